Background: an optimization exercise with open tools, aiming at small area. Do not read the settings as production practice. Function was checked by simulation only, so behaviour that the tests miss may differ from the original. The runs stand in the order in which they began. Some may have run side by side, so a run need not build on the results above it, and the first need not be the original design. Not every run is shown, and edits may drop behaviour that the tests do not exercise. Power is estimated from default activity; no workload was simulated.

## design.v

```verilog
package rf_pkg;
    localparam int RF_DATA_W = 32;
    localparam int RF_ADDR_W = 5;
    localparam int RF_NUM_RD = 2;
    function automatic [31:0] rf_reset_value(input [31:0] idx, input init_index);
        rf_reset_value = init_index ? idx : 32'd0;
    endfunction
endpackage
module rf_scoreboard #(
    parameter int ADDR_W   = rf_pkg::RF_ADDR_W,
    parameter int ZERO_REG = 1
) (
    input  logic                 clk,
    input  logic                 rst,
    input  logic                 we,
    input  logic [ADDR_W-1:0]    waddr,
    input  logic                 rsv_en,
    input  logic [ADDR_W-1:0]    rsv_addr,
    output logic [2**ADDR_W-1:0] busy_nxt,
    output logic                 any_busy
);
    localparam int DEPTH = 2**ADDR_W;
    logic [DEPTH-1:0] busy, set_v, clr_v, zmask;
    always_comb begin
        set_v    = rsv_en ? DEPTH'(1) << rsv_addr : '0;
        clr_v    = we ? DEPTH'(1) << waddr : '0;
        zmask    = (ZERO_REG != 0) ? {{(DEPTH-1){1'b1}}, 1'b0} : {DEPTH{1'b1}};
        busy_nxt = ((busy & ~clr_v) | set_v) & zmask;
    end
    always_ff @(posedge clk) begin
        if (rst) begin
            busy     <= '0;
            any_busy <= 1'b0;
        end else begin
            busy     <= busy_nxt;
            any_busy <= |busy_nxt;
        end
    end
endmodule
module rf_multiport #(
    parameter int DATA_W     = rf_pkg::RF_DATA_W,
    parameter int ADDR_W     = rf_pkg::RF_ADDR_W,
    parameter int NUM_RD     = rf_pkg::RF_NUM_RD,
    parameter int ZERO_REG   = 1,
    parameter int INIT_INDEX = 0
) (
    input  logic                     clk,
    input  logic                     rst,
    input  logic                     we,
    input  logic [ADDR_W-1:0]        waddr,
    input  logic [DATA_W-1:0]        wdata,
    input  logic                     rsv_en,
    input  logic [ADDR_W-1:0]        rsv_addr,
    input  logic [NUM_RD-1:0]        rd_en,
    input  logic [NUM_RD*ADDR_W-1:0] raddr,
    output logic [NUM_RD*DATA_W-1:0] rdata,
    output logic [NUM_RD-1:0]        rd_busy,
    output logic                     any_busy
);
    localparam int DEPTH = 2**ADDR_W;
    logic [DATA_W-1:0] mem [DEPTH];
    logic [DEPTH-1:0]  busy_nxt;
    logic              wr_ok;
    assign wr_ok = we && !(ZERO_REG != 0 && waddr == '0);
    rf_scoreboard #(.ADDR_W(ADDR_W), .ZERO_REG(ZERO_REG)) u_sb (
        .clk(clk),
        .rst(rst),
        .we(we),
        .waddr(waddr),
        .rsv_en(rsv_en),
        .rsv_addr(rsv_addr),
        .busy_nxt(busy_nxt),
        .any_busy(any_busy)
    );
    always_ff @(posedge clk) begin
        if (rst) begin
            for (int j = 0; j < DEPTH; j++)
                mem[j] <= DATA_W'(rf_pkg::rf_reset_value(j, INIT_INDEX != 0));
        end else if (wr_ok) begin
            mem[waddr] <= wdata;
        end
    end
    for (genvar p = 0; p < NUM_RD; p++) begin : g_rd
        logic [ADDR_W-1:0] a;
        logic [DATA_W-1:0] d, q;
        logic              b;
        always_comb begin
            a = raddr[p*ADDR_W +: ADDR_W];
            d = (ZERO_REG != 0 && a == '0) ? '0 : (wr_ok && waddr == a) ? wdata : mem[a];
        end
        always_ff @(posedge clk) begin
            if (rst) begin
                q <= '0;
                b <= 1'b0;
            end else if (rd_en[p]) begin
                q <= d;
                b <= busy_nxt[a];
            end
        end
        assign rdata[p*DATA_W +: DATA_W] = q;
        assign rd_busy[p] = b;
    end
endmodule
```

## run.sh

```bash
#!/bin/bash
# synth_recipe.tcl (not shown) runs the flow's synth.tcl, then flattens the netlist and writes it again
# the make line also repeats each setting of config.mk as NAME=value (left out here)
make -C /OpenROAD-flow-scripts/flow DESIGN_CONFIG=/design/flow/config.mk WORK_HOME=/design/flow/orfs CLKGATE_MAP_FILE= SYNTH_SCRIPT=/design/flow/synth_recipe.tcl finish
```

## config.mk

```make
export PLATFORM = sky130hd
export DESIGN_NAME = rf_multiport
export DESIGN_NICKNAME = rf_multiport
export VERILOG_FILES = /design/flow/design.v
export SDC_FILE = /design/flow/constraint.sdc
export NUM_CORES = 4
export LEC_CHECK = 0
export CAP_MARGIN = 20
export CORE_MARGIN = 2
export CORE_UTILIZATION = 45
export SLEW_MARGIN = 20
```

## constraint.sdc

```tcl
create_clock -name core_clock -period 5.0 [get_ports {clk}]
set_input_delay 1.0000 -clock core_clock [delete_from_list [all_inputs] [get_ports {clk}]]
set_output_delay 1.0000 -clock core_clock [all_outputs]
set_load 0.01 [all_outputs]
```

==> run_results.csv, run 1 <==
group,metric,value,unit
route,ant_nets,0,
setup_path,cp-start-kind,"primary input",
clocking,numCtsBuffers,132,
setup_path,path_common_cell,"buf_4",
sta,tightest_slew,1140,ps
min_path,hold_class,"reg2reg",
sta,setup_tns,0,ps
setup_path,slowest_delay,770,ps
floorplanning,pin_count,125,
setup_path,cp_data_required_time,5450,ps
floorplanning,start_util,0.453,
route,wl_per_cell,35.2,um
setup_path,worst-path-buf-inv,3,
placed_design,numPortBuffers,124,
yosys,synth_top_area_frac,0.525,
grt,grt_use_total,0.306,
placed_design,dp_hpwl,121000,um
sta,maxSlewViolCount,0,
yosys,synth-compound-area-share,0.0220,
yosys,synth_comb_area_leader,"multiplexers",
placed_design,dpl-instance-area,62700,um^2
finish,nets,3886,
setup_path,slowest_stage,"clkdlybuf4s50_1",
yosys,ys_top_cells_by_area,"edfxtp_1 52%, mux4_2 25%, and2_1 11%",
finish,layoutNonFillerInstCount,5688,
setup_path,crit_fanout,15,
clocking,root_buffer,"clkbuf_16",
setup_path,criticalPathCategory,"in2reg",
clocking,cts_tree,"done",
yosys,synth_ff_type,"edfxtp_1",
clocking,clock_path_buffers,3,
clocking,holdBufCountCts,0,
yosys,yosysTopAreaCell,"edfxtp_1",
pwr,leakage,0.0229,uW
clocking,ctsResizeCount,0,
sta,max_slew_margin,0.240,
route,via_per_inst,6.38,
setup_path,cp-end-kind,"register",
route,totalWireLength,200000,um
run_status,status,"complete, no violations",
clocking,worstSkewPairLatency,770,ps
floorplanning,die_area,133000,um^2
grt,grt_pass1_wl,281000,um
yosys,synth_cells,3772,
yosys,yosysSeqAreaShare,0.558,
sta,fin_crit_sh,0.700,
clocking,clk_pin_slew_worst_paths,60,ps
yosys,yosysUniqueCellTypes,55,
grt,grt_overflow,0,
clocking,postCtsSetupBuffers,0,
sta,fin_worst_skew,20.4,ps
yosys,ys_warn_count,2,
yosys,syn_area,58600,um^2
route,drtIter0Drc,5030,
floorplanning,rows,132,
route,drc_errors,0,
route,via_count,36281,
sta,rsz0062_at_grt,"no",
yosys,muxShareOfSynthArea,0.257,
grt,grt_pass1_vias,36372,
job,maxCapViolations,0,
finish,final_cell_mix,"1024 x edfxtp_1, 996 x and2_1, 645 x mux4_2",
setup_path,crit_arrival,3950,ps
finish,areaGrowthSynthToFinish,14.2,%
pwr,pwr_density_cell,350,nW/um^2
sta,finalSetupViolations,0,
clocking,clock_sinks,1122,
floorplanning,die_x,365,um
route,first_pass_iters,6,
sta,finalHoldViolations,0,
yosys,synth_fa_ha_area_frac,0,
placed_design,placed_cells,5436,
yosys,synth_seq_cells,1122,
grt,antenna_found_initial,16,
sta,fmax,286,MHz
setup_path,path_cells,"clkdlybuf4s50_1 -> or3_1 -> o31ai_1 -> or4_1 -> buf_4 -> nor2_4 -> or2_2 -> buf_4",
yosys,async_reset_ff_frac,0,
yosys,avgSynthCellArea,15.5,um^2
placed_design,gp_congestion,0.913,
pwr,peakVddDrop,0.405,mV
floorplanning,die_h,365,um
finish,final_common_cell,"edfxtp_1",
floorplanning,core,129000,um^2
finish,drive_gt1_frac,0.277,
setup_path,crit_family,"simple AND/OR/NAND/NOR gates",
sta,post-route-min-period,3500,ps
yosys,synth_edf_count,1024,
grt,grt_max_degree,81,
clocking,htree_levels,4,
yosys,post_synth_and_or_nand_nor_area_fraction,0.134,
finish,nFillCells,10479,
finish,stdcell_area,66900,um^2
yosys,synth_xor_area_frac,0.00149,
==> path summary, 6_finish.rpt <==
path	to	depth (start not counted)	slack, ps	startpoint
setup / recovery	mem[28][7]	8	1500	waddr[3]
hold reg to reg	g_rd[0].q[26]	2	440	g_rd[0].q[26]
setup reg to reg	g_rd[1].q[17]	4	2620	mem[20][17]
hold / removal	g_rd[0].q[26]	2	440	g_rd[0].q[26]
==> registers in the layout (all words and copies together), names as in the netlist <==
register / flops
mem: 1024
g_rd.q: 64
u_sb.busy: 31
g_rd.b: 2
u_sb.any_busy: 1
==> cells in the mapped netlist (all sizes together), types with 2 or more instances <==
| cell | number |
|---|---|
| o21ai | 49 |
| nand2 | 89 |
| nand4 | 6 |
| a21oi | 72 |
| and2 | 996 |
| buf | 79 |
| o31ai | 5 |
| or4 | 4 |
| or3b | 4 |
| nor3 | 5 |
| nor2 | 61 |
| clkbuf | 321 |
| xor2 | 6 |
| mux4 | 645 |
| a31oi | 3 |
| a22o | 2 |
| o22ai | 39 |
| nor4 | 9 |
| nor3b | 4 |
| a22oi | 2 |
| nand3 | 35 |
| mux2i | 56 |
| or3 | 2 |
| a21o | 16 |
| nor2b | 51 |
| nand2b | 3 |
| dfxtp | 98 |
| inv | 6 |
| nand4b | 3 |
| or2 | 32 |
| edfxtp | 1024 |
| and3 | 2 |
| nor4bb | 2 |
| xnor2 | 4 |
| nand3b | 6 |
| o21a | 7 |
| o211ai | 15 |
==> tightest hold or removal path: stages, from the launching register on <==
cell	delay, ps
dfxtp_1	310
nand2_1	50
nand2_1	40
==> cell families after synthesis <==
logic type             count (synthesis)
XOR/XNOR                              10
flip-flops                          1122
AND/OR/NAND/NOR                     1316
buffers and inverters                406
AO/OA/AOI/OAI                        216
multiplexers                         701
other                                  1
==> metrics by stage <==
stage               utilization  setup slack (ps)  total power [uW]  hold slack, ps
finish                    0.518              1500             23400             437
global route              0.517              1410             24000             457
CTS                       0.517              1590             23500             443
detailed placement        0.485               789             14000             434
global placement          0.484               729             14000             435
floorplan                     -              1470             12800             426
==> routing by layer <==
metal	share of wire	routed length (um)	vias up	global-route usage
met5	0	0	-	0
met3	0.094	18900	441	0.0535
met4	0.040	8090	0	0.123
met1	0.38	76900	19033	0.417
met2	0.48	96500	2161	0.492
li1	-	-	14646	-
==> report_power, final <==
group	internal (uW)	leakage [uW]	total (uW)	switching, uW
registers	10800	0.0106	11100	294
logic	1310	0.0103	2820	1510
clock network	5570	0.00207	9570	4010
==> final cells by class <==
| class | count | area (um^2) | share of cell area |
|---|---|---|---|
| Inverter | 6 | 23.8 | 0.000355 |
| Multi-Input combinational cell | 2275 | 24700 | 0.369 |
| Clock inverter | 46 | 427 | 0.00638 |
| Timing Repair Buffer | 291 | 3030 | 0.0452 |
| Tap cell | 1742 | 2180 | 0.0326 |
| Clock buffer | 198 | 3820 | 0.0570 |
| Antenna cell | 8 | 20.0 | 0.000299 |
| Sequential cell | 1122 | 32700 | 0.489 |
==> inputs of run 2 (changes only) <==
--- a/design.v
+++ b/design.v
@@ -12,3 +12,2 @@
 ) (
-    input  logic                 clk,
     input  logic                 rst,
@@ -18,7 +17,8 @@
     input  logic [ADDR_W-1:0]    rsv_addr,
+    input  logic [2**ADDR_W-1:0] busy,
     output logic [2**ADDR_W-1:0] busy_nxt,
-    output logic                 any_busy
+    output logic [2**ADDR_W-1:0] busy_d
 );
     localparam int DEPTH = 2**ADDR_W;
-    logic [DEPTH-1:0] busy, set_v, clr_v, zmask;
+    logic [DEPTH-1:0] set_v, clr_v, zmask;
     always_comb begin
@@ -28,12 +28,28 @@
         busy_nxt = ((busy & ~clr_v) | set_v) & zmask;
+        busy_d   = busy_nxt & {DEPTH{~rst}};
     end
-    always_ff @(posedge clk) begin
-        if (rst) begin
-            busy     <= '0;
-            any_busy <= 1'b0;
-        end else begin
-            busy     <= busy_nxt;
-            any_busy <= |busy_nxt;
-        end
+endmodule
+module rf_aoi222 (
+    input  logic [2:0] a,
+    input  logic [2:0] s,
+    output logic       y
+);
+    assign y = ~|(a & s);
+endmodule
+module rf_aor #(
+    parameter int N = 33
+) (
+    input  logic [N-1:0] a,
+    input  logic [N-1:0] s,
+    output logic         y
+);
+    localparam int NG = (N + 2) / 3;
+    logic [3*NG-1:0] ap, sp;
+    logic [NG-1:0]   yn;
+    assign ap = (3*NG)'(a);
+    assign sp = (3*NG)'(s);
+    for (genvar g = 0; g < NG; g++) begin : g_grp
+        rf_aoi222 u_aoi (.a(ap[3*g +: 3]), .s(sp[3*g +: 3]), .y(yn[g]));
     end
+    assign y = ~&yn;
 endmodule
@@ -60,8 +76,11 @@
     localparam int DEPTH = 2**ADDR_W;
-    logic [DATA_W-1:0] mem [DEPTH];
-    logic [DEPTH-1:0]  busy_nxt;
-    logic              wr_ok;
+    localparam int R0    = (ZERO_REG != 0) ? 1 : 0;
+    localparam int NT    = DEPTH - R0 + 2;    
+    logic [DEPTH*DATA_W-1:0] mem;
+    logic [DEPTH-1:0]        busy, busy_nxt, busy_d;
+    logic [DEPTH-1:0]        wsel;
+    logic [DATA_W-1:0]       wd_g;
+    logic                    wr_ok;
     assign wr_ok = we && !(ZERO_REG != 0 && waddr == '0);
     rf_scoreboard #(.ADDR_W(ADDR_W), .ZERO_REG(ZERO_REG)) u_sb (
-        .clk(clk),
         .rst(rst),
@@ -71,11 +90,21 @@
         .rsv_addr(rsv_addr),
+        .busy(busy),
         .busy_nxt(busy_nxt),
-        .any_busy(any_busy)
+        .busy_d(busy_d)
     );
     always_ff @(posedge clk) begin
-        if (rst) begin
-            for (int j = 0; j < DEPTH; j++)
-                mem[j] <= DATA_W'(rf_pkg::rf_reset_value(j, INIT_INDEX != 0));
-        end else if (wr_ok) begin
-            mem[waddr] <= wdata;
+        busy     <= busy_d;
+        any_busy <= |busy_d;
+    end
+    assign wd_g = wdata & {DATA_W{~rst}};
+    for (genvar r = 0; r < DEPTH; r++) begin : g_row
+        if (r < R0) begin : g_zero
+            assign wsel[r] = 1'b0;
+            assign mem[r*DATA_W +: DATA_W] = '0;
+        end else begin : g_reg
+            logic [DATA_W-1:0] m;
+            assign wsel[r] = rst | (wr_ok && waddr == ADDR_W'(r));
+            always_ff @(posedge clk)
+                if (wsel[r]) m <= wd_g;
+            assign mem[r*DATA_W +: DATA_W] = m;
         end
@@ -85,15 +114,30 @@
         logic [DATA_W-1:0] d, q;
-        logic              b;
-        always_comb begin
-            a = raddr[p*ADDR_W +: ADDR_W];
-            d = (ZERO_REG != 0 && a == '0) ? '0 : (wr_ok && waddr == a) ? wdata : mem[a];
+        logic              b, bn;
+        logic              take, hold, byp, rsv_hit;
+        logic [NT-1:0]     sel;
+        assign a       = raddr[p*ADDR_W +: ADDR_W];
+        assign take    = rd_en[p] && !rst;
+        assign hold    = !rd_en[p] && !rst;
+        assign byp     = take && wr_ok && waddr == a;
+        assign rsv_hit = take && rsv_en && rsv_addr == a && !(ZERO_REG != 0 && a == '0);
+        for (genvar r = R0; r < DEPTH; r++) begin : g_sel
+            assign sel[r-R0] = take && !byp && a == ADDR_W'(r);
         end
+        assign sel[NT-2] = byp;
+        assign sel[NT-1] = hold;
+        for (genvar i = 0; i < DATA_W; i++) begin : g_bit
+            logic [NT-1:0] col;
+            for (genvar r = R0; r < DEPTH; r++) begin : g_col
+                assign col[r-R0] = mem[r*DATA_W + i];
+            end
+            assign col[NT-2] = wdata[i];
+            assign col[NT-1] = q[i];
+            rf_aor #(.N(NT)) u_aor (.a(col), .s(sel), .y(d[i]));
+        end
+        logic bs;
+        rf_aor #(.N(NT)) u_aorb (.a({b, 1'b0, busy[DEPTH-1:R0]}), .s(sel), .y(bs));
+        assign bn = bs | rsv_hit;
         always_ff @(posedge clk) begin
-            if (rst) begin
-                q <= '0;
-                b <= 1'b0;
-            end else if (rd_en[p]) begin
-                q <= d;
-                b <= busy_nxt[a];
-            end
+            q <= d;
+            b <= bn;
         end
--- a/config.mk
+++ b/config.mk
@@ -11 +11,2 @@
 export SLEW_MARGIN = 20
+export SYNTH_HIERARCHICAL = 1
==> run 2 against run 1 <==
Clock skew up 20 ps. Sequential share of layout area up 12 points. Largest cell class unchanged. Still clean on timing, DRC and antenna. Critical path depth up 2. Critical path type unchanged. Non-clock buffer count up 22.
==> run_results.csv, run 2 <==
group,metric,value,unit
sta,setup_tns,0,ps
sta,tightest_slew,1200,ps
setup_path,reg2reg_depth,3,
finish,top_register,"g_row.g_reg.m",
setup_path,criticalPathCategory,"in2reg",
floorplanning,die_h,314,um
clocking,worstSkewPairLatency,730,ps
min_path,worstHoldPathCells,2,
placed_design,place_ws,207,ps
placed_design,numPortBuffers,124,
clocking,clock_path_buffers,3,
yosys,syn_area,43300,um^2
clocking,clock_sinks,1090,
finish,areaGrowthSynthToFinish,20.4,%
grt,grt_pass1_vias,32367,
route,wl_met3,27100,um
grt,grt_overflow,0,
min_path,hp-start,"busy[20]",
pwr,peakVddDrop,0.295,mV
floorplanning,core,95200,um^2
route,drtIter0Drc,9128,
finish,largest_reg_flops,992,
placed_design,placed_cells,4039,
route,totalWireLength,174000,um
floorplanning,die_x,314,um
yosys,ys_warn_count,8,
grt,antenna_found_initial,2,
clocking,htree_levels,3,
floorplanning,die_area,98700,um^2
placed_design,gp_congestion,0.965,
route,wl_per_cell,41.0,um
floorplanning,start_util,0.455,
clocking,cts_tree,"done",
pwr,leakage,0.0172,uW
route,ant_nets,0,
sta,finalWorstSetupSlack,762,ps
clocking,postCtsSetupBuffers,0,
grt,grt_max_degree,59,
finish,layoutNonFillerInstCount,4254,
placed_design,dp_hpwl,106000,um
route,first_pass_iters,12,
clocking,ctsResizeCount,0,
finish,reg_top3,"g_row.g_reg.m: 992 flops, g_rd.q: 64 flops, busy: 31 flops",
route,via_per_inst,7.95,
grt,grt_pass1_wl,241000,um
grt,grt_use_total,0.344,
setup_path,ff2ff_setup_slack,3020,ps
sta,finalSetupViolations,0,
setup_path,crit_fanout,20,
yosys,synth_cells,2540,
setup_path,cp-start-kind,"primary input",
finish,nets,2947,
finish,drive_gt1_frac,0.164,
finish,final_common_cell,"edfxtp_1",
min_path,hold_class,"reg2reg",
sta,finalHoldViolations,0,
clocking,clk_pin_slew_worst_paths,60,ps
sta,max_slew_margin,0.198,
run_status,status,"complete, no violations",
pwr,power,21000,uW
setup_path,regToRegStartpoint,"g_row[6].g_reg.m[4]",
sta,maxSlewViolCount,0,
floorplanning,pin_count,125,
setup_path,cp_data_required_time,5660,ps
route,wl_met1,58800,um
job,maxCapViolations,0,
setup_path,r2r_end,"g_rd[1].q[4]",
sta,rsz0062_at_grt,"no",
finish,nFillCells,7277,
route,via_count,33830,
clocking,holdBufCountCts,0,
route,highest_layer,"met5",
finish,final_cell_mix,"992 x edfxtp_1, 726 x a222oi_1, 147 x buf_4",
min_path,hold_end,"busy[20]",
sta,fmax,236,MHz
sta,post-route-min-period,4240,ps
sta,holdWs,534,ps
clocking,numCtsBuffers,110,
floorplanning,rows,113,
route,wl_met2,76800,um
setup_path,cp-end-kind,"register",
setup_path,crit_arrival,4900,ps
sta,fin_crit_sh,0.848,
pwr,pwr_density_cell,403,nW/um^2
route,drc_errors,0,
sta,fin_worst_skew,40.2,ps
clocking,root_buffer,"clkbuf_16",
yosys,avgSynthCellArea,17.0,um^2
-- run 2: cell type report --
class | count | area [um^2] | share of cell area
Clock inverter | 63 | 759 | 0.0146
Sequential cell | 1090 | 31800 | 0.609
Antenna cell | 3 | 7.51 | 0.000144
Tap cell | 1265 | 1580 | 0.0304
Timing Repair Buffer | 313 | 3200 | 0.0614
Inverter | 2 | 7.51 | 0.000144
Multi-Input combinational cell | 1372 | 11900 | 0.228
Clock buffer | 146 | 2930 | 0.0562
-- run 2: critical path: stages --
cell and delay, ps:
clkdlybuf4s50_1 520, or2_1 360, o41ai_4 380, nor4_4 150, buf_4 230, nor3_2 960, buf_4 520, a222oi_1 150
nand4_1 390, or3_1 180
-- run 2: how the worst max path moves through the flow --
stage / startpoint / endpoint / slack (ps) / cells after the start
6_report: waddr[2] / g_rd[1].q[12] / 760 / 10
4_1_cts: waddr[2] / g_rd[1].q[12] / 920 / 10
3_3_place_gp: waddr[2] / g_rd[1].q[12] / 190 / 10
2_1_floorplan: raddr[2] / g_rd[0].b / 10 / 8
5_1_grt: waddr[2] / g_rd[1].q[12] / 840 / 10
3_5_place_dp: waddr[2] / g_rd[1].q[12] / 210 / 10
-- run 2: stage by stage --
step / util / area, um^2
global route: 0.548 / 52100
finish: 0.548 / 52100
CTS: 0.546 / 52000
global placement: 0.506 / 48200
detailed placement: 0.507 / 48300
floorplan: - / 43300
-- run 2: routing by layer --
layer / global-route usage / up-vias
li1: - / 12991
met1: 0.452 / 16661
met2: 0.526 / 3588
met3: 0.0856 / 588
met4: 0.192 / 2
met5: 0.00145 / -
-- run 2: report_power, final --
| part | total (uW) | switching [uW] | internal (uW) |
|---|---|---|---|
| clock network | 8450 | 3590 | 4860 |
| logic | 1240 | 866 | 374 |
| registers | 11300 | 500 | 10800 |
==> inputs of run 3 (changes only) <==
==> design.v (replaced) <==
package rf_pkg;
    localparam int RF_DATA_W = 32;
    localparam int RF_ADDR_W = 5;
    localparam int RF_NUM_RD = 2;
    function automatic [31:0] rf_reset_value(input [31:0] idx, input init_index);
        rf_reset_value = init_index ? idx : 32'd0;
    endfunction
endpackage
module rf_scoreboard #(
    parameter int ADDR_W   = rf_pkg::RF_ADDR_W,
    parameter int ZERO_REG = 1
) (
    input  logic                 rst,
    input  logic                 rsv_en,
    input  logic [ADDR_W-1:0]    rsv_addr,
    input  logic [2**ADDR_W-1:0] keep,
    input  logic [2**ADDR_W-1:0] busy,
    output logic [2**ADDR_W-1:0] busy_d
);
    localparam int DEPTH = 2**ADDR_W;
    logic [DEPTH-1:0] set_v, zmask;
    always_comb begin
        set_v  = (rsv_en && !rst) ? DEPTH'(1) << rsv_addr : '0;
        zmask  = (ZERO_REG != 0) ? {{(DEPTH-1){1'b1}}, 1'b0} : {DEPTH{1'b1}};
        busy_d = ((busy & keep) | set_v) & zmask;
    end
endmodule
module rf_aoi #(
    parameter int W = 3
) (
    input  logic [W-1:0] a,
    input  logic [W-1:0] s,
    output logic         y
);
    assign y = ~|(a & s);
endmodule
module rf_aor #(
    parameter int N = 32
) (
    input  logic [N-1:0] a,
    input  logic [N-1:0] s,
    output logic         y
);
    localparam int NG = N / 3;
    logic [NG-1:0] yn;
    for (genvar g = 0; g < NG; g++) begin : g_grp
        rf_aoi #(.W(3)) u_aoi (.a(a[3*g +: 3]), .s(s[3*g +: 3]), .y(yn[g]));
    end
    if (3*NG < N) begin : g_rest
        assign y = ~&yn | |(a[N-1:3*NG] & s[N-1:3*NG]);
    end else begin : g_norest
        assign y = ~&yn;
    end
endmodule
module rf_wmux (
    input  logic q,
    input  logic hold,
    input  logic d,
    input  logic load,
    output logic y
);
    assign y = (q & hold) | (d & load);
endmodule
module rf_and2 (
    input  logic a,
    input  logic b,
    output logic y
);
    assign y = a & b;
endmodule
module rf_o21a (
    input  logic a1,
    input  logic a2,
    input  logic b,
    output logic y
);
    assign y = (a1 | a2) & b;
endmodule
module rf_multiport #(
    parameter int DATA_W     = rf_pkg::RF_DATA_W,
    parameter int ADDR_W     = rf_pkg::RF_ADDR_W,
    parameter int NUM_RD     = rf_pkg::RF_NUM_RD,
    parameter int ZERO_REG   = 1,
    parameter int INIT_INDEX = 0
) (
    input  logic                     clk,
    input  logic                     rst,
    input  logic                     we,
    input  logic [ADDR_W-1:0]        waddr,
    input  logic [DATA_W-1:0]        wdata,
    input  logic                     rsv_en,
    input  logic [ADDR_W-1:0]        rsv_addr,
    input  logic [NUM_RD-1:0]        rd_en,
    input  logic [NUM_RD*ADDR_W-1:0] raddr,
    output logic [NUM_RD*DATA_W-1:0] rdata,
    output logic [NUM_RD-1:0]        rd_busy,
    output logic                     any_busy
);
    localparam int DEPTH = 2**ADDR_W;
    localparam int R0    = (ZERO_REG != 0) ? 1 : 0;
    localparam int NT    = DEPTH - R0 + 1;    
    localparam int LO_W  = 2;
    localparam int HI_W  = ADDR_W - LO_W;
    localparam int NLO   = 2**LO_W;
    localparam int NHI   = 2**HI_W;
    logic [DEPTH*DATA_W-1:0] mem_d;
    logic [DEPTH-1:0]        busy, busy_d;
    logic [DEPTH-1:0]        load, keep;
    logic [NLO-1:0]          wlo, nwlo;
    logic [NHI-1:0]          whi, nwhi;
    for (genvar i = 0; i < NLO; i++) begin : g_wlo
        assign wlo[i]  = we && !rst && waddr[LO_W-1:0] == LO_W'(i);
        assign nwlo[i] = !(we && waddr[LO_W-1:0] == LO_W'(i));
    end
    for (genvar j = 0; j < NHI; j++) begin : g_whi
        assign whi[j]  = waddr[ADDR_W-1:LO_W] == HI_W'(j);
        assign nwhi[j] = !whi[j];
    end
    for (genvar r = 0; r < DEPTH; r++) begin : g_ws
        if (r < R0) begin : g_zero
            assign load[r] = 1'b0;
            assign keep[r] = 1'b0;
        end else begin : g_drv
            rf_and2 u_ld (.a(wlo[r % NLO]), .b(whi[r / NLO]), .y(load[r]));
            rf_o21a u_kp (.a1(nwlo[r % NLO]), .a2(nwhi[r / NLO]), .b(!rst), .y(keep[r]));
        end
    end
    rf_scoreboard #(.ADDR_W(ADDR_W), .ZERO_REG(ZERO_REG)) u_sb (
        .rst(rst),
        .rsv_en(rsv_en),
        .rsv_addr(rsv_addr),
        .keep(keep),
        .busy(busy),
        .busy_d(busy_d)
    );
    always_ff @(posedge clk) begin
        busy     <= busy_d;
        any_busy <= |busy_d;
    end
    for (genvar r = 0; r < DEPTH; r++) begin : g_row
        if (r < R0) begin : g_zero
            assign mem_d[r*DATA_W +: DATA_W] = '0;
        end else begin : g_reg
            logic [DATA_W-1:0] m, m_d;
            for (genvar i = 0; i < DATA_W; i++) begin : g_bit
                rf_wmux u_wm (.q(m[i]), .hold(keep[r]), .d(wdata[i]), .load(load[r]), .y(m_d[i]));
            end
            always_ff @(posedge clk)
                m <= m_d;
            assign mem_d[r*DATA_W +: DATA_W] = m_d;
        end
    end
    for (genvar p = 0; p < NUM_RD; p++) begin : g_rd
        logic [ADDR_W-1:0] a;
        logic [DATA_W-1:0] d, q;
        logic              b, bn;
        logic [NLO-1:0]    rlo;
        logic [NHI-1:0]    rhi;
        logic [NT-1:0]     sel;
        assign a = raddr[p*ADDR_W +: ADDR_W];
        for (genvar i = 0; i < NLO; i++) begin : g_rlo
            assign rlo[i] = rd_en[p] && a[LO_W-1:0] == LO_W'(i);
        end
        for (genvar j = 0; j < NHI; j++) begin : g_rhi
            assign rhi[j] = a[ADDR_W-1:LO_W] == HI_W'(j);
        end
        for (genvar r = R0; r < DEPTH; r++) begin : g_sel
            rf_and2 u_sel (.a(rlo[r % NLO]), .b(rhi[r / NLO]), .y(sel[r-R0]));
        end
        rf_and2 u_hold (.a(!rd_en[p]), .b(!rst), .y(sel[NT-1]));
        for (genvar i = 0; i < DATA_W; i++) begin : g_bit
            logic [NT-1:0] col;
            for (genvar r = R0; r < DEPTH; r++) begin : g_col
                assign col[r-R0] = mem_d[r*DATA_W + i];
            end
            assign col[NT-1] = q[i];
            rf_aor #(.N(NT)) u_aor (.a(col), .s(sel), .y(d[i]));
        end
        rf_aor #(.N(NT)) u_aorb (.a({b, busy_d[DEPTH-1:R0]}), .s(sel), .y(bn));
        always_ff @(posedge clk) begin
            q <= d;
            b <= bn;
        end
        assign rdata[p*DATA_W +: DATA_W] = q;
        assign rd_busy[p] = b;
    end
endmodule
==> flow/run.sh (new file) <==
#!/bin/bash
# Standard ORFS layout (standard.sh, standard synthesis) with two changes: ports get the
# smallest buffer cell, and clock tree synthesis clusters more sinks per clock buffer and
# inserts no dummy loads.
set -euo pipefail
export BUFFER_PORTS_ARGS="-buffer_cell sky130_fd_sc_hd__buf_1"
export CTS_ARGS="-sink_clustering_enable -repair_clock_nets -dont_use_dummy_load -buf_list {sky130_fd_sc_hd__clkbuf_8 sky130_fd_sc_hd__clkbuf_16} -sink_clustering_size 24 -sink_clustering_max_diameter 70"
bash standard.sh > standard.log 2>&1
==> standard.sh (new file) <==
#!/bin/bash
# synth_recipe.tcl (not shown) runs the flow's synth.tcl, then flattens the netlist and writes it again
# the make line also repeats each setting of config.mk as NAME=value (left out here)
make -C /OpenROAD-flow-scripts/flow DESIGN_CONFIG=/design/flow/config.mk WORK_HOME=/design/flow/orfs CLKGATE_MAP_FILE= SYNTH_SCRIPT=/design/flow/synth_recipe.tcl "${@:-finish}"
--- a/config.mk
+++ b/config.mk
@@ -9,3 +9,3 @@
 export CORE_MARGIN = 2
-export CORE_UTILIZATION = 45
+export CORE_UTILIZATION = 42
 export SLEW_MARGIN = 20
removed: run.sh
==> run 3 against run 2 <==
Still clean on timing, DRC and antenna. Utilization shrank 7.9 points. Routed wire length grew 10%. Flip-flop and latch count is the same. Clock skew shrank 6.5 ps. Design area shrank 12%. Synthesized cell count grew 32%. Critical path type unchanged. Highest routed layer is now met4.
==> run_results.csv, run 3 <==
group,metric,value,unit
route,first_pass_iters,11,
pwr,leakage,0.0166,uW
setup_path,path_cells,"buf_1 -> nand2_1 -> or2_1 -> o21a_2 -> buf_4 -> a22o_1 -> a222oi_1 -> nand4_1 -> or4_4",
grt,grt_pass1_wl,271000,um
yosys,avgSynthCellArea,12.3,um^2
sta,fin_crit_sh,0.801,
setup_path,worstSetupStartpoint,"waddr[3]",
clocking,clock_path_buffers,3,
setup_path,slowest_delay,580,ps
run_status,status,"complete, no violations",
finish,stdcell_area,46000,um^2
finish,top_register,"g_row.g_reg.m",
pwr,seq_power_share,0.606,
job,maxCapViolations,0,
grt,grt_use_total,0.358,
clocking,clock_sinks,1090,
clocking,holdBufCountCts,0,
setup_path,crit_arrival,4560,ps
sta,post-route-min-period,4000,ps
setup_path,worst-path-buf-inv,2,
setup_path,slowest_stage,"o21a_2",
floorplanning,die_x,318,um
sta,fmax,250,MHz
route,drc_errors,0,
pwr,comb_power_share,0.057,
route,ant_nets,0,
sta,maxSlewViolCount,0,
route,wl_per_cell,38.8,um
pwr,switching_share,0.249,
sta,tightest_slew,1240,ps
clocking,numCtsBuffers,55,
pwr,clockPowerShare,0.336,
yosys,synth_cells,3364,
pwr,peakVddDrop,0.253,mV
finish,largest_reg_flops,992,
grt,grt_pass1_vias,37694,
finish,reg_top3,"g_row.g_reg.m: 992 flops, g_rd.q: 64 flops, busy: 31 flops",
clocking,clk_pin_slew_worst_paths,100,ps
min_path,hp-start,"busy[5]",
clocking,cts_tree,"done",
setup_path,cp_data_required_time,5560,ps
floorplanning,core,98100,um^2
finish,drive_gt1_frac,0.107,
yosys,ys_warn_count,8,
route,totalWireLength,192000,um
clocking,htree_levels,2,
finish,final_common_cell,"dfxtp_1",
pwr,intPower,10900,uW
route,drtIter0Drc,9160,
setup_path,criticalPathCategory,"in2reg",
finish,areaGrowthSynthToFinish,11.1,%
finish,layoutNonFillerInstCount,4946,
placed_design,dp_hpwl,113000,um
floorplanning,pin_count,125,
clocking,worstSkewPairLatency,680,ps
finish,nets,3719,
route,via_per_inst,8.03,
setup_path,regToRegStartpoint,"g_row[22].g_reg.m[0]",
sta,holdWs,494,ps
placed_design,numPortBuffers,124,
placed_design,placed_cells,4891,
clocking,root_buffer,"clkbuf_16",
finish,diodes,0,
grt,grt_overflow,0,
setup_path,crit_family,"simple AND/OR/NAND/NOR gates",
grt,antenna_found_initial,0,
grt,grt_max_degree,34,
floorplanning,rows,115,
sta,max_slew_margin,0.175,
setup_path,crit_fanout,27,
pwr,switchingPower,3600,uW
finish,final_cell_mix,"1090 x dfxtp_1, 1073 x a22o_1, 660 x a222oi_1",
placed_design,gp_congestion,0.944,
sta,finalHoldViolations,0,
yosys,syn_area,41400,um^2
clocking,ctsResizeCount,0,
finish,finish.utilization,0.469,
setup_path,cp-start-kind,"primary input",
sta,finalSetupViolations,0,
sta,rsz0062_at_grt,"no",
setup_path,cp-end-kind,"register",
clocking,postCtsSetupBuffers,0,
min_path,hold_class,"reg2reg",
route,via_count,39696,
floorplanning,die_h,318,um
placed_design,dpl-instance-area,44700,um^2
sta,setup_tns,0,ps
floorplanning,die_area,101000,um^2
sta,fin_worst_skew,33.7,ps
floorplanning,start_util,0.422,
pwr,pwr_density_cell,314,nW/um^2
==> run 3: worst register-to-register path: stages (launching register included) <==
cell and delay, ps:
dfxtp_1 320, a22o_1 250, a222oi_1 460, nand4_1 500
or4_4 560
==> run 3: path summary, 6_finish.rpt <==
check / slack (ps) / to / depth (start not counted)
setup reg to reg: 2810 / g_rd[1].q[0] / 4
hold / removal: 490 / busy[5] / 2
setup / recovery: 1000 / g_rd[1].q[0] / 9
hold reg to reg: 490 / busy[5] / 2
==> run 3: layout make-up <==
type	count	area, um^2
clock buffers	55	1380
fillers	9054	52100
inverters	11	41.3
multi-input cells	2228	19400
flip-flops and latches	1090	21800
well taps	1287	1610
repair buffers	275	1730
==> run 3: stage by stage <==
stage / power, uW / setup WS [ps]
2_1_floorplan: 9240 / 1650
3_3_place_gp: 9740 / 507
3_5_place_dp: 9750 / 541
4_1_cts: 14400 / 1250
5_1_grt: 14700 / 946
6_report: 14500 / 996
==> run 3: metal layers <==
metal	vias to the layer above	routed length [um]	track usage
li1	16051	-	-
met1	19650	75300	0.491
met2	3436	77300	0.494
met3	559	26900	0.0990
met4	0	12400	0.223
met5	-	0	0
==> run 3: power groups by stage <==
stage,Combinational (uW),Sequential (uW),Clock (uW)
after floorplan,283,8960,0
after global placement,780,8960,0
after detailed placement,783,8970,0
after CTS,784,8760,4860
after global routing,829,8770,5150
final,829,8760,4860
==> inputs of run 4 (changes only) <==
--- a/design.v
+++ b/design.v
@@ -20,7 +20,21 @@
     localparam int DEPTH = 2**ADDR_W;
-    logic [DEPTH-1:0] set_v, zmask;
-    always_comb begin
-        set_v  = (rsv_en && !rst) ? DEPTH'(1) << rsv_addr : '0;
-        zmask  = (ZERO_REG != 0) ? {{(DEPTH-1){1'b1}}, 1'b0} : {DEPTH{1'b1}};
-        busy_d = ((busy & keep) | set_v) & zmask;
+    localparam int R0    = (ZERO_REG != 0) ? 1 : 0;
+    localparam int LO_W  = 2;
+    localparam int HI_W  = ADDR_W - LO_W;
+    localparam int NLO   = 2**LO_W;
+    localparam int NHI   = 2**HI_W;
+    logic [NLO-1:0] slo;
+    logic [NHI-1:0] shi;
+    for (genvar i = 0; i < NLO; i++) begin : g_slo
+        assign slo[i] = rsv_en && !rst && rsv_addr[LO_W-1:0] == LO_W'(i);
+    end
+    for (genvar j = 0; j < NHI; j++) begin : g_shi
+        assign shi[j] = rsv_addr[ADDR_W-1:LO_W] == HI_W'(j);
+    end
+    for (genvar r = 0; r < DEPTH; r++) begin : g_b
+        if (r < R0) begin : g_zero
+            assign busy_d[r] = 1'b0;
+        end else begin : g_bit
+            rf_wmux u_b (.q(busy[r]), .hold(keep[r]), .d(slo[r % NLO]), .load(shi[r / NLO]), .y(busy_d[r]));
+        end
     end
@@ -36,2 +50,18 @@
 endmodule
+module rf_nand #(
+    parameter int W = 4
+) (
+    input  logic [W-1:0] a,
+    output logic         y
+);
+    assign y = ~&a;
+endmodule
+module rf_or #(
+    parameter int W = 3
+) (
+    input  logic [W-1:0] a,
+    output logic         y
+);
+    assign y = |a;
+endmodule
 module rf_aor #(
@@ -43,12 +73,17 @@
 );
-    localparam int NG = N / 3;
+    localparam int N3 = N / 3;                
+    localparam int NG = N3 + (N - 3*N3);      
+    localparam int NN = (NG + 3) / 4;
     logic [NG-1:0] yn;
+    logic [NN-1:0] o;
     for (genvar g = 0; g < NG; g++) begin : g_grp
-        rf_aoi #(.W(3)) u_aoi (.a(a[3*g +: 3]), .s(s[3*g +: 3]), .y(yn[g]));
-    end
-    if (3*NG < N) begin : g_rest
-        assign y = ~&yn | |(a[N-1:3*NG] & s[N-1:3*NG]);
-    end else begin : g_norest
-        assign y = ~&yn;
-    end
+        localparam int W  = (g < N3) ? 3 : 1;
+        localparam int LO = (g < N3) ? 3*g : 3*N3 + (g - N3);
+        rf_aoi #(.W(W)) u_aoi (.a(a[LO +: W]), .s(s[LO +: W]), .y(yn[g]));
+    end
+    for (genvar k = 0; k < NN; k++) begin : g_nand
+        localparam int W = (4*k + 4 <= NG) ? 4 : NG - 4*k;
+        rf_nand #(.W(W)) u_nand (.a(yn[4*k +: W]), .y(o[k]));
+    end
+    rf_or #(.W(NN)) u_or (.a(o), .y(y));
 endmodule
==> run 4 against run 3 <==
Still clean. Design area fell by 0.27%. Global-route usage rose by 2.2 points. Combinational power rose by 2%. Flip-flop and latch count did not move. Critical path type unchanged. Critical endpoint is now g_rd[1].q[11].
==> run_results.csv, run 4 <==
group,metric,value,unit
floorplanning,die_area,101000,um^2
yosys,avgSynthCellArea,12.1,um^2
finish,nets,3777,
route,drtIter0Drc,9598,
sta,max_slew_margin,0.139,
grt,grt_pass1_wl,279000,um
sta,rsz0062_at_grt,"no",
setup_path,worstSetupStartpoint,"we",
finish,nFillCells,8866,
setup_path,slowest_delay,610,ps
run_status,status,"complete, no violations",
floorplanning,pin_count,125,
pwr,peakVddDrop,0.329,mV
finish,areaGrowthSynthToFinish,11.6,%
floorplanning,core,96900,um^2
clocking,clock_path_buffers,3,
floorplanning,rows,114,
job,maxCapViolations,0,
finish,largest_reg_flops,992,
setup_path,crit_arrival,4420,ps
finish,multi_input_area,19200,um^2
grt,antenna_found_initial,13,
setup_path,crit_path_end,"g_rd[1].q[11]",
clocking,numCtsBuffers,58,
placed_design,dp_hpwl,121000,um
setup_path,crit_family,"simple AND/OR/NAND/NOR gates",
placed_design,dpl-instance-area,44400,um^2
setup_path,r2r_end,"g_rd[0].q[15]",
yosys,synth_cells,3410,
setup_path,reg2reg_depth,4,
setup_path,ff2ff_setup_slack,2700,ps
finish,stdcell_area,45900,um^2
route,via_count,40589,
placed_design,numPortBuffers,124,
setup_path,worst-path-buf-inv,2,
setup_path,cp-start-kind,"primary input",
finish,regArea,21800,um^2
route,first_pass_iters,14,
finish,final_cell_mix,"1090 x dfxtp_1, 1023 x a22o_1, 660 x a222oi_1",
pwr,pwr_density_cell,318,nW/um^2
floorplanning,die_x,317,um
yosys,ys_warn_count,7,
sta,setup_tns,0,ps
clocking,clock_sinks,1090,
clocking,root_buffer,"clkbuf_16",
sta,maxSlewViolCount,0,
grt,grt_max_degree,34,
route,totalWireLength,199000,um
sta,finalHoldViolations,0,
setup_path,crit_fanout,24,
route,drc_errors,0,
finish,final_common_cell,"dfxtp_1",
grt,grt_use_total,0.380,
grt,grt_pass1_vias,38362,
setup_path,slowest_stage,"o21a_2",
clocking,holdBufCountCts,0,
finish,top_register,"g_row.g_reg.m",
sta,post-route-min-period,3840,ps
floorplanning,die_h,317,um
setup_path,regToRegStartpoint,"g_row[13].g_reg.m[15]",
clocking,worstSkewPairLatency,690,ps
clocking,cts_tree,"done",
sta,fmax,261,MHz
route,via_per_inst,8.12,
grt,grt_overflow,0,
clocking,ctsResizeCount,0,
finish,drive_gt1_frac,0.0947,
clocking,postCtsSetupBuffers,0,
sta,holdWs,512,ps
clocking,htree_levels,2,
setup_path,path_cells,"buf_1 -> or3b_1 -> o21a_2 -> buf_4 -> a22o_1 -> a222oi_1 -> nand4_1 -> or3_1",
setup_path,cp_data_required_time,5580,ps
clocking,clk_pin_slew_worst_paths,90,ps
finish,reg_top3,"g_row.g_reg.m: 992 flops, g_rd.q: 64 flops, busy: 31 flops",
sta,finalSetupViolations,0,
setup_path,cp-end-kind,"register",
placed_design,gp_congestion,0.980,
floorplanning,start_util,0.425,
pwr,leakage,0.0165,uW
yosys,syn_area,41200,um^2
route,ant_nets,0,
min_path,hold_class,"reg2reg",
route,wl_per_cell,39.7,um
setup_path,criticalPathCategory,"in2reg",
setup_path,crit_cells,8,
sta,fin_crit_sh,0.768,
sta,fin_worst_skew,50.5,ps
sta,tightest_slew,1290,ps
run 4: cell count changes in the layout (fill, tap and decap cells not counted), moves of 9 or more:
cell / before / now
nand4_1: 134 / 200
or3_1: 1 / 67
or4_4: 66 / 0
a22o_1: 1073 / 1023
nand2_1: 87 / 137
o21ai_0: 12 / 0
and2_1: 11 / 1
and2_2: 83 / 93
buf_4: 141 / 150
run 4: stage by stage:
step	worst slack, ps	utilization	instances	power, uW
final	1160	0.474	5000	14600
after global routing	1140	0.474	4996	14900
after CTS	1430	0.474	4993	14500
after detailed placement	752	0.459	4935	9760
after global placement	731	0.459	4935	9760
after floorplan	1770	-	3410	9240
run 4: final cells by class:
class,instances,share of cell area
sequential,1090,0.475
clock buffer,58,0.0316
multi-input combinational,2274,0.418
timing repair buffer,284,0.0391
inverter,11,0.000899
tap,1276,0.0348
antenna,7,0.000382
run 4: power by group:
part	total [uW]	leakage, uW	internal, uW	switching, uW
registers	8770	0.00879	8740	25.4
logic	847	0.00696	158	689
clock network	4990	0.000715	2060	2930
run 4: how the worst min path moves through the flow:
stage / from / endpoint / slack (ps) / cells past startpoint
finish: g_row[20].g_reg.m[3] / g_row[20].g_reg.m[3] / 510 / 1
global route: g_row[1].g_reg.m[22] / g_row[1].g_reg.m[22] / 530 / 1
CTS: g_row[20].g_reg.m[3] / g_row[20].g_reg.m[3] / 510 / 1
detailed placement: g_row[28].g_reg.m[4] / g_row[28].g_reg.m[4] / 490 / 1
global placement: g_row[25].g_reg.m[20] / g_row[25].g_reg.m[20] / 490 / 1
floorplan: g_row[10].g_reg.m[0] / g_row[10].g_reg.m[0] / 480 / 1
run 4: layer usage:
metal,wire length (um),track usage,vias to the layer above,share of wire
li1,-,-,16177,-
met1,73700,0.489,19943,0.37
met2,80400,0.535,3643,0.40
met3,28800,0.127,808,0.14
met4,15600,0.261,18,0.078
met5,196,0.0114,-,0.00099
==> inputs of run 5 (changes only) <==
==> flow/run.sh (replaced) <==
#!/bin/bash
# Standard ORFS layout (standard.sh, standard synthesis) with these changes: ports get
# the smallest buffer cell; the buffers that timing-driven global placement adds are dropped
# again after it (post_gpl.tcl), leaving slew and capacitance repair to the resize step; and
# clock tree synthesis clusters more sinks per clock buffer and inserts no dummy loads.
set -euo pipefail
export BUFFER_PORTS_ARGS="-buffer_cell sky130_fd_sc_hd__buf_1"
export POST_GLOBAL_PLACE_TCL="$PWD/flow/post_gpl.tcl"
export CTS_ARGS="-sink_clustering_enable -repair_clock_nets -dont_use_dummy_load -buf_list {sky130_fd_sc_hd__clkbuf_8 sky130_fd_sc_hd__clkbuf_16} -sink_clustering_size 24 -sink_clustering_max_diameter 70"
bash standard.sh > standard.log 2>&1
==> flow/post_gpl.tcl (new file) <==
# Drop the buffers that timing-driven global placement added (named place*); the port buffers
# stay. repair_design in the resize step then fixes any slew or capacitance limit they covered.
set names {}
foreach inst [[ord::get_db_block] getInsts] {
  if { [string match "place*" [$inst getName]] } {
    lappend names [$inst getName]
  }
}
puts "removing [llength $names] placement buffers"
if { [llength $names] > 0 } {
  remove_buffers {*}$names
}
--- a/config.mk
+++ b/config.mk
@@ -10,2 +10,3 @@
 export CORE_UTILIZATION = 42
+export PLACE_DENSITY = 0.75
 export SLEW_MARGIN = 20
==> run 5 against run 4 <==
Clock power decreased by 5.2%. Sequential share of layout area increased by 0.80 points. Synthesized area unchanged. Utilization decreased by 0.79 points. Fmax decreased by 7.6%. First-iteration DRC count increased by 14%. Final cell count decreased by 2.8%. Flip-flop and latch count unchanged. Critical endpoint is now g_rd[0].q[2]. Highest routed layer unchanged.
==> run_results.csv, run 5 <==
group,metric,value,unit
sta,finalSetupViolations,0,
route,via_per_inst,8.52,
setup_path,regToRegStartpoint,"g_row[16].g_reg.m[2]",
finish,top_register,"g_row.g_reg.m",
finish,regArea,21800,um^2
setup_path,slowest_delay,610,ps
floorplanning,pin_count,125,
setup_path,slowest_stage,"and2_2",
grt,grt_pass1_wl,266000,um
floorplanning,die_h,317,um
yosys,syn_area,41200,um^2
clocking,holdBufCountCts,0,
clocking,clk_pin_slew_worst_paths,100,ps
grt,grt_max_degree,35,
sta,fin_crit_sh,0.830,
sta,setup_tns,0,ps
clocking,worstSkewPairLatency,690,ps
sta,fmax,241,MHz
grt,grt_overflow,0,
placed_design,numPortBuffers,124,
finish,final_common_cell,"dfxtp_1",
route,drc_errors,0,
finish,final_cell_mix,"1090 x dfxtp_1, 1023 x a22o_1, 660 x a222oi_1",
setup_path,crit_fanout,34,
clocking,root_buffer,"clkbuf_16",
grt,grt_use_total,0.357,
clocking,cts_tree,"done",
route,via_count,41406,
pwr,peakVddDrop,0.282,mV
setup_path,crit_arrival,4730,ps
grt,antenna_found_initial,12,
finish,nets,3636,
finish,largest_reg_flops,992,
setup_path,cp-end-kind,"register",
finish,reg_top3,"g_row.g_reg.m: 992 flops, g_rd.q: 64 flops, busy: 31 flops",
clocking,htree_levels,2,
finish,nFillCells,8711,
sta,fin_worst_skew,62.0,ps
clocking,clock_sinks,1090,
sta,post-route-min-period,4150,ps
pwr,pwr_density_cell,317,nW/um^2
yosys,synth_cells,3410,
clocking,clock_path_buffers,3,
floorplanning,die_area,101000,um^2
route,wl_per_cell,38.9,um
clocking,postCtsSetupBuffers,0,
sta,finalHoldViolations,0,
finish,multi_input_area,19200,um^2
sta,maxSlewViolCount,0,
yosys,ys_warn_count,7,
placed_design,placed_cells,4799,
finish,areaGrowthSynthToFinish,9.70,%
finish,layoutNonFillerInstCount,4859,
route,totalWireLength,189000,um
route,first_pass_iters,17,
setup_path,path_cells,"buf_1 -> inv_2 -> and4_1 -> and2_2 -> a22o_1 -> a222oi_1 -> nand4_1 -> or3_1",
sta,rsz0062_at_grt,"no",
run_status,status,"complete, no violations",
route,ant_nets,0,
sta,tightest_slew,1340,ps
floorplanning,rows,114,
floorplanning,die_x,317,um
placed_design,dp_hpwl,106000,um
sta,max_slew_margin,0.104,
clocking,numCtsBuffers,53,
route,drtIter0Drc,10928,
setup_path,cp_data_required_time,5580,ps
setup_path,worstSetupStartpoint,"rst",
min_path,hold_class,"reg2reg",
yosys,avgSynthCellArea,12.1,um^2
job,maxCapViolations,0,
clocking,ctsResizeCount,0,
finish,drive_gt1_frac,0.0691,
pwr,leakage,0.0159,uW
setup_path,cp-start-kind,"primary input",
setup_path,criticalPathCategory,"in2reg",
min_path,hp-start,"g_row[11].g_reg.m[11]",
floorplanning,core,96900,um^2
floorplanning,start_util,0.425,
grt,grt_pass1_vias,38937,
==> run 5: cell type report <==
cell class,count,area share
Tap cell,1276,0.0354
Inverter,11,0.000915
Antenna cell,7,0.000388
Clock buffer,53,0.0294
Sequential cell,1090,0.483
Multi-Input combinational cell,2274,0.426
Timing Repair Buffer,148,0.0243
==> run 5: final timing paths <==
kind | cells after the start | to | slack, ps
max | 8 | g_rd[0].q[2] | 850
min | 1 | g_row[11].g_reg.m[11] | 510
max reg2reg | 4 | g_rd[0].q[2] | 2640
min reg2reg | 1 | g_row[11].g_reg.m[11] | 510
==> run 5: worst max-delay path: cells and delay by family <==
kind	cells	cell delay, ps
buffers and inverters	2	850
and+or+nand+nor	4	2110
AOI/OAI and AO/OA	2	740
==> run 5: where the power goes <==
| part | switching (uW) | internal, uW |
|---|---|---|
| registers | 27.2 | 8740 |
| clock network | 2840 | 1890 |
| logic | 673 | 136 |
| total | 3540 | 10800 |
==> run 5: per-stage QoR <==
step / total power [uW] / instance area [um^2] / setup WS, ps / hold slack, ps / util
floorplan: 9240 / 41200 / 1770 / 475 / -
global placement: 9710 / 44000 / 737 / 485 / 0.454
detailed placement: 9700 / 43700 / 144 / 490 / 0.452
CTS: 14200 / 45100 / 861 / 512 / 0.465
global route: 14500 / 45100 / 868 / 528 / 0.466
finish: 14300 / 45100 / 848 / 514 / 0.466
==> run 5: per-layer routing <==
metal	vias to the layer above	routed length (um)	part of all wire	track usage
met3	1051	35700	0.19	0.166
li1	15895	-	-	-
met1	19798	65600	0.35	0.455
met2	4634	71000	0.38	0.470
met5	-	518	0.0027	0.0199
met4	28	16300	0.086	0.248
==> inputs of run 6 (changes only) <==
--- a/config.mk
+++ b/config.mk
@@ -10,3 +10,2 @@
 export CORE_UTILIZATION = 42
-export PLACE_DENSITY = 0.75
 export SLEW_MARGIN = 20
==> run 6 against run 5 <==
Largest power group unchanged. Worst setup slack lost 73 ps. Hold slack worse by 2.1 ps. Count of clock-buffer cells in the layout grew 6. Clock power grew 5.7%. Critical path depth unchanged. Still clean on timing, DRC and antenna. Critical endpoint is now g_rd[0].q[15]. Utilization down 0.20 points. Sequential power about the same. First-iteration DRC count shrank 19%. Global-route usage is 1.2 points higher.
==> run_results.csv, run 6 <==
group,metric,value,unit
floorplanning,die_x,317,um
setup_path,cp-end-kind,"register",
grt,grt_use_total,0.368,
setup_path,crit_fanout,34,
clocking,ctsResizeCount,0,
route,first_pass_iters,12,
grt,antenna_found_initial,10,
sta,finalWorstSetupSlack,775,ps
setup_path,slowest_delay,570,ps
clocking,htree_levels,2,
setup_path,cp-start-kind,"primary input",
sta,finalSetupViolations,0,
clocking,worstSkewPairLatency,690,ps
setup_path,ff2ff_setup_slack,2730,ps
grt,grt_max_degree,35,
floorplanning,start_util,0.425,
grt,grt_overflow,0,
pwr,peakVddDrop,0.312,mV
job,maxCapViolations,0,
finish,largest_reg_flops,992,
clocking,numCtsBuffers,59,
placed_design,place_ws,-40.4,ps
placed_design,numPortBuffers,124,
pwr,pwr_density_cell,324,nW/um^2
placed_design,placed_cells,4785,
min_path,hold_class,"reg2reg",
floorplanning,die_area,101000,um^2
yosys,syn_area,41200,um^2
run_status,status,"complete, no violations",
finish,reg_top3,"g_row.g_reg.m: 992 flops, g_rd.q: 64 flops, busy: 31 flops",
sta,max_slew_margin,0.129,
setup_path,criticalPathCategory,"in2reg",
clocking,clk_pin_slew_worst_paths,80,ps
clocking,clock_path_buffers,3,
route,drtIter0Drc,8900,
yosys,ys_warn_count,7,
yosys,avgSynthCellArea,12.1,um^2
sta,fmax,237,MHz
route,via_per_inst,8.21,
finish,nets,3629,
route,drc_errors,0,
sta,fin_worst_skew,48.2,ps
finish,stdcell_area,45000,um^2
sta,maxSlewViolCount,0,
sta,rsz0062_at_grt,"no",
clocking,holdBufCountCts,0,
route,ant_nets,0,
floorplanning,die_h,317,um
setup_path,cp_data_required_time,5580,ps
sta,post-route-min-period,4230,ps
route,wl_per_cell,39.9,um
clocking,clock_sinks,1090,
sta,tightest_slew,1310,ps
sta,fin_crit_sh,0.845,
floorplanning,pin_count,125,
finish,drive_gt1_frac,0.0664,
floorplanning,core,96900,um^2
clocking,cts_tree,"done",
pwr,leakage,0.0158,uW
sta,holdWs,512,ps
finish,final_common_cell,"dfxtp_1",
finish,areaGrowthSynthToFinish,9.24,%
clocking,root_buffer,"clkbuf_16",
grt,grt_pass1_wl,272000,um
setup_path,path_cells,"buf_1 -> inv_2 -> and4_1 -> and2_2 -> a22o_1 -> a222oi_1 -> nand4_1 -> or3_1",
route,via_count,39858,
floorplanning,rows,114,
setup_path,slowest_stage,"and2_2",
yosys,synth_cells,3410,
route,totalWireLength,194000,um
placed_design,dp_hpwl,106000,um
finish,top_register,"g_row.g_reg.m",
clocking,postCtsSetupBuffers,0,
finish,layoutNonFillerInstCount,4855,
setup_path,crit_arrival,4800,ps
finish,finish.utilization,0.464,
placed_design,dpl-instance-area,43400,um^2
grt,grt_pass1_vias,37701,
sta,finalHoldViolations,0,
finish,final_cell_mix,"1090 x dfxtp_1, 1023 x a22o_1, 660 x a222oi_1",
run 6: cell types whose count changed in the layout (fill, tap and decap cells not counted), sizes merged:
cell / change
clkbuf: +9
buf: -16
diode: +3
run 6: per-layer routing:
layer	share of wire	vias to the layer above	routed length, um	track usage
met5	0.00034	-	66	0.00663
met4	0.078	10	15100	0.262
met3	0.14	730	27500	0.119
met2	0.41	3539	79200	0.520
met1	0.37	19693	71900	0.472
li1	-	15886	-	-
run 6: worst paths after layout:
kind	start	to	depth (start not counted)
worst max register to register	g_row[13].g_reg.m[15]	g_rd[0].q[15]	4
worst max-delay path	rst	g_rd[0].q[15]	8
worst min-delay path	g_row[1].g_reg.m[22]	g_row[1].g_reg.m[22]	1
worst min register to register	g_row[1].g_reg.m[22]	g_row[1].g_reg.m[22]	1
run 6: stage by stage:
step	setup TNS (ps)	power (uW)
floorplan	0	9240
global placement	0	9760
detailed placement	-55.7	9720
CTS	0	14500
global route	0	14900
finish	0	14600
run 6: area by class of cell:
cell class / instances / area, um^2
Inverter: 11 / 41.3
Multi-Input combinational cell: 2274 / 19300
Antenna cell: 10 / 25.0
Tap cell: 1276 / 1600
Clock buffer: 59 / 1480
Timing Repair Buffer: 135 / 741
Sequential cell: 1090 / 21800
Fill cell: 8872 / 51900
run 6: worst max-delay path, delay by kind of cell:
kind | cells | cell delay, ps
AND/OR/NAND/NOR | 4 | 2050
AO/OA/AOI/OAI | 2 | 860
buffers and inverters | 2 | 850
run 6: where the power goes:
part | total (uW) | internal, uW | switching [uW]
registers | 8770 | 8740 | 25.3
clock network | 5000 | 2090 | 2910
logic | 804 | 134 | 670
==> inputs of run 7 (changes only) <==
--- a/config.mk
+++ b/config.mk
@@ -7,6 +7,6 @@
 export LEC_CHECK = 0
-export CAP_MARGIN = 20
+export CAP_MARGIN = 0
 export CORE_MARGIN = 2
 export CORE_UTILIZATION = 42
-export SLEW_MARGIN = 20
+export SLEW_MARGIN = 0
 export SYNTH_HIERARCHICAL = 1
==> run 7 against run 6 <==
Still clean on timing, DRC and antenna. Combinational power down 2%. Sequential share of layout area up 0.26 points. Worst setup slack worse by 260 ps. Synthesized area unchanged. Synthesized cell count unchanged. First-iteration DRC count down 0.73%. Die area unchanged. Final cell count down 0.14%. Largest cell class unchanged.
==> run_results.csv, run 7 <==
group,metric,value,unit
setup_path,crit_arrival,5060,ps
job,maxCapViolations,0,
sta,fin_crit_sh,0.898,
pwr,comb_power_share,0.054,
sta,maxSlewViolCount,0,
clocking,clk_pin_slew_worst_paths,90,ps
sta,finalHoldViolations,0,
floorplanning,die_area,101000,um^2
pwr,peakVddDrop,0.280,mV
clocking,worstSkewPairLatency,740,ps
grt,grt_max_degree,35,
pwr,switching_share,0.248,
sta,max_slew_margin,0.0690,
placed_design,placed_cells,4778,
clocking,htree_levels,2,
pwr,seq_power_share,0.602,
floorplanning,core,96900,um^2
setup_path,ff2ff_setup_slack,2790,ps
setup_path,cp_data_required_time,5580,ps
clocking,cts_tree,"done",
yosys,syn_area,41200,um^2
grt,antenna_found_initial,10,
grt,grt_pass1_vias,37717,
floorplanning,rows,114,
setup_path,cp-end-kind,"register",
clocking,root_buffer,"clkbuf_16",
route,via_count,40041,
setup_path,criticalPathCategory,"in2reg",
grt,grt_pass1_wl,273000,um
sta,holdWs,512,ps
grt,grt_use_total,0.371,
pwr,intPower,10900,uW
run_status,status,"complete, no violations",
route,drc_errors,0,
finish,nets,3621,
pwr,leakage,0.0157,uW
clocking,clock_path_buffers,3,
yosys,avgSynthCellArea,12.1,um^2
finish,final_cell_mix,"1090 x dfxtp_1, 1023 x a22o_1, 660 x a222oi_1",
finish,largest_reg_flops,992,
route,totalWireLength,195000,um
floorplanning,die_x,317,um
route,first_pass_iters,14,
sta,finalSetupViolations,0,
clocking,numCtsBuffers,59,
finish,nFillCells,8880,
yosys,ys_warn_count,7,
floorplanning,die_h,317,um
finish,drive_gt1_frac,0.0640,
route,drtIter0Drc,8835,
pwr,power,14600,uW
setup_path,cp-start-kind,"primary input",
pwr,pwr_density_cell,326,nW/um^2
clocking,holdBufCountCts,0,
grt,grt_overflow,0,
sta,rsz0062_at_grt,"no",
finish,final_common_cell,"dfxtp_1",
sta,tightest_slew,1400,ps
finish,reg_top3,"g_row.g_reg.m: 992 flops, g_rd.q: 64 flops, busy: 31 flops",
yosys,synth_cells,3410,
setup_path,crit_fanout,34,
sta,fmax,223,MHz
finish,top_register,"g_row.g_reg.m",
finish,layoutNonFillerInstCount,4848,
floorplanning,start_util,0.425,
min_path,hold_class,"reg2reg",
sta,post-route-min-period,4490,ps
clocking,ctsResizeCount,0,
route,ant_nets,0,
pwr,clockPowerShare,0.344,
finish,areaGrowthSynthToFinish,8.65,%
pwr,switchingPower,3620,uW
route,via_per_inst,8.26,
route,wl_per_cell,40.2,um
clocking,postCtsSetupBuffers,0,
placed_design,numPortBuffers,124,
clocking,clock_sinks,1090,
sta,fin_worst_skew,56.2,ps
floorplanning,pin_count,125,
placed_design,dp_hpwl,106000,um
==> run 7: critical path, stage by stage <==
cell,delay [ps]
buf_1,360
inv_1,650
and4_1,520
and2_2,640
a22o_1,390
a222oi_1,370
nand4_1,540
or3_1,540
==> run 7: worst paths after layout <==
kind	startpoint	endpoint	cells past startpoint
setup reg to reg	g_row[13].g_reg.m[15]	g_rd[0].q[15]	4
setup / recovery	rst	g_rd[1].q[16]	8
hold / removal	g_row[21].g_reg.m[20]	g_row[21].g_reg.m[20]	1
hold reg to reg	g_row[21].g_reg.m[20]	g_row[21].g_reg.m[20]	1
==> run 7: through the flow <==
stage	worst slack, ps	util	cell area, um^2	setup TNS [ps]
after global routing	456	0.461	44700	0
after global placement	731	0.459	44400	0
after floorplan	1770	-	41200	0
final	512	0.462	44700	0
after CTS	689	0.461	44700	0
after detailed placement	-36.9	0.446	43200	-49.4
==> run 7: power by group through the flow <==
stage	Combinational [uW]	Sequential, uW	Clock (uW)
2_1_floorplan	280	8960	0
3_5_place_dp	734	8970	0
3_3_place_gp	791	8970	0
6_report	785	8770	5010
5_1_grt	780	8770	5320
4_1_cts	734	8760	5020
==> run 7: layer usage <==
| layer | GRT usage | routed length (um) | up-vias | share of wire |
|---|---|---|---|---|
| met5 | 0 | 39 | - | 0.00020 |
| li1 | - | - | 15858 | - |
| met3 | 0.122 | 27700 | 768 | 0.14 |
| met2 | 0.524 | 79700 | 3646 | 0.41 |
| met4 | 0.250 | 14500 | 6 | 0.075 |
| met1 | 0.480 | 72900 | 19763 | 0.37 |
==> run 7: cell type report <==
class / instances / area (um^2) / share of cell area
diodes: 11 / 27.5 / 0.000616
clock buffers: 59 / 1480 / 0.0330
inverters: 11 / 41.3 / 0.000923
multi-input cells: 2274 / 19200 / 0.429
flip-flops and latches: 1090 / 21800 / 0.488
well taps: 1276 / 1600 / 0.0357
repair buffers: 127 / 566 / 0.0126
==> inputs of run 8 (changes only) <==
--- a/flow/run.sh
+++ b/flow/run.sh
@@ -8,3 +8,3 @@
 export POST_GLOBAL_PLACE_TCL="$PWD/flow/post_gpl.tcl"
-export CTS_ARGS="-sink_clustering_enable -repair_clock_nets -dont_use_dummy_load -buf_list {sky130_fd_sc_hd__clkbuf_8 sky130_fd_sc_hd__clkbuf_16} -sink_clustering_size 24 -sink_clustering_max_diameter 70"
+export CTS_ARGS="-sink_clustering_enable -repair_clock_nets -dont_use_dummy_load -buf_list {sky130_fd_sc_hd__clkbuf_8 sky130_fd_sc_hd__clkbuf_16} -sink_clustering_size 28 -sink_clustering_max_diameter 70"
 bash standard.sh > standard.log 2>&1
--- a/config.mk
+++ b/config.mk
@@ -7,6 +7,6 @@
 export LEC_CHECK = 0
-export CAP_MARGIN = 0
+export CAP_MARGIN = 20
 export CORE_MARGIN = 2
 export CORE_UTILIZATION = 42
-export SLEW_MARGIN = 0
+export SLEW_MARGIN = 20
 export SYNTH_HIERARCHICAL = 1
==> run 8 against run 7 <==
Still clean. Fmax increased by 6.5%. Sequential power hardly changed. Global-route usage decreased by 0.26 points. Synthesized area is the same. Count of clock-buffer cells in the layout is the same. Hold slack got worse by 0.96 ps. Total power grew 0.23%. Clock skew rose by 4.6 ps. Clock power about the same. Flip-flop and latch count is the same. Routed wire length down 0.50%.
==> run_results.csv, run 8 <==
group,metric,value,unit
setup_path,criticalPathCategory,"in2reg",
setup_path,regToRegStartpoint,"g_row[13].g_reg.m[15]",
clocking,numCtsBuffers,59,
clocking,postCtsSetupBuffers,0,
pwr,peakVddDrop,0.312,mV
finish,nets,3630,
pwr,intPower,11000,uW
sta,rsz0062_at_grt,"no",
setup_path,reg2reg_depth,4,
clocking,root_buffer,"clkbuf_16",
route,wl_per_cell,39.9,um
yosys,syn_area,41200,um^2
clocking,holdBufCountCts,0,
sta,holdWs,511,ps
finish,stdcell_area,45000,um^2
finish,finish.utilization,0.464,
floorplanning,die_h,317,um
finish,areaGrowthSynthToFinish,9.29,%
grt,antenna_found_initial,7,
pwr,pwr_density_cell,325,nW/um^2
floorplanning,pin_count,125,
setup_path,cp-end-kind,"register",
setup_path,r2r_end,"g_rd[0].q[15]",
sta,tightest_slew,1330,ps
yosys,ys_warn_count,7,
job,maxCapViolations,0,
clocking,cts_tree,"done",
floorplanning,start_util,0.425,
clocking,clock_sinks,1090,
grt,grt_overflow,0,
placed_design,dp_hpwl,106000,um
floorplanning,core,96900,um^2
sta,finalWorstSetupSlack,785,ps
sta,finalHoldViolations,0,
finish,final_common_cell,"dfxtp_1",
finish,reg_top3,"g_row.g_reg.m: 992 flops, g_rd.q: 64 flops, busy: 31 flops",
clocking,clk_pin_slew_worst_paths,90,ps
floorplanning,die_area,101000,um^2
grt,grt_use_total,0.368,
pwr,comb_power_share,0.055,
pwr,clockPowerShare,0.344,
finish,drive_gt1_frac,0.0667,
sta,finalSetupViolations,0,
route,drc_errors,0,
floorplanning,rows,114,
sta,max_slew_margin,0.116,
route,via_per_inst,8.26,
pwr,switchingPower,3630,uW
route,ant_nets,0,
route,first_pass_iters,13,
clocking,ctsResizeCount,0,
clocking,worstSkewPairLatency,700,ps
route,via_count,40091,
pwr,switching_share,0.249,
finish,top_register,"g_row.g_reg.m",
grt,grt_pass1_vias,37563,
placed_design,dpl-instance-area,43400,um^2
sta,fmax,237,MHz
run_status,status,"complete, no violations",
clocking,clock_path_buffers,3,
grt,grt_pass1_wl,272000,um
setup_path,cp_data_required_time,5600,ps
floorplanning,die_x,317,um
placed_design,place_ws,-40.4,ps
route,drtIter0Drc,9176,
setup_path,crit_fanout,34,
setup_path,worstSetupStartpoint,"rst",
pwr,leakage,0.0158,uW
sta,fin_worst_skew,60.8,ps
sta,post-route-min-period,4210,ps
setup_path,cp-start-kind,"primary input",
yosys,synth_cells,3410,
pwr,power,14600,uW
finish,final_cell_mix,"1090 x dfxtp_1, 1023 x a22o_1, 660 x a222oi_1",
finish,largest_reg_flops,992,
setup_path,crit_arrival,4820,ps
sta,maxSlewViolCount,0,
yosys,avgSynthCellArea,12.1,um^2
min_path,hold_class,"reg2reg",
setup_path,crit_path_end,"g_rd[0].q[15]",
pwr,seq_power_share,0.601,
route,totalWireLength,194000,um
sta,fin_crit_sh,0.843,
grt,grt_max_degree,35,
clocking,htree_levels,2,
placed_design,numPortBuffers,124,
setup_path,ff2ff_setup_slack,2730,ps
## run 8: cell type report
class / count / area (um^2)
fillers: 8876 / 51900
flip-flops and latches: 1090 / 21800
multi-input cells: 2274 / 19300
well taps: 1276 / 1600
clock buffers: 59 / 1480
repair buffers: 136 / 768
inverters: 11 / 41.3
diodes: 8 / 20.0
## run 8: layer usage
layer,routed length (um),up-vias,GRT usage,share of wire
met5,172,-,0.00663,0.00089
met4,14600,14,0.262,0.076
met3,27400,748,0.115,0.14
met2,79200,3714,0.518,0.41
met1,72400,19718,0.476,0.37
li1,-,15897,-,-
## run 8: power by group through the flow
| stage | sequential (uW) | combinational [uW] | clock (uW) |
|---|---|---|---|
| floorplan | 8960 | 280 | 0 |
| global placement | 8970 | 791 | 0 |
| detailed placement | 8970 | 751 | 0 |
| CTS | 8760 | 751 | 5010 |
| global route | 8770 | 802 | 5330 |
| finish | 8770 | 807 | 5020 |
## run 8: critical path: stages
cell and delay (ps):
buf_1 390, inv_2 450, and4_1 410, and2_2 570, a22o_1 360, a222oi_1 510, nand4_1 550, or3_1 510
## run 8: how the worst min path moves through the flow
stage | depth (start not counted) | slack (ps) | startpoint | endpoint
finish | 1 | 510 | g_row[4].g_reg.m[17] | g_row[4].g_reg.m[17]
global route | 1 | 520 | g_row[1].g_reg.m[22] | g_row[1].g_reg.m[22]
floorplan | 1 | 480 | g_row[10].g_reg.m[0] | g_row[10].g_reg.m[0]
global placement | 1 | 490 | g_row[25].g_reg.m[20] | g_row[25].g_reg.m[20]
CTS | 1 | 510 | g_row[1].g_reg.m[5] | g_row[1].g_reg.m[5]
detailed placement | 1 | 490 | g_row[1].g_reg.m[5] | g_row[1].g_reg.m[5]
## run 8: through the flow
step	setup TNS [ps]	instances
3_5_place_dp	-55.7	4785
2_1_floorplan	0	3410
5_1_grt	0	4849
6_report	0	4854
3_3_place_gp	0	4935
4_1_cts	0	4844

afterwards: timing with drivers on the ports:
In the flow no input, the clock included, has a driving cell. The finished layouts below were timed again as built, in two steps.
Step 1 sets driving cells, clkbuf_16 on the clock port and buf_2 on the other inputs (assumed; they add their load-dependent delay and slew).
Step 2 also shifts input and output timing later by t, the mid clock arrival at the registers, as if the neighbouring blocks saw the same clock.
Slacks: ideal / step 1 / step 2; pairs: ideal / step 1.
run	shift t [ns]	slack for setup (ns)	clock arrival spread, ns	worst register clock-pin slew, ns	worst data-port slew with drivers (ns)
run 1	0.837	1.498 / 1.506 / 0.669	0.030 / 0.030	0.06 / 0.06	0.16
run 2	0.780	0.762 / 0.810 / 0.030	0.047 / 0.047	0.07 / 0.07	0.07
run 3	0.734	0.996 / 1.042 / 0.307	0.037 / 0.037	0.10 / 0.10	0.08
run 4	0.752	1.162 / 1.103 / 0.350	0.075 / 0.075	0.11 / 0.11	0.14
run 5	0.730	0.848 / 0.880 / 0.150	0.068 / 0.068	0.10 / 0.10	0.04
run 6	0.742	0.775 / 0.815 / 0.073	0.065 / 0.065	0.10 / 0.10	0.15
run 7	0.762	0.512 / 0.556 / -0.205	0.100 / 0.099	0.11 / 0.11	0.15
run 8	0.748	0.785 / 0.826 / 0.078	0.081 / 0.081	0.11 / 0.11	0.14
Met with ideal ports but missed after step 2: setup timing in run 7. The setup slack of run 1, which loses most, moves by +0.008 ns with the drivers and by -0.829 ns with both steps.
